Source: an optimization exercise on an open RTL-to-GDS flow (aim: small area). Production flows keep margins and buffers that such runs may drop. Only simulation tests tie the RTL to the original design; equivalence was not proved. The runs stand in the order in which they began. Some may have run side by side, so a run need not build on the results above it, and the first need not be the original design. Some runs may be left out. An edit can pass the tests and still lose a function that they never use. Power and IR drop assume default switching activity.

File: flow/run.sh
#!/bin/bash
# synth_recipe.tcl (not shown) runs the flow's synth.tcl, then flattens the netlist and writes it again
# the make line also repeats each setting of config.mk as NAME=value (left out here)
make -C /OpenROAD-flow-scripts/flow DESIGN_CONFIG=/design/flow/config.mk WORK_HOME=/design/flow/orfs CLKGATE_MAP_FILE= SYNTH_SCRIPT=/design/flow/synth_recipe.tcl finish
File: flow/config.mk
export PLATFORM = sky130hd
export DESIGN_NAME = sra_reg_slave
export DESIGN_NICKNAME = sra_reg_slave
export VERILOG_FILES = /design/flow/design.v
export SDC_FILE = /design/flow/constraint.sdc
export NUM_CORES = 4
export LEC_CHECK = 0
export CAP_MARGIN = 20
export CORE_MARGIN = 2
export CORE_UTILIZATION = 40
export SLEW_MARGIN = 20
File: flow/constraint.sdc
create_clock -name core_clock -period 4.0 [get_ports {clk}]
set_input_delay 0.8000 -clock core_clock [delete_from_list [all_inputs] [get_ports {clk}]]
set_output_delay 0.8000 -clock core_clock [all_outputs]
set_load 0.01 [all_outputs]
File: flow/design.v
module sra_reg_slave #(
  parameter int DATA_WIDTH_BYTES = 4,
  parameter int ADDR_WIDTH       = 8,
  parameter int M_USER_BITS      = 2,
  parameter int S_USER_BITS      = 2,
  parameter int NUM_REGS         = 16
) (
  input  logic                               clk,
  input  logic                               rst,
  input  logic                               m_valid,
  output logic                               m_ready,
  input  logic [DATA_WIDTH_BYTES*8-1:0]      m_data,
  input  logic [M_USER_BITS-1:0]             m_user,
  input  logic [ADDR_WIDTH-1:0]              m_addr,
  output logic                               s_valid,
  input  logic                               s_ready,
  output logic [DATA_WIDTH_BYTES*8-1:0]      s_data,
  output logic [S_USER_BITS-1:0]             s_user,
  output logic [ADDR_WIDTH-1:0]              s_addr,
  input  logic                               hw_wr_en,
  input  logic [$clog2(NUM_REGS)-1:0]        hw_wr_addr,
  input  logic [DATA_WIDTH_BYTES*8-1:0]      hw_wr_data,
  output logic [NUM_REGS*DATA_WIDTH_BYTES*8-1:0] reg_q,
  output logic [NUM_REGS-1:0]                bus_wr_pulse
);
  localparam int DW = DATA_WIDTH_BYTES * 8;
  localparam int IW = $clog2(NUM_REGS);
  localparam bit WRITE_ACK = 1'b0;
  typedef enum logic {SLOT_EMPTY, SLOT_FULL} slot_t;
  slot_t                   slot_q, slot_d;
  logic [DW-1:0]           s_data_q, s_data_d;
  logic [S_USER_BITS-1:0]  s_user_q, s_user_d;
  logic [ADDR_WIDTH-1:0]   s_addr_q, s_addr_d;
  logic [DW-1:0]           regs_q [NUM_REGS];
  logic [DW-1:0]           regs_d [NUM_REGS];
  logic [NUM_REGS-1:0]     pulse_q, pulse_d;
  logic                    accept;
  logic                    is_wr;
  logic                    in_range;
  logic                    resp_en;
  logic [IW-1:0]           idx;
  logic [DW-1:0]           rd_data;
  logic                    unused_m_user;
  assign s_valid  = (slot_q == SLOT_FULL);
  assign m_ready  = !s_valid || s_ready;
  assign accept   = m_valid && m_ready;
  assign is_wr    = m_user[0];
  assign in_range = {1'b0, m_addr} < (ADDR_WIDTH+1)'(NUM_REGS);
  assign idx      = m_addr[IW-1:0];
  assign resp_en  = accept && (WRITE_ACK || !is_wr);
  assign unused_m_user = ^m_user;
  always_comb begin
    rd_data = regs_q[idx];
    if (hw_wr_en && (hw_wr_addr == idx)) begin
      rd_data = hw_wr_data;
    end
  end
  always_comb begin
    slot_d   = slot_q;
    s_data_d = s_data_q;
    s_user_d = s_user_q;
    s_addr_d = s_addr_q;
    if (resp_en) begin
      slot_d      = SLOT_FULL;
      s_data_d    = (!is_wr && in_range) ? rd_data : '0;
      s_user_d    = '0;
      s_user_d[0] = !in_range;
      s_user_d[1] = is_wr;
      s_addr_d    = m_addr;
    end else if (s_ready) begin
      slot_d = SLOT_EMPTY;
    end
  end
  always_comb begin
    for (int i = 0; i < NUM_REGS; i++) begin
      pulse_d[i] = accept && is_wr && in_range && (idx == IW'(i));
      regs_d[i]  = regs_q[i];
      if (pulse_d[i]) begin
        regs_d[i] = m_data;
      end else if (hw_wr_en && (hw_wr_addr == IW'(i))) begin
        regs_d[i] = hw_wr_data;
      end
    end
  end
  always_ff @(posedge clk) begin
    if (rst) begin
      slot_q   <= SLOT_EMPTY;
      s_data_q <= '0;
      s_user_q <= '0;
      s_addr_q <= '0;
      pulse_q  <= '0;
      for (int i = 0; i < NUM_REGS; i++) begin
        regs_q[i] <= '0;
      end
    end else begin
      slot_q   <= slot_d;
      s_data_q <= s_data_d;
      s_user_q <= s_user_d;
      s_addr_q <= s_addr_d;
      pulse_q  <= pulse_d;
      for (int i = 0; i < NUM_REGS; i++) begin
        regs_q[i] <= regs_d[i];
      end
    end
  end
  assign s_data       = s_data_q;
  assign s_user       = s_user_q;
  assign s_addr       = s_addr_q;
  assign bus_wr_pulse = pulse_q;
  for (genvar gi = 0; gi < NUM_REGS; gi++) begin : g_flat
    assign reg_q[gi*DW +: DW] = regs_q[gi];
  end
endmodule
==> results.txt, run 1 <==
status=complete, no violations; critical path peak fanout=20; Post-synth top flop=dfxtp_1; synthesized flop and latch total=571; Crit path largest cell delay=a little under 0.7 ns; post-CTS resize count=0; Layout area overhead=29.35%; Period minus WS final=approximately 2.8 ns; share of cells above drive strength 1=0.1606; Clock Sinks=571; crit path kind=in2reg; Reg clk slew, reported paths=approximately 0.060 ns; Synth Warn #=3; CP bufs+invs=3; Worst Setup End Kind=register; period utilization=0.7107; Max VDD drop=approximately 0.00028 V; cell row count=roughly 100; Setup-failing EPs final=0; distinct cell type count after synthesis=60; largest net degree at the start of global routing=~170; combinational power share=0.100; H-tree depth=3; crit-path cells=buf_4 > buf_4 > and2_2 > buf_4 > a22oi_1 > o22ai_1 > nor3_1 > o31ai_1; GRT Overall Usage=0.3590; synthesized cell area=0.03075 mm2; sw frac=0.2672; Post-Syn Instances=about 3200; Final HPWL DP=about 100 mm; CTS Buf Count=roughly 70; syn avg cell area=9.564 um2; global-route wire length before repair=205.6 mm; placed cells=between 4000 and 5000; Area contributors post-synth=dfxtp_1 37%, mux2i_1 17%, a211oi_2 11%; CTS Hold Bufs=0; beginning of the critical path=m_addr[1]; Crit path max-delay family=buffers and inverters; die height=~280 um; CP endpoint=s_data_q[28]; DR vias=29190; slew margin rel.=0.1286; Port Buffers=about 650; total of max-cap violations=0; Hold Path Origin=s_addr_q[3]; largest area contributor in the netlist=dfxtp_1; Starting Density=0.4042; EDFF count, synth=0; Most common cell on crit path=buf_4; Seq pwr share=0.434; CTS tree=built; die area=0.07911 mm2; clock share of power=0.465; P per Cell Area=roughly 340 mW/mm2; initial antenna violation count=9; worst path required time=4.52 ns; Clock Skews=0.02582 ns; FMAX=roughly 0.35 GHz; vias in the first global route=roughly 28000; WL/cell=31.64 um; Die Span X=between 200 and 300 um; Final #Nets=~3700; critical path data arrival time=3.37 ns; Worst R2R Path Depth=7; Internal=around 9900 uW; sequential area share after synthesis=0.3717; Crit path depth=8; final setup TNS=0 ns; Pre-antenna DRT Iters=6; CP max-delay cell=and2_2; R2R Setup Slk=between 1.5 and 2 ns; RR Startpoint=slot_q; gr ovfl total=0; I/O pin total=approximately 660; area share of the largest cell type after synthesis=0.3717; Max Root-Sink Buffers=3; DR iter-0 viols=between 3000 and 4000; CP Launch Type=input pin; Clock Root Buffer=clkbuf_16; Net Switching=about 3600 uW; Post-DRT Antenna Nets=0; hold crit path type=reg2reg; Post-Route WL=~150 mm; Post-Layout Cell Count=4676; worst skew pair latency=between 0.6 and 0.7 ns; Util after Layout=0.5228; routed vias/inst=between 6 and 7; final-report hold violation count=0; placer congestion estimate=a little under 0.9; Net Count, Synth=between 3000 and 4000; RSZ-0062 raised after global routing=false; RR Endpoint=regs_q[15][12]; setup bufs post-CTS=0; Max Slew Vio Count=0; Fillers=slightly below 7000; worst slew pin tran=approximately 1.3 ns; Core Area=0.07608 mm2; Leak=0.01421 uW; Async SR Flop Fraction=0; drt drc=0
[kinds of logic after synthesis]
kind of cell,Yosys count,share of synthesized area
flops,571,0.3717
mux,566,0.1858
compound gates,887,0.2623
simple gates,736,0.1039
xor+xnor,4,0.001140
buf+inv,451,0.07515
[routing by layer]
metal,up-vias,track usage,share of wire
li1,12610,-,-
met1,14380,0.4527,0.40
met2,1741,0.5765,0.46
met3,446,0.07906,0.090
met4,12,0.1809,0.059
met5,-,0,0.00053
[power by group through the flow]
| stage | clock network [uW] | logic [uW] | registers (uW) |
|---|---|---|---|
| after detailed placement | 0 | 1320 | 5960 |
| after floorplan | 0 | 678 | 5980 |
| final | 6260 | 1350 | 5840 |
| after global routing | 6530 | 1380 | 5840 |
| after CTS | 6300 | 1320 | 5840 |
| after global placement | 0 | 1290 | 5960 |
[sequential cells by signal, summed over array words and instances, names as in the netlist]
register  flops
regs_q      512
pulse_q      16
slot_q        1
s_data_q     32
s_addr_q      8
s_user_q      2
[cell type report]
class	instances	area [um2]	share of cell area
well taps	1030	1289	0.03240
clock inverters	21	212.7	0.005348
clock buffers	95	1968	0.04948
diodes	3	7.507	0.0001887
flip-flops and latches	571	11430	0.2874
multi-input cells	2193	17290	0.4346
repair buffers	760	7567	0.1903
inverters	3	11.26	0.0002831
[worst min path at each step]
stage / endpoint / slack [ns] / depth (start not counted)
3_5_place_dp: s_addr_q[3] / 0.45 / 2
5_1_grt: s_addr_q[1] / 0.47 / 2
3_3_place_gp: s_addr_q[1] / 0.45 / 2
4_1_cts: s_addr_q[3] / 0.46 / 2
6_report: s_addr_q[3] / 0.46 / 2
2_1_floorplan: s_addr_q[0] / 0.48 / 2
[cells in the mapped netlist (all sizes together) (7+ instances only)]
library cell and count:
nand2b 31, a211oi 514, a22o 73, nand2 33, mux2 38, dfxtp 571, nand3 17, a32oi 7
a21oi 16, a22oi 147, mux2i 528, clkbuf 135, nor2 584, a221o 24, buf 313, nor3 28
o31ai 34, o22ai 58
[placed cells by master, fill, tap and decap left out, types with 38 or more instances in the layout]
cell type and n:
clkdlybuf4s50_1 648, dfxtp_1 571, nor2_1 570, mux2i_1 528, a211oi_2 262, a211oi_1 252
a22oi_1 147, buf_4 90, a22o_1 73, clkbuf_16 72, o22ai_1 58, mux2_2 38
[through the flow]
step	setup WS, ns	hold slack, ns	instance area, um2	power, uW
floorplan	1.724	0.4805	30750	6653
detailed placement	0.6184	0.4488	37590	7276
global route	1.058	0.4739	39770	13750
CTS	1.211	0.4564	39770	13460
finish	1.157	0.4576	39770	13440
global placement	0.7040	0.4495	37590	7252
[tightest hold or removal path, cell delays in order (launching register included)]
cell and delay, ns:
dfxtp_1 0.31, nand2_1 0.05, a21oi_1 0.05
==> inputs of run 2 (changes only) <==
==> flow/design.v (replaced) <==
module sra_wr_bit (
  input  logic b, h, k,
  input  logic m, hd, q,
  output logic d
);
  assign d = (b & m) | (h & hd) | (k & q);
endmodule
module sra_ao222n (
  input  logic a1, a2, b1, b2, c1, c2,
  output logic y
);
  assign y = !((a1 & a2) | (b1 & b2) | (c1 & c2));
endmodule
module sra_rd_bit (
  input  logic [17:0] s,
  input  logic [17:0] v,
  output logic        d
);
  logic [5:0] y;
  for (genvar g = 0; g < 6; g++) begin : g_ao
    sra_ao222n u_ao (
      .a1(s[3*g]), .a2(v[3*g]), .b1(s[3*g+1]), .b2(v[3*g+1]), .c1(s[3*g+2]), .c2(v[3*g+2]),
      .y(y[g])
    );
  end
  assign d = !(&y);
endmodule
module sra_reg_slave #(
  parameter int DATA_WIDTH_BYTES = 4,
  parameter int ADDR_WIDTH       = 8,
  parameter int M_USER_BITS      = 2,
  parameter int S_USER_BITS      = 2,
  parameter int NUM_REGS         = 16
) (
  input  logic                               clk,
  input  logic                               rst,
  input  logic                               m_valid,
  output logic                               m_ready,
  input  logic [DATA_WIDTH_BYTES*8-1:0]      m_data,
  input  logic [M_USER_BITS-1:0]             m_user,
  input  logic [ADDR_WIDTH-1:0]              m_addr,
  output logic                               s_valid,
  input  logic                               s_ready,
  output logic [DATA_WIDTH_BYTES*8-1:0]      s_data,
  output logic [S_USER_BITS-1:0]             s_user,
  output logic [ADDR_WIDTH-1:0]              s_addr,
  input  logic                               hw_wr_en,
  input  logic [$clog2(NUM_REGS)-1:0]        hw_wr_addr,
  input  logic [DATA_WIDTH_BYTES*8-1:0]      hw_wr_data,
  output logic [NUM_REGS*DATA_WIDTH_BYTES*8-1:0] reg_q,
  output logic [NUM_REGS-1:0]                bus_wr_pulse
);
  localparam int DW = DATA_WIDTH_BYTES * 8;
  localparam int IW = $clog2(NUM_REGS);
  logic                    slot_q;
  logic [DW-1:0]           s_data_q;
  logic [DW-1:0]           s_data_d;
  logic                    s_oor_q;
  logic [ADDR_WIDTH-1:0]   s_addr_q;
  logic [DW-1:0]           regs_q [NUM_REGS];
  logic [DW-1:0]           regs_d [NUM_REGS];
  logic [NUM_REGS-1:0]     pulse_q;
  logic                    accept;
  logic                    is_wr;
  logic                    in_range;
  logic                    hold;
  logic                    fwd;
  logic [IW-1:0]           idx;
  logic [NUM_REGS-1:0]     bus_sel;    
  logic [NUM_REGS-1:0]     hw_hit;     
  logic [NUM_REGS-1:0]     wb, wh, wk;  
  logic [NUM_REGS-1:0]     rsel;       
  logic                    rf, rk;     
  assign s_valid  = slot_q;
  assign m_ready  = !slot_q || s_ready;
  assign accept   = m_valid && m_ready;
  assign is_wr    = m_user[0];
  assign in_range = {1'b0, m_addr} < (ADDR_WIDTH+1)'(NUM_REGS);
  assign idx      = m_addr[IW-1:0];
  assign hold     = slot_q && !s_ready;
  assign fwd      = hw_wr_en && (hw_wr_addr == idx);
  always_comb begin
    for (int i = 0; i < NUM_REGS; i++) begin
      bus_sel[i] = accept && is_wr && in_range && (idx == IW'(i));
      hw_hit[i]  = hw_wr_en && (hw_wr_addr == IW'(i));
      wb[i]      = !rst && bus_sel[i];
      wh[i]      = !rst && !bus_sel[i] && hw_hit[i];
      wk[i]      = !rst && !bus_sel[i] && !hw_hit[i];
      rsel[i]    = !hold && in_range && !fwd && (idx == IW'(i));
    end
    rf = !hold && in_range && fwd;
    rk = hold;
  end
  for (genvar gi = 0; gi < NUM_REGS; gi++) begin : g_reg
    for (genvar gb = 0; gb < DW; gb++) begin : g_bit
      sra_wr_bit u_wr (
        .b(wb[gi]), .h(wh[gi]), .k(wk[gi]),
        .m(m_data[gb]), .hd(hw_wr_data[gb]), .q(regs_q[gi][gb]),
        .d(regs_d[gi][gb])
      );
    end
  end
  for (genvar gb = 0; gb < DW; gb++) begin : g_rd
    logic [NUM_REGS-1:0] col;
    for (genvar gi = 0; gi < NUM_REGS; gi++) begin : g_col
      assign col[gi] = regs_q[gi][gb];
    end
    sra_rd_bit u_rd (
      .s({rk, rf, rsel}), .v({s_data_q[gb], hw_wr_data[gb], col}),
      .d(s_data_d[gb])
    );
  end
  always_ff @(posedge clk) begin
    slot_q   <= !rst && ((accept && !is_wr) || hold);
    pulse_q  <= rst ? '0 : bus_sel;
    s_data_q <= s_data_d;
    if (!hold) begin
      s_oor_q  <= !in_range;
      s_addr_q <= m_addr;
    end
    for (int i = 0; i < NUM_REGS; i++) begin
      regs_q[i] <= regs_d[i];
    end
  end
  assign s_data       = s_data_q;
  assign s_user       = {1'b0, s_oor_q};
  assign s_addr       = s_addr_q;
  assign bus_wr_pulse = pulse_q;
  for (genvar gi = 0; gi < NUM_REGS; gi++) begin : g_flat
    assign reg_q[gi*DW +: DW] = regs_q[gi];
  end
endmodule
--- a/flow/config.mk
+++ b/flow/config.mk
@@ -9,3 +9,4 @@
 export CORE_MARGIN = 2
 export CORE_UTILIZATION = 40
 export SLEW_MARGIN = 20
+export SYNTH_HIERARCHICAL = 1
==> results.txt, run 2 <==
Leak=0.01532 uW (+7.8%); cell row count=86 (-15%); WL/cell=37.27 um (+18%); combinational power share=0.082 (-0.018); critical path peak fanout=13 (-35%); Setup-failing EPs final=0 (unchanged); Final #Nets=2971 (-19%); Max Slew Vio Count=0 (unchanged); largest net degree at the start of global routing=45 (-73%); die height=239.3 um (-15%); Crit path largest cell delay=1.06 ns (+0.38 ns); Layout area overhead=51.52%; CTS tree=built; max reg flops=512 (unchanged); CTS Buf Count=59 (-14%); Post-Syn Instances=2047 (-36%); routed vias/inst=7.433 (+19%); worst slew pin tran=1.207 ns (-0.1004 ns); synthesized flop and latch total=570 (-0.18%); period utilization=0.8680 (+0.1574); Reg clk slew, reported paths=0.06 ns (about the same); crit-path cells=clkdlybuf4s50_1 > or4_4 > nand2b_2 > a2111oi_4 > buf_4 > a222oi_1 > and4_1 > nand3_1; CP max-delay cell=a2111oi_4; Post-Route WL=135.6 mm (-8.3%); global-route wire length before repair=186.5 mm (-9.3%); clock share of power=0.452 (-0.013); Die Span X=239.3 um (-15%); FMAX=0.2880 GHz (-18%); Async SR Flop Fraction=0 (unchanged); biggest regs=regs_q (512), s_data_q (32), pulse_q (16); sw frac=0.2536 (-0.01355); slew margin rel.=0.1929 (+0.06438); pre-CTS setup slack=-0.06862 ns (-0.6870 ns); Starting Density=0.4037 (-0.0005265); EDFF count, synth=9 (+9); CP Launch Type=input pin; top cells by count, synth=704 x a222oi_1, 561 x dfxtp_1, 514 x inv_1; I/O pin total=655 (unchanged); Clock Skews=0.02439 ns (-0.001429 ns); initial antenna violation count=3 (-6); Final HPWL DP=88.17 mm (-9.7%); Synth Warn #=10 (+7); Worst Setup End Kind=register; P per Cell Area=373.9 mW/mm2 (+11%); drt drc=0 (unchanged); critical path data arrival time=4.03 ns (+0.66 ns); Port Buffers=652 (-0.15%); final setup margin=0.5278 ns (-0.6295 ns); syn avg cell area=10.82 um2 (+13%); most common cell in the synthesized netlist=a222oi_1; Core Area=0.05488 mm2 (-28%); Crit path max-delay family=compound AO/OA/AOI/OAI gates; Post-DRT Antenna Nets=0 (unchanged); H-tree depth=2 (-1); Util after Layout=0.6117 (+0.08882); share of cells above drive strength 1=0.1124 (-0.04815); RSZ-0062 raised after global routing=false; Net Switching=3183 uW (-11%); Clock Root Buffer=clkbuf_16; crit path kind=in2reg; Post-synth top flop=dfxtp_1; Hold Path Origin=regs_q[8][28]; final-report hold violation count=0 (unchanged); CP bufs+invs=2 (-1); DR vias=27050 (-7.3%); RR Startpoint=slot_q; Period minus WS final=3.472 ns (+0.6295 ns); vias in the first global route=25070 (-11%); Area contributors post-synth=dfxtp_1 51%, a222oi_1 32%, inv_1 8.7%; status=complete, no violations; gr ovfl total=0 (unchanged); die area=0.05728 mm2 (-28%); Seq pwr share=0.466 (+0.032); post-CTS resize count=0 (unchanged); area share of the largest cell type after synthesis=0.5070 (+0.1352); hold crit path type=reg2reg; antenna cells=0 (-3); total of max-cap violations=0 (unchanged); Pwr Total=12550 uW (-6.6%); Net Count, Synth=2130 (-35%); CTS Hold Bufs=0 (unchanged); Most flops, register=regs_q; worst path required time=4.56 ns (+0.04 ns); most common cell after layout, fill and taps aside=a222oi_1; beginning of the critical path=m_addr[5]; DR iter-0 viols=8538 (+180%); Internal=9367 uW (-4.9%); worst skew pair latency=0.64 ns (about the same); Max VDD drop=0.0003682 V (+31%); Max Root-Sink Buffers=3 (unchanged); most frequent cells in the layout=704 x a222oi_1, 651 x clkdlybuf4s50_1, 561 x dfxtp_1; synthesized cell area=0.02215 mm2 (-28%); largest area contributor in the netlist=dfxtp_1; setup bufs post-CTS=0 (unchanged); distinct cell type count after synthesis=40 (-33%); GRT Overall Usage=0.4501 (+0.09108); sequential area share after synthesis=0.5192 (+0.1474); Pre-antenna DRT Iters=13 (+7); placer congestion estimate=0.9075 (+3.1%); Clock Sinks=570 (-0.18%)
run 2: stage by stage:
| stage | area [um2] | hold WS (ns) | setup TNS, ns | cells |
|---|---|---|---|---|
| 2_1_floorplan | 22230 | 0.5398 | -329.65 | 2047 |
| 3_3_place_gp | 31490 | 0.4865 | -1.529 | 3523 |
| 3_5_place_dp | 31580 | 0.4942 | -0.9389 | 3528 |
| 4_1_cts | 33530 | 0.5099 | 0 | 3636 |
| 5_1_grt | 33570 | 0.5308 | 0 | 3639 |
| 6_report | 33570 | 0.5138 | 0 | 3639 |
run 2: final cells by class:
| type | count | area [um2] |
|---|---|---|
| Fill cell | 4513 | 21310 |
| Clock inverter | 19 | 201.4 |
| Clock buffer | 89 | 1749 |
| Timing Repair Buffer | 815 | 8107 |
| Multi-Input combinational cell | 927 | 9194 |
| Sequential cell | 570 | 11500 |
| Tap cell | 704 | 880.8 |
| Inverter | 515 | 1933 |
run 2: worst register-to-register path, delay by kind of cell, from the launching register on:
family | cells | cell delay (ns)
compound gates | 2 | 0.58
buf+inv | 3 | 1.12
flops | 1 | 0.34
simple gates | 4 | 0.88
run 2: power groups by stage:
| stage | combinational (uW) | sequential (uW) | clock [uW] |
|---|---|---|---|
| after floorplan | 237 | 5980 | 0 |
| after global placement | 954 | 5970 | 0 |
| after detailed placement | 976 | 5970 | 0 |
| after CTS | 979 | 5840 | 5650 |
| after global routing | 1040 | 5850 | 5880 |
| final | 1030 | 5850 | 5680 |
run 2: per-layer routing:
layer / GRT usage / up-vias / share of wire
met5: 0 / - / 0.00027
met4: 0.2636 / 6 / 0.073
met3: 0.1446 / 600 / 0.17
met2: 0.6667 / 2930 / 0.42
met1: 0.5734 / 12930 / 0.34
li1: - / 10580 / -
run 2: modules after synthesis (local to each module, per instance):
module / cells inside / flops+latches / cell area, um2
sra_reg_slave: 767 / 570 / 12740
sra_rd_bit: 2 / 0 / 13.76
sra_wr_bit: 2 / 0 / 13.76
sra_ao222n: 1 / 0 / 10.01
run 2: path summary, 6_finish.rpt:
path	end	slack, ns	cells after the start
max reg2reg	s_data_q[25]	1.00	9
min reg2reg	regs_q[8][28]	0.51	2
min	regs_q[8][28]	0.51	2
max	s_data_q[0]	0.53	8
run 2: logic make-up (layout without fill, tap and decap cells):
family | count (synthesis) | in the layout | synth area share
AO/OA/AOI/OAI | 740 | 740 | 0.3317
buffers and inverters | 550 | 1438 | 0.09517
other | 1 | 1 | 0.0001693
AND/OR/NAND/NOR | 182 | 182 | 0.05225
XOR/XNOR | 4 | 4 | 0.001582
flip-flops | 570 | 570 | 0.5192
==> inputs of run 3 (changes only) <==
==> flow/flow/run.sh (new file) <==
#!/bin/bash
# Standard ORFS layout, with two changes: ports are buffered with the smallest
# buffer (buf_1) instead of the default pick, and the clock tree uses smaller
# buffers and no dummy loads. Every step's full output stays in the ORFS logs
# under orfs/logs; make's own output goes to flow_make.log.
set -euo pipefail
cd "$(dirname "$0")/.."
bash standard.sh \
  "BUFFER_PORTS_ARGS=-buffer_cell sky130_fd_sc_hd__buf_1" \
  "CTS_ARGS=-sink_clustering_enable -repair_clock_nets -dont_use_dummy_load -buf_list sky130_fd_sc_hd__clkbuf_8 -root_buf sky130_fd_sc_hd__clkbuf_16" \
  finish > flow_make.log 2>&1
==> flow/standard.sh (new file) <==
#!/bin/bash
# synth_recipe.tcl (not shown) runs the flow's synth.tcl, then flattens the netlist and writes it again
# the make line also repeats each setting of config.mk as NAME=value (left out here)
make -C /OpenROAD-flow-scripts/flow DESIGN_CONFIG=/design/flow/config.mk WORK_HOME=/design/flow/orfs CLKGATE_MAP_FILE= SYNTH_SCRIPT=/design/flow/synth_recipe.tcl "${@:-finish}"
removed: flow/run.sh
==> results.txt, run 3 <==
most common cell after layout, fill and taps aside=a222oi_1; Layout area overhead=30.75%; DP Area=0.02750 mm2 (-13%); RSZ-0062 raised after global routing=false; crit path kind=in2reg; die area=0.05728 mm2 (unchanged); Final HPWL DP=86.95 mm (-1.4%); Reg clk slew, reported paths=0.05 ns (about the same); Most common cell on crit path=buf_4; WL/cell=36.29 um (-2.6%); gr ovfl total=0 (unchanged); Area contributors post-synth=dfxtp_1 51%, a222oi_1 32%, inv_1 8.7%; area share of the largest cell type after synthesis=0.5070 (unchanged); Net Count, Synth=2130 (unchanged); Max Slew Vio Count=0 (unchanged); placer congestion estimate=0.9538 (+5.1%); slew margin rel.=0.2437 (+0.05080); CTS Hold Bufs=0 (unchanged); Setup-failing EPs final=0 (unchanged); Synth Warn #=10 (unchanged); EDFF count, synth=9 (unchanged); Worst R2R Path Depth=8 (-1); Crit path depth=8 (unchanged); Async SR Flop Fraction=0 (unchanged); Util after Layout=0.5278 (-0.08386); Pre-antenna DRT Iters=15 (+2); most common cell in the synthesized netlist=a222oi_1; hold crit path type=in2reg; CP Launch Type=input pin; drt drc=0 (unchanged); Post-DRT Antenna Nets=0 (unchanged); Clock Sinks=570 (unchanged); critical path peak fanout=25 (+12); H-tree depth=3 (+1); Die Span X=239.3 um (unchanged); worst skew pair latency=0.61 ns (-0.03 ns); Final #Nets=3011 (+1.3%); Core Area=0.05488 mm2 (unchanged); largest area contributor in the netlist=dfxtp_1; Crit path largest cell delay=0.77 ns (-0.29 ns); GRT Overall Usage=0.4332 (-0.01690); status=complete, no violations; Starting Density=0.4037 (unchanged); cell row count=86 (unchanged); global-route wire length before repair=179.6 mm (-3.7%); Fillers=5017 (+11%); Port Buffers=652 (unchanged); Reg area=0.01150 mm2 (unchanged); Clock Root Buffer=clkbuf_16; routed vias/inst=7.428 (about the same); CP max-delay cell=nor4_1; sequential area share after synthesis=0.5192 (unchanged); max reg flops=512 (unchanged); Max VDD drop=0.0002748 V (-25%); CP endpoint=regs_q[15][3]; I/O pin total=655 (unchanged); top cells by count, synth=704 x a222oi_1, 561 x dfxtp_1, 514 x inv_1; antenna cells=0 (unchanged); DR vias=26960 (-0.32%); setup bufs post-CTS=0 (unchanged); Post-Route WL=131.7 mm (-2.9%); crit-path cells=buf_1 > or4_4 > buf_4 > nor4_1 > a311oi_4 > buf_4 > a222oi_1 > inv_1; Final Cell Area=0.02896 mm2 (-14%); critical path data arrival time=3.59 ns (-0.44 ns); final-report hold violation count=0 (unchanged); Worst Setup End Kind=register; distinct cell type count after synthesis=40 (unchanged); Crit path max-delay family=simple AND/OR/NAND/NOR gates; CP bufs+invs=4 (+2); worst slew pin tran=1.134 ns (-0.07233 ns); most frequent cells in the layout=704 x a222oi_1, 651 x buf_1, 561 x dfxtp_1; Period minus WS final=3.148 ns (-0.3244 ns); CTS tree=built; Pwr Total=11320 uW (-9.8%); worst path required time=4.45 ns (-0.11 ns); post-CTS resize count=0 (unchanged); RR Startpoint=slot_q; synthesized flop and latch total=570 (unchanged); initial antenna violation count=2 (-1); total of max-cap violations=0 (unchanged); R2R Setup Slk=1.09 ns (+0.09 ns); die height=239.3 um (unchanged); share of cells above drive strength 1=0.1145 (+0.002055); DR iter-0 viols=8395 (-1.7%); beginning of the critical path=m_addr[5]; vias in the first global route=25050 (-0.084%); syn avg cell area=10.82 um2 (unchanged); Multi-input gate area=0.009200 mm2 (about the same); CTS Buf Count=98 (+66%); RR Endpoint=regs_q[3][3]; Post-synth top flop=dfxtp_1; FMAX=0.3177 GHz (+10%); Clock Skews=0.05319 ns (+0.02880 ns); P per Cell Area=390.7 mW/mm2 (+4.5%); synthesized cell area=0.02215 mm2 (unchanged); Leak=0.01360 uW (-11%); Most flops, register=regs_q; Max Root-Sink Buffers=3 (unchanged); Post-Syn Instances=2047 (unchanged); largest net degree at the start of global routing=33 (-27%); biggest regs=regs_q (512), s_data_q (32), pulse_q (16); period utilization=0.7870 (-0.08109)
run 3: how the worst min path moves through the flow:
| stage | start | to | slack [ns] | cells past startpoint |
|---|---|---|---|---|
| 3_5_place_dp | regs_q[9][11] | regs_q[9][11] | 0.49 | 2 |
| 5_1_grt | m_addr[5] | s_addr_q[5] | 0.41 | 1 |
| 4_1_cts | m_addr[5] | s_addr_q[5] | 0.39 | 1 |
| 6_report | m_addr[5] | s_addr_q[5] | 0.42 | 1 |
| 2_1_floorplan | regs_q[0][0] | regs_q[0][0] | 0.54 | 2 |
| 3_3_place_gp | regs_q[9][12] | regs_q[9][12] | 0.49 | 2 |
run 3: per-module statistics from Yosys, one instance, submodules excluded:
module	cell area (um2)	copies in the design	cells	flip-flops and latches
sra_wr_bit	13.76	512	2	0
sra_reg_slave	12740	1	767	570
sra_rd_bit	13.76	32	2	0
sra_ao222n	10.01	192	1	0
run 3: final cells by class:
type,count,area share
tap,704,0.03041
inverter,515,0.06674
sequential,570,0.3971
multi-input combinational,927,0.3176
timing repair buffer,816,0.1381
clock buffer,98,0.05007
run 3: where the power goes:
part | internal [uW] | switching, uW
combinational | 193 | 688
sequential | 5780 | 68.8
clock | 2360 | 2230
total | 8330 | 2990
run 3: logic make-up after synthesis:
logic type	share of synthesized area
AOI/OAI and AO/OA	0.3317
xor gates and xnor gates	0.001582
DFF	0.5192
other	0.0001693
and+or+nand+nor	0.05225
buffers and inverters	0.09517
run 3: metal layers:
metal / vias to the layer above / track usage / share of wire
met5: - / 0 / 0.000061
met4: 2 / 0.2621 / 0.073
met3: 618 / 0.1673 / 0.18
met2: 2890 / 0.6262 / 0.41
met1: 12870 / 0.5436 / 0.34
li1: 10590 / - / -
run 3: per-stage QoR:
stage,TNS (ns),instances,setup WS [ns],hold WS (ns)
final,0,3630,0.8522,0.4172
after global routing,0,3630,0.7902,0.4112
after CTS,0,3629,0.9702,0.3854
after detailed placement,0,3531,0.3676,0.4927
after global placement,0,3527,0.2346,0.4856
after floorplan,-329.65,2047,-0.6671,0.5398
==> inputs of run 4 (changes only) <==
--- a/flow/design.v
+++ b/flow/design.v
@@ -4,6 +4,12 @@
   output logic d
 );
   assign d = (b & m) | (h & hd) | (k & q);
+endmodule
+module sra_sel_drv (
+  input  logic a,
+  output logic y
+);
+  assign y = !a;
 endmodule
 module sra_ao222n (
   input  logic a1, a2, b1, b2, c1, c2,
@@ -12,17 +18,18 @@
   assign y = !((a1 & a2) | (b1 & b2) | (c1 & c2));
 endmodule
 module sra_rd_bit (
-  input  logic [17:0] s,
-  input  logic [17:0] v,
+  input  logic [16:0] s,
+  input  logic [16:0] v,
   output logic        d
 );
   logic [5:0] y;
-  for (genvar g = 0; g < 6; g++) begin : g_ao
+  for (genvar g = 0; g < 5; g++) begin : g_ao
     sra_ao222n u_ao (
       .a1(s[3*g]), .a2(v[3*g]), .b1(s[3*g+1]), .b2(v[3*g+1]), .c1(s[3*g+2]), .c2(v[3*g+2]),
       .y(y[g])
     );
   end
+  assign y[5] = !((s[15] & v[15]) | (s[16] & v[16]));
   assign d = !(&y);
 endmodule
 module sra_reg_slave #(
@@ -55,22 +62,21 @@
   logic                    slot_q;
   logic [DW-1:0]           s_data_q;
   logic [DW-1:0]           s_data_d;
-  logic                    s_oor_q;
   logic [ADDR_WIDTH-1:0]   s_addr_q;
   logic [DW-1:0]           regs_q [NUM_REGS];
   logic [DW-1:0]           regs_d [NUM_REGS];
-  logic [NUM_REGS-1:0]     pulse_q;
+  logic                    pulse_q;    
   logic                    accept;
   logic                    is_wr;
   logic                    in_range;
   logic                    hold;
-  logic                    fwd;
   logic [IW-1:0]           idx;
-  logic [NUM_REGS-1:0]     bus_sel;    
-  logic [NUM_REGS-1:0]     hw_hit;     
+  logic [NUM_REGS-1:0]     nb, nh;     
+  logic [NUM_REGS-1:0]     nwb, nwh, nwk;  
   logic [NUM_REGS-1:0]     wb, wh, wk;  
+  logic [NUM_REGS-1:0]     nrsel;      
   logic [NUM_REGS-1:0]     rsel;       
-  logic                    rf, rk;     
+  logic                    rk;         
   assign s_valid  = slot_q;
   assign m_ready  = !slot_q || s_ready;
   assign accept   = m_valid && m_ready;
@@ -78,19 +84,23 @@
   assign in_range = {1'b0, m_addr} < (ADDR_WIDTH+1)'(NUM_REGS);
   assign idx      = m_addr[IW-1:0];
   assign hold     = slot_q && !s_ready;
-  assign fwd      = hw_wr_en && (hw_wr_addr == idx);
   always_comb begin
     for (int i = 0; i < NUM_REGS; i++) begin
-      bus_sel[i] = accept && is_wr && in_range && (idx == IW'(i));
-      hw_hit[i]  = hw_wr_en && (hw_wr_addr == IW'(i));
-      wb[i]      = !rst && bus_sel[i];
-      wh[i]      = !rst && !bus_sel[i] && hw_hit[i];
-      wk[i]      = !rst && !bus_sel[i] && !hw_hit[i];
-      rsel[i]    = !hold && in_range && !fwd && (idx == IW'(i));
+      nb[i]    = !(!rst && accept && is_wr && in_range && (idx == IW'(i)));
+      nh[i]    = !(!rst && hw_wr_en && (hw_wr_addr == IW'(i)));
+      nwb[i]   = nb[i];
+      nwh[i]   = nh[i] || !nb[i];
+      nwk[i]   = !(!rst && nb[i] && nh[i]);
+      nrsel[i] = !(!hold && in_range && (idx == IW'(i)));
     end
-    rf = !hold && in_range && fwd;
-    rk = hold;
   end
+  for (genvar gi = 0; gi < NUM_REGS; gi++) begin : g_sel
+    sra_sel_drv u_wb (.a(nwb[gi]), .y(wb[gi]));
+    sra_sel_drv u_wh (.a(nwh[gi]), .y(wh[gi]));
+    sra_sel_drv u_wk (.a(nwk[gi]), .y(wk[gi]));
+    sra_sel_drv u_rs (.a(nrsel[gi]), .y(rsel[gi]));
+  end
+  sra_sel_drv u_rk (.a(!hold), .y(rk));
   for (genvar gi = 0; gi < NUM_REGS; gi++) begin : g_reg
     for (genvar gb = 0; gb < DW; gb++) begin : g_bit
       sra_wr_bit u_wr (
@@ -103,19 +113,18 @@
   for (genvar gb = 0; gb < DW; gb++) begin : g_rd
     logic [NUM_REGS-1:0] col;
     for (genvar gi = 0; gi < NUM_REGS; gi++) begin : g_col
-      assign col[gi] = regs_q[gi][gb];
+      assign col[gi] = regs_d[gi][gb];
     end
     sra_rd_bit u_rd (
-      .s({rk, rf, rsel}), .v({s_data_q[gb], hw_wr_data[gb], col}),
+      .s({rk, rsel}), .v({s_data_q[gb], col}),
       .d(s_data_d[gb])
     );
   end
   always_ff @(posedge clk) begin
     slot_q   <= !rst && ((accept && !is_wr) || hold);
-    pulse_q  <= rst ? '0 : bus_sel;
+    pulse_q  <= !rst && accept && is_wr && in_range;
     s_data_q <= s_data_d;
     if (!hold) begin
-      s_oor_q  <= !in_range;
       s_addr_q <= m_addr;
     end
     for (int i = 0; i < NUM_REGS; i++) begin
@@ -123,9 +132,13 @@
     end
   end
   assign s_data       = s_data_q;
-  assign s_user       = {1'b0, s_oor_q};
+  assign s_user       = {1'b0, s_addr_q >= ADDR_WIDTH'(NUM_REGS)};
   assign s_addr       = s_addr_q;
-  assign bus_wr_pulse = pulse_q;
+  always_comb begin
+    for (int i = 0; i < NUM_REGS; i++) begin
+      bus_wr_pulse[i] = pulse_q && (s_addr_q[IW-1:0] == IW'(i));
+    end
+  end
   for (genvar gi = 0; gi < NUM_REGS; gi++) begin : g_flat
     assign reg_q[gi*DW +: DW] = regs_q[gi];
   end
==> flow/flow/run.sh (replaced) <==
#!/bin/bash
# Standard ORFS layout, with two changes: ports are buffered with the smallest
# buffer (buf_1) instead of the default pick, and the clock tree uses larger
# sink clusters, smaller buffers and no dummy loads. Every step's full output
# stays in the ORFS logs under orfs/logs; make's own output goes to flow_make.log.
set -euo pipefail
cd "$(dirname "$0")/.."
bash standard.sh \
  "BUFFER_PORTS_ARGS=-buffer_cell sky130_fd_sc_hd__buf_1" \
  "CTS_ARGS=-sink_clustering_enable -repair_clock_nets -dont_use_dummy_load -sink_clustering_size 14 -sink_clustering_max_diameter 45 -buf_list sky130_fd_sc_hd__clkbuf_8 -root_buf sky130_fd_sc_hd__clkbuf_16" \
  finish > flow_make.log 2>&1
==> flow/config.mk (replaced) <==
export PLATFORM = sky130hd
export DESIGN_NAME = sra_reg_slave
export DESIGN_NICKNAME = sra_reg_slave
export VERILOG_FILES = /design/flow/design.v
export SDC_FILE = /design/flow/constraint.sdc
export NUM_CORES = 4
export LEC_CHECK = 0
export CAP_MARGIN = 0
export CELL_PAD_IN_SITES_DETAIL_PLACEMENT = 1
export CELL_PAD_IN_SITES_GLOBAL_PLACEMENT = 1
export CORE_MARGIN = 2
export CORE_UTILIZATION = 30
export GPL_TIMING_DRIVEN = 0
export PLACE_DENSITY = 0.5
export SLEW_MARGIN = 0
export SYNTH_HIERARCHICAL = 1
==> results.txt, run 4 <==
CP endpoint=s_data_q[19]; DP Area=0.02672 mm2 (-2.8%); die area=0.07480 mm2 (+31%); RSZ-0062 raised after global routing=false; worst skew pair latency=0.62 ns (about the same); Post-synth top flop=dfxtp_1; RR Startpoint=slot_q; setup bufs post-CTS=0 (unchanged); Reg clk slew, reported paths=0.06 ns (about the same); slew margin rel.=0.3486 (+0.1048); Post-Syn Instances=2109 (+3.0%); DR vias=26220 (-2.8%); final setup TNS=0 ns (unchanged); share of cells above drive strength 1=0.07853 (-0.03596); die height=273.5 um (+14%); worst path required time=4.47 ns (+0.02 ns); synthesized flop and latch total=554 (-2.8%); Max VDD drop=0.0001826 V (-34%); biggest regs=regs_q (512), s_data_q (32), s_addr_q (8); Pre-antenna DRT Iters=13 (-2); crit path kind=in2reg; total of max-cap violations=0 (unchanged); vias in the first global route=26350 (+5.2%); distinct cell type count after synthesis=36 (-10%); P per Cell Area=391.4 mW/mm2 (+0.19%); final-report hold violation count=0 (unchanged); worst slew pin tran=0.9640 ns (-0.1704 ns); CTS tree=built; drt drc=0 (unchanged); Final HPWL DP=102.4 mm (+18%); placer congestion estimate=0.8611 (-9.7%); sequential area share after synthesis=0.5127 (-0.006455); Max Slew Vio Count=0 (unchanged); global-route wire length before repair=211.2 mm (+18%); CTS Buf Count=90 (-8.2%); GRT Overall Usage=0.4009 (-0.03231); Max Root-Sink Buffers=3 (unchanged); most common cell after layout, fill and taps aside=a222oi_1; Util after Layout=0.3914 (-0.1364); Post-DRT Antenna Nets=0 (unchanged); Fillers=8365 (+67%); Final #Nets=3001 (-0.33%); area share of the largest cell type after synthesis=0.5017 (-0.005281); critical path data arrival time=4.32 ns (+0.73 ns); routed vias/inst=6.776 (-8.8%); critical path peak fanout=19 (-24%); Post-Route WL=157.8 mm (+20%); Net Count, Synth=2192 (+2.9%); Port Buffers=652 (unchanged); Post-Layout Cell Count=3869 (+6.6%); synthesized cell area=0.02179 mm2 (-1.6%); Clock Skews=0.06871 ns (+0.01551 ns); initial antenna violation count=5 (+3); CTS Hold Bufs=0 (unchanged); Clock Root Buffer=clkbuf_16; EDFF count, synth=8 (-1); WL/cell=40.78 um (+12%); Hold Path Cell Cnt=1 (unchanged); I/O pin total=655 (unchanged); FMAX=0.2593 GHz (-18%); top cells by count, synth=672 x a222oi_1, 577 x inv_1, 546 x dfxtp_1; Clock Sinks=554 (-2.8%); Hold Path Origin=m_addr[4]; syn avg cell area=10.33 um2 (-4.5%); period utilization=0.9642 (+0.1773); Final Cell Area=0.02808 mm2 (-3.1%); Worst R2R Path Depth=11 (+3); Die Span X=273.5 um (+14%); post-CTS resize count=0 (unchanged); most common cell in the synthesized netlist=a222oi_1; Leak=0.01398 uW (+2.7%); max reg flops=512 (unchanged); largest area contributor in the netlist=dfxtp_1; largest net degree at the start of global routing=26 (-21%); Setup-failing EPs final=0 (unchanged); Synth Warn #=10 (unchanged); RR Endpoint=s_data_q[8]; Async SR Flop Fraction=0 (unchanged); Starting Density=0.3037 (-0.09994); placed cells=3776 (+6.9%); Core Area=0.07173 mm2 (+31%); DR iter-0 viols=6091 (-27%); Period minus WS final=3.857 ns (+0.7090 ns); Worst Setup End Kind=register; hold crit path type=in2reg; CP Launch Type=input pin; Area contributors post-synth=dfxtp_1 50%, a222oi_1 31%, inv_1 9.9%; H-tree depth=3 (unchanged); beginning of the critical path=m_addr[0]; Most flops, register=regs_q; most frequent cells in the layout=672 x a222oi_1, 652 x buf_1, 546 x dfxtp_1; R2R Setup Slk=0.25 ns (-0.84 ns); status=complete, no violations; Layout area overhead=28.88%; cell row count=98 (+14%); gr ovfl total=0 (unchanged)
-- run 4: changes by cell type in the layout (fill, tap and decap cells not counted), sizes merged, moves of 19 or more --
cell    delta
nor2      +19
a222oi    -32
nor4      -46
inv       +62
a22o      +32
or3       +27
buf       -92
nand2     +63
and4      -31
-- run 4: layout make-up --
cell class                 instances  area, um2  share of cell area
sequential                       554      11170              0.3978
tap                              950       1189             0.04233
clock buffer                      90       1340             0.04773
inverter                         577       2166             0.07714
antenna                            3      7.507           0.0002674
multi-input combinational        962       8376              0.2983
buffer                            16      81.33            0.002896
timing repair buffer             717       3749              0.1335
-- run 4: cell families after synthesis --
group / share of synthesized area
flip-flops: 0.5127
other: 0.0001721
buffers and inverters: 0.1029
AND/OR/NAND/NOR: 0.05657
AO/OA/AOI/OAI: 0.3277
-- run 4: how the worst min path moves through the flow --
| stage | to | slack, ns |
|---|---|---|
| finish | s_addr_q[4] | 0.48 |
| global route | s_addr_q[6] | 0.48 |
| CTS | s_addr_q[6] | 0.47 |
| detailed placement | regs_q[14][28] | 0.49 |
| global placement | regs_q[11][20] | 0.48 |
| floorplan | regs_q[0][0] | 0.54 |
-- run 4: power breakdown --
group	total, uW	switching, uW	internal [uW]
Combinational	859	686	173
Sequential	5660	50.9	5610
Clock	4470	2280	2190
Total	11000	3020	7970
-- run 4: worst max-delay path, stage by stage --
cell      delay (ns)
buf_1           0.19
nor4bb_1        0.87
nand4_1         0.34
nand2_1         0.17
inv_2           0.25
buf_12          0.29
a222oi_1        0.34
inv_1           0.10
a222oi_1        0.42
nand3_1         0.17
or3_1           0.34
-- run 4: Yosys stat by module, one instance, submodules excluded --
module / times used / cell area [um2]
sra_rd_bit: 32 / 23.77
sra_sel_drv: 65 / 3.754
sra_reg_slave: 1 / 12130
sra_wr_bit: 512 / 13.76
sra_ao222n: 160 / 10.01
-- run 4: metrics by stage --
step                      power, uW  hold WS (ns)  worst slack (ns)
after floorplan                6018        0.5370            0.6937
after global placement         6521        0.4790            -1.027
after detailed placement       6596        0.4876           -0.3236
after CTS                     11000        0.4687            0.1944
after global routing          11290        0.4780          0.009031
final                         10990        0.4845            0.1432
-- run 4: layer usage --
metal,routed length (um),track usage,vias to the layer above
li1,-,-,10350
met1,57430,0.4893,13470
met2,70420,0.6243,1978
met3,20840,0.1305,412
met4,9060,0.2187,4
met5,26,0,-
==> inputs of run 5 (changes only) <==
==> flow/flow/run.sh (replaced) <==
#!/bin/bash
# Standard ORFS layout, with two changes: ports are buffered with the smallest
# buffer (buf_1) instead of the default pick, and the clock tree uses smaller
# buffers and no dummy loads. Every step's full output stays in the ORFS logs
# under orfs/logs; make's own output goes to flow_make.log.
set -euo pipefail
cd "$(dirname "$0")/.."
bash standard.sh \
  "BUFFER_PORTS_ARGS=-buffer_cell sky130_fd_sc_hd__buf_1" \
  "CTS_ARGS=-sink_clustering_enable -repair_clock_nets -dont_use_dummy_load -buf_list sky130_fd_sc_hd__clkbuf_8 -root_buf sky130_fd_sc_hd__clkbuf_16" \
  finish > flow_make.log 2>&1
--- a/flow/config.mk
+++ b/flow/config.mk
@@ -6,11 +6,8 @@
 export NUM_CORES = 4
 export LEC_CHECK = 0
 export CAP_MARGIN = 0
-export CELL_PAD_IN_SITES_DETAIL_PLACEMENT = 1
-export CELL_PAD_IN_SITES_GLOBAL_PLACEMENT = 1
 export CORE_MARGIN = 2
 export CORE_UTILIZATION = 30
-export GPL_TIMING_DRIVEN = 0
 export PLACE_DENSITY = 0.5
 export SLEW_MARGIN = 0
 export SYNTH_HIERARCHICAL = 1
==> results.txt, run 5 <==
critical path peak fanout=10 (-9); most common cell after layout, fill and taps aside=a222oi_1; final setup margin=0.4804 ns (+0.3372 ns); share of cells above drive strength 1=0.1044 (+0.02585); combinational power share=0.076 (-0.002); most common cell in the synthesized netlist=a222oi_1; Pre-antenna DRT Iters=17 (+4); Seq pwr share=0.504 (-0.011); CP max-delay cell=a222oi_1; Hold Path Cell Cnt=2 (+1); sequential area share after synthesis=0.5127 (unchanged); period utilization=0.8799 (-0.08430); Net Count, Synth=2192 (unchanged); total of max-cap violations=0 (unchanged); Post-synth top flop=dfxtp_1; worst slew pin tran=1.350 ns (+0.3858 ns); Worst R2R Path Depth=11 (unchanged); Final HPWL DP=96.24 mm (-6.0%); I/O pin total=655 (unchanged); critical path data arrival time=3.99 ns (-0.33 ns); Post-Syn Instances=2109 (unchanged); Area contributors post-synth=dfxtp_1 50%, a222oi_1 31%, inv_1 9.9%; met1 WL=52.45 mm (-8.7%); setup bufs post-CTS=0 (unchanged); R2R Setup Slk=0.90 ns (+0.65 ns); hold crit path type=reg2reg; Hold Path End=regs_q[5][23]; Starting Density=0.3037 (unchanged); global-route wire length before repair=197.1 mm (-6.7%); placer congestion estimate=0.9297 (+8.0%); CTS Hold Bufs=0 (unchanged); Max VDD drop=0.0001961 V (+7.4%); Internal=8209 uW (+3.0%); gr ovfl total=0 (unchanged); Leak=0.01435 uW (+2.7%); Highest Signal Layer=met4; syn avg cell area=10.33 um2 (unchanged); max reg flops=512 (unchanged); Clock Skews=0.07264 ns (+0.003934 ns); DR iter-0 viols=7258 (+19%); cell row count=98 (unchanged); top cells by count, synth=672 x a222oi_1, 577 x inv_1, 546 x dfxtp_1; CTS tree=built; largest area contributor in the netlist=dfxtp_1; antenna cells=0 (-3); Pwr Total=11240 uW (+2.3%); Die Span X=273.5 um (unchanged); Synth Warn #=10 (unchanged); initial antenna violation count=1 (-4); H-tree depth=3 (unchanged); Clock Sinks=554 (unchanged); Async SR Flop Fraction=0 (unchanged); Crit path max-delay family=simple AND/OR/NAND/NOR gates; EDFF count, synth=8 (unchanged); CP bufs+invs=4 (unchanged); CP Launch Type=input pin; GRT Overall Usage=0.3719 (-0.02897); crit-path cells=buf_1 > and3b_1 > nand4_1 > o21ai_0 > inv_2 > buf_12 > a222oi_1 > inv_1 > a222oi_1 > nand2_1 > or3_1; synthesized flop and latch total=554 (unchanged); DP Area=0.02698 mm2 (+0.95%); Hold Path Origin=regs_q[5][23]; distinct cell type count after synthesis=36 (unchanged); Most common cell on crit path=a222oi_1; Clock Root Buffer=clkbuf_16; Most flops, register=regs_q; clock share of power=0.420 (+0.013); area share of the largest cell type after synthesis=0.5017 (unchanged); Setup-failing EPs final=0 (unchanged); met2 wire length=64.47 mm (-8.5%); largest net degree at the start of global routing=33 (+27%); die area=0.07480 mm2 (unchanged); die height=273.5 um (unchanged); routed vias/inst=6.769 (about the same); RR Startpoint=slot_q; final setup TNS=0 ns (unchanged); drt drc=0 (unchanged); synthesized cell area=0.02179 mm2 (unchanged); Core Area=0.07173 mm2 (unchanged); WL/cell=37.44 um (-8.2%); DR vias=26660 (+1.7%); Max Root-Sink Buffers=3 (unchanged); status=complete, no violations; Layout area overhead=30.62%; Final #Nets=3074 (+2.4%); Post-Route WL=147.5 mm (-6.5%); worst path required time=4.47 ns (about the same); met3 WL=22.52 mm (+8.1%); Worst Setup End Kind=register; most frequent cells in the layout=672 x a222oi_1, 652 x buf_1, 546 x dfxtp_1; Port Buffers=652 (unchanged); final-report hold violation count=0 (unchanged); Crit path largest cell delay=0.43 ns (-0.44 ns); pre-CTS setup slack=-0.02538 ns (+0.2982 ns); vias in the first global route=25290 (-4.0%); RR Endpoint=s_data_q[11]; Max Slew Vio Count=0 (unchanged); Post-DRT Antenna Nets=0 (unchanged); worst skew pair latency=0.63 ns (about the same); Net Switching=3033 uW (+0.41%); P per Cell Area=395.0 mW/mm2 (+0.92%); Final Cell Area=0.02846 mm2 (+1.4%); sw frac=0.2698 (-0.005019); crit path kind=in2reg; slew margin rel.=0.09883 (-0.2498); biggest regs=regs_q (512), s_data_q (32), s_addr_q (8); CTS Buf Count=100 (+11%); post-CTS resize count=0 (unchanged); RSZ-0062 raised after global routing=false; Reg clk slew, reported paths=0.06 ns (about the same); Period minus WS final=3.520 ns (-0.3372 ns); FMAX=0.2841 GHz (+9.6%)
[run 5: cell counts after synthesis]
Identical to the previous run, type by type.
[run 5: logic make-up after synthesis]
family	synth area share
flip-flops	0.5127
AND/OR/NAND/NOR	0.05657
other	0.0001721
buffers and inverters	0.1029
AO/OA/AOI/OAI	0.3277
[run 5: cell type report]
| cell class | count | area [um2] |
|---|---|---|
| Inverter | 577 | 2166 |
| Clock buffer | 100 | 1478 |
| Sequential cell | 554 | 11170 |
| Timing Repair Buffer | 796 | 4079 |
| Fill cell | 7287 | 43270 |
| Multi-Input combinational cell | 962 | 8376 |
| Tap cell | 950 | 1189 |
[run 5: worst max path at each step]
stage,startpoint,endpoint,cells past startpoint
after global placement,m_valid,s_data_q[3],11
after floorplan,s_ready,s_data_q[0],10
after global routing,m_addr[3],s_data_q[22],12
after detailed placement,m_valid,s_data_q[3],11
final,m_valid,s_data_q[11],11
after CTS,m_valid,s_data_q[3],11
[run 5: per-layer routing]
layer,vias to the layer above,global-route usage
met1,13050,0.4612
met3,459,0.1294
met5,-,0
met4,0,0.1997
li1,10540,-
met2,2614,0.5653
[run 5: power groups by stage]
stage	Combinational, uW	Sequential, uW	Clock [uW]
6_report	860	5670	4720
5_1_grt	873	5670	4980
2_1_floorplan	215	5800	0
4_1_cts	822	5660	4740
3_3_place_gp	805	5780	0
3_5_place_dp	819	5780	0
[run 5: modules after synthesis (local to each module, per instance)]
module         times used  flip-flops and latches
sra_reg_slave           1                     554
sra_rd_bit             32                       0
sra_sel_drv            65                       0
sra_ao222n            160                       0
sra_wr_bit            512                       0
[run 5: worst min-delay path, cell delays in order (launching register included)]
cell	delay [ns]
dfxtp_1	0.32
a222oi_1	0.08
inv_1	0.07
[run 5: metrics by stage]
step	instances	util	hold WS, ns
2_1_floorplan	2109	-	0.5370
3_3_place_gp	3839	0.3761	0.4798
3_5_place_dp	3839	0.3761	0.4852
4_1_cts	3939	0.3967	0.4971
5_1_grt	3939	0.3967	0.5173
6_report	3939	0.3967	0.4959
==> inputs of run 6 (changes only) <==
==> flow/flow/run.sh (replaced) <==
#!/bin/bash
# Standard ORFS layout with these changes:
# - ports are buffered with the smallest buffer (buf_1) instead of the default pick;
# - before repair_design, the inverters that drive the long select lines are
#   sized up (presize.tcl) instead of being buffered;
# - the clock tree uses sink clusters of up to 16 flip-flops, clkbuf_8 leaf
#   buffers and no dummy loads.
# Every step's full output stays in the ORFS logs under orfs/logs; make's own
# output goes to flow_make.log.
set -euo pipefail
cd "$(dirname "$0")/.."
bash standard.sh \
  "BUFFER_PORTS_ARGS=-buffer_cell sky130_fd_sc_hd__buf_1" \
  "PRE_RESIZE_TCL=$(pwd)/flow/presize.tcl" \
  "CTS_ARGS=-sink_clustering_enable -repair_clock_nets -dont_use_dummy_load -sink_clustering_size 16 -sink_clustering_max_diameter 80 -buf_list sky130_fd_sc_hd__clkbuf_8 -root_buf sky130_fd_sc_hd__clkbuf_16" \
  finish > flow_make.log 2>&1
==> flow/flow/presize.tcl (new file) <==
# Size up the inverters that drive a select line of a register or of the
# response data (fanout 16 or more, a net spanning the block), so that
# repair_design does not need to add buffers to them.
foreach inst [get_cells -filter "ref_name =~ sky130_fd_sc_hd__inv_*"] {
  set net [get_nets -of_objects [get_pins -of_objects $inst -filter "direction == output"]]
  set fanout [llength [get_pins -of_objects $net -filter "direction == input"]]
  if { $fanout >= 16 } {
    replace_cell $inst sky130_fd_sc_hd__inv_4
  }
}
--- a/flow/config.mk
+++ b/flow/config.mk
@@ -6,8 +6,11 @@
 export NUM_CORES = 4
 export LEC_CHECK = 0
 export CAP_MARGIN = 0
+export CELL_PAD_IN_SITES_DETAIL_PLACEMENT = 1
+export CELL_PAD_IN_SITES_GLOBAL_PLACEMENT = 1
 export CORE_MARGIN = 2
 export CORE_UTILIZATION = 30
+export GPL_TIMING_DRIVEN = 0
 export PLACE_DENSITY = 0.5
 export SLEW_MARGIN = 0
 export SYNTH_HIERARCHICAL = 1
==> results.txt, run 6 <==
most common cell in the synthesized netlist=a222oi_1; Seq pwr share=0.588 (+0.084); die area=0.07480 mm2 (unchanged); DR iter-0 viols=6263 (-14%); Synth Warn #=10 (unchanged); Reg clk slew, reported paths=0.10 ns (+0.04 ns); Final Cell Area=0.02626 mm2 (-7.7%); drt drc=0 (unchanged); CTS Buf Count=44 (-56%); RSZ-0062 raised after global routing=false; setup bufs post-CTS=0 (unchanged); Layout area overhead=20.52%; Final HPWL DP=85.99 mm (-11%); area share of the largest cell type after synthesis=0.5017 (unchanged); placer congestion estimate=0.8611 (-7.4%); H-tree depth=2 (-1); global-route wire length before repair=207.1 mm (+5.1%); critical path peak fanout=32 (+22); total of max-cap violations=0 (unchanged); Clock Skews=0.05461 ns (-0.01803 ns); Post-Layout Cell Count=3759 (-4.6%); Leak=0.01305 uW (-9.1%); max reg flops=512 (unchanged); EDFF count, synth=8 (unchanged); most common cell after layout, fill and taps aside=a222oi_1; combinational power share=0.084 (+0.008); largest area contributor in the netlist=dfxtp_1; cell row count=98 (unchanged); Post-Route WL=155.7 mm (+5.6%); Max Root-Sink Buffers=3 (unchanged); period utilization=0.9489 (+0.06904); largest net degree at the start of global routing=33 (unchanged); Setup-failing EPs final=0 (unchanged); Worst R2R Path Depth=10 (-1); synthesized flop and latch total=554 (unchanged); Core Area=0.07173 mm2 (unchanged); Async SR Flop Fraction=0 (unchanged); Clock Root Buffer=clkbuf_16; initial antenna violation count=4 (+3); Area contributors post-synth=dfxtp_1 50%, a222oi_1 31%, inv_1 9.9%; final setup TNS=0 ns (unchanged); CP Launch Type=input pin; distinct cell type count after synthesis=36 (unchanged); Die Span X=273.5 um (unchanged); gr ovfl total=0 (unchanged); placed cells=3711 (-3.3%); slew margin rel.=0.3745 (+0.2757); vias in the first global route=25460 (+0.69%); Fillers=8437 (+16%); Post-synth top flop=dfxtp_1; P per Cell Area=366.2 mW/mm2 (-7.3%); worst skew pair latency=0.59 ns (-0.04 ns); biggest regs=regs_q (512), s_data_q (32), s_addr_q (8); Post-Syn Instances=2109 (unchanged); Max VDD drop=0.0002503 V (+28%); Pre-antenna DRT Iters=11 (-6); Net Switching=2774 uW (-8.5%); Most flops, register=regs_q; Post-DRT Antenna Nets=0 (unchanged); sequential area share after synthesis=0.5127 (unchanged); I/O pin total=655 (unchanged); worst path required time=4.44 ns (-0.03 ns); GRT Overall Usage=0.3939 (+0.02199); synthesized cell area=0.02179 mm2 (unchanged); Internal=6843 uW (-17%); Period minus WS final=3.796 ns (+0.2762 ns); WL/cell=41.42 um (+11%); hold crit path type=in2reg; share of cells above drive strength 1=0.04242 (-0.06196); Hold Path Cell Cnt=1 (-1); clock share of power=0.328 (-0.092); CTS tree=built; die height=273.5 um (unchanged); crit path kind=in2reg; routed vias/inst=6.841 (+1.1%); Port Buffers=652 (unchanged); Clock Sinks=554 (unchanged); syn avg cell area=10.33 um2 (unchanged); DR vias=25720 (-3.6%); FMAX=0.2635 GHz (-7.3%); most frequent cells in the layout=672 x a222oi_1, 652 x buf_1, 546 x dfxtp_1; Max Slew Vio Count=0 (unchanged); Worst Setup End Kind=register; Final #Nets=2890 (-6.0%); Net Count, Synth=2192 (unchanged); worst slew pin tran=0.9256 ns (-0.4242 ns); critical path data arrival time=4.23 ns (+0.24 ns); top cells by count, synth=672 x a222oi_1, 577 x inv_1, 546 x dfxtp_1; DP Area=0.02559 mm2 (-5.2%); sw frac=0.2885 (+0.01868); Starting Density=0.3037 (unchanged); status=complete, no violations; final-report hold violation count=0 (unchanged)
-- run 6: cell counts after synthesis --
No cell type changed its count.
-- run 6: power groups by stage --
| stage | Clock, uW | Sequential, uW | Combinational [uW] |
|---|---|---|---|
| finish | 3150 | 5650 | 811 |
| global route | 3380 | 5660 | 821 |
| CTS | 3210 | 5650 | 772 |
| detailed placement | 0 | 5780 | 770 |
| global placement | 0 | 5770 | 746 |
| floorplan | 0 | 5800 | 215 |
-- run 6: worst paths after layout --
check / startpoint / endpoint / slack, ns
worst max-delay path: m_addr[7] / s_data_q[8] / 0.20
worst min-delay path: m_addr[6] / s_addr_q[6] / 0.49
worst max register to register: slot_q / s_data_q[2] / 0.43
worst min register to register: regs_q[13][30] / regs_q[13][30] / 0.51
-- run 6: what timing repair did --
item / in CTS / in global routing
endpoints found under the hold margin: 0 / 0
hold buffers: 0 / 0
endpoints found under the setup margin: 0 / 24
gates resized for setup: 0 / 3
-- run 6: routing by layer --
layer	part of all wire	track usage	up-vias
met3	0.13	0.1132	383
met5	0.00017	0	-
met4	0.056	0.2015	4
met1	0.37	0.4846	13140
li1	-	-	10150
met2	0.45	0.6264	2040
-- run 6: logic make-up (layout without fill, tap and decap cells) --
family,Yosys count,count (layout),share of synthesized area
DFF,554,554,0.5127
and+or+nand+nor,233,233,0.05657
AOI/OAI and AO/OA,728,728,0.3277
buffers and inverters,593,1289,0.1029
other,1,5,0.0001721
-- run 6: through the flow --
stage / utilization / setup slack [ns] / hold slack (ns) / total power [uW]
2_1_floorplan: - / 0.6937 / 0.5370 / 6018
3_3_place_gp: 0.3544 / -1.027 / 0.4790 / 6521
3_5_place_dp: 0.3567 / -0.4341 / 0.4877 / 6548
4_1_cts: 0.3659 / 0.04909 / 0.4676 / 9630
5_1_grt: 0.3660 / 0.08486 / 0.4808 / 9866
6_report: 0.3661 / 0.2042 / 0.4879 / 9617
-- run 6: area by class of cell --
class	instances	area, um2	area share
antenna	4	10.01	0.0003812
inverter	577	2328	0.08867
sequential	554	11170	0.4254
clock buffer	44	661.9	0.02521
timing repair buffer	652	2447	0.09320
buffer	16	76.32	0.002907
multi-input combinational	962	8376	0.3190
tap	950	1189	0.04527
-- run 6: critical path, stage by stage --
cell	delay, ns
buf_1	0.11
nor4_4	0.76
buf_4	0.31
nand4_1	0.24
nand2_1	0.23
inv_4	0.30
a222oi_1	0.41
inv_1	0.10
a222oi_1	0.43
nand3_1	0.19
or3_1	0.35
-- run 6: per-module statistics from Yosys (local to each module, per instance) --
module,copies in the design,cells inside,cell area (um2)
sra_reg_slave,1,732,12130
sra_wr_bit,512,2,13.76
sra_sel_drv,65,1,3.754
sra_ao222n,160,1,10.01
sra_rd_bit,32,4,23.77
==> inputs of run 7 (changes only) <==
--- a/flow/design.v
+++ b/flow/design.v
@@ -18,18 +18,17 @@
   assign y = !((a1 & a2) | (b1 & b2) | (c1 & c2));
 endmodule
 module sra_rd_bit (
-  input  logic [16:0] s,
-  input  logic [16:0] v,
+  input  logic [17:0] s,
+  input  logic [17:0] v,
   output logic        d
 );
   logic [5:0] y;
-  for (genvar g = 0; g < 5; g++) begin : g_ao
+  for (genvar g = 0; g < 6; g++) begin : g_ao
     sra_ao222n u_ao (
       .a1(s[3*g]), .a2(v[3*g]), .b1(s[3*g+1]), .b2(v[3*g+1]), .c1(s[3*g+2]), .c2(v[3*g+2]),
       .y(y[g])
     );
   end
-  assign y[5] = !((s[15] & v[15]) | (s[16] & v[16]));
   assign d = !(&y);
 endmodule
 module sra_reg_slave #(
@@ -76,7 +75,8 @@
   logic [NUM_REGS-1:0]     wb, wh, wk;  
   logic [NUM_REGS-1:0]     nrsel;      
   logic [NUM_REGS-1:0]     rsel;       
-  logic                    rk;         
+  logic                    fwd;        
+  logic                    rk, rf;     
   assign s_valid  = slot_q;
   assign m_ready  = !slot_q || s_ready;
   assign accept   = m_valid && m_ready;
@@ -84,6 +84,7 @@
   assign in_range = {1'b0, m_addr} < (ADDR_WIDTH+1)'(NUM_REGS);
   assign idx      = m_addr[IW-1:0];
   assign hold     = slot_q && !s_ready;
+  assign fwd      = hw_wr_en && (hw_wr_addr == idx);
   always_comb begin
     for (int i = 0; i < NUM_REGS; i++) begin
       nb[i]    = !(!rst && accept && is_wr && in_range && (idx == IW'(i)));
@@ -91,7 +92,7 @@
       nwb[i]   = nb[i];
       nwh[i]   = nh[i] || !nb[i];
       nwk[i]   = !(!rst && nb[i] && nh[i]);
-      nrsel[i] = !(!hold && in_range && (idx == IW'(i)));
+      nrsel[i] = !(!hold && in_range && !fwd && (idx == IW'(i)));
     end
   end
   for (genvar gi = 0; gi < NUM_REGS; gi++) begin : g_sel
@@ -101,6 +102,7 @@
     sra_sel_drv u_rs (.a(nrsel[gi]), .y(rsel[gi]));
   end
   sra_sel_drv u_rk (.a(!hold), .y(rk));
+  sra_sel_drv u_rf (.a(!(!hold && in_range && fwd)), .y(rf));
   for (genvar gi = 0; gi < NUM_REGS; gi++) begin : g_reg
     for (genvar gb = 0; gb < DW; gb++) begin : g_bit
       sra_wr_bit u_wr (
@@ -113,10 +115,10 @@
   for (genvar gb = 0; gb < DW; gb++) begin : g_rd
     logic [NUM_REGS-1:0] col;
     for (genvar gi = 0; gi < NUM_REGS; gi++) begin : g_col
-      assign col[gi] = regs_d[gi][gb];
+      assign col[gi] = regs_q[gi][gb];
     end
     sra_rd_bit u_rd (
-      .s({rk, rsel}), .v({s_data_q[gb], col}),
+      .s({rk, rf, rsel}), .v({s_data_q[gb], hw_wr_data[gb], col}),
       .d(s_data_d[gb])
     );
   end
--- a/flow/config.mk
+++ b/flow/config.mk
@@ -12,5 +12,6 @@
 export CORE_UTILIZATION = 30
 export GPL_TIMING_DRIVEN = 0
 export PLACE_DENSITY = 0.5
+export SETUP_SLACK_MARGIN = 0.2
 export SLEW_MARGIN = 0
 export SYNTH_HIERARCHICAL = 1
==> results.txt, run 7 <==
Die Span X=274.7 um (+0.44%); status=complete, no violations; Reg clk slew, reported paths=0.10 ns (about the same); Worst Setup End Kind=register; Max Slew Vio Count=0 (unchanged); RR Endpoint=regs_q[5][19]; share of cells above drive strength 1=0.04784 (+0.005417); Hold Path End=s_addr_q[1]; vias in the first global route=25120 (-1.4%); Final #Nets=2865 (-0.87%); setup bufs post-CTS=0 (unchanged); I/O pin total=655 (unchanged); Port Buffers=650 (-0.31%); FMAX=0.3211 GHz (+22%); DR vias=25880 (+0.64%); global-route wire length before repair=201.6 mm (-2.7%); post-CTS resize count=0 (unchanged); period utilization=0.7786 (-0.1703); Most flops, register=regs_q; H-tree depth=2 (unchanged); DP Area=0.02579 mm2 (+0.78%); Synth Warn #=10 (unchanged); RSZ-0062 raised after global routing=false; Post-synth top flop=dfxtp_1; synthesized flop and latch total=554 (unchanged); most common cell in the synthesized netlist=a222oi_1; area share of the largest cell type after synthesis=0.4973 (-0.004426); critical path peak fanout=32 (unchanged); sequential area share after synthesis=0.5082 (-0.004524); Final HPWL DP=85.60 mm (-0.46%); global route hottest layer=met2; most common cell after layout, fill and taps aside=a222oi_1; pre-CTS setup slack=0.3572 ns (+0.7913 ns); routed vias/inst=6.920 (+1.1%); Util after Layout=0.3634 (-0.002679); critical path data arrival time=3.58 ns (-0.65 ns); gr ovfl total=0 (unchanged); Most common cell on crit path=buf_1; R2R Setup Slk=0.93 ns (+0.50 ns); worst path required time=4.47 ns (+0.03 ns); Async SR Flop Fraction=0 (unchanged); EDFF count, synth=8 (unchanged); cell row count=99 (+1.0%); CP max-delay cell=buf_1; final setup margin=0.8855 ns (+0.6813 ns); Setup-failing EPs final=0 (unchanged); CTS Hold Bufs=0 (unchanged); Starting Density=0.3023 (-0.001425); Period minus WS final=3.115 ns (-0.6813 ns); die height=274.7 um (+0.44%); Post-DRT Antenna Nets=0 (unchanged); synthesized cell area=0.02198 mm2 (+0.89%); Clock Sinks=554 (unchanged); Hold Path Origin=m_addr[1]; met2 usage=0.5952 (-0.03119); hold crit path type=in2reg; Clock Root Buffer=clkbuf_16; CP Launch Type=input pin; crit-path cells=buf_1 > nand2b_1 > buf_2 > buf_1 > nand4_1 > nand2_1 > inv_4 > a222oi_1 > inv_1; final setup TNS=0 ns (unchanged); worst slew pin tran=1.069 ns (+0.1433 ns); most frequent cells in the layout=704 x a222oi_1, 651 x buf_1, 546 x dfxtp_1; met3 Track Usage GR=0.1031 (-0.01008); slew margin rel.=0.2874 (-0.08709); Crit path max-delay family=buffers and inverters; GRT Overall Usage=0.3775 (-0.01639); placer congestion estimate=0.8566 (-0.52%); Crit path largest cell delay=0.82 ns (+0.06 ns); Final Cell Area=0.02642 mm2 (+0.62%); Net Count, Synth=2171 (-0.96%); crit path kind=in2reg; Post-Syn Instances=2088 (-1.0%); Area contributors post-synth=dfxtp_1 50%, a222oi_1 32%, inv_1 9.9%; top cells by count, synth=704 x a222oi_1, 579 x inv_1, 546 x dfxtp_1; CTS Buf Count=42 (-4.5%); Worst R2R Path Depth=8 (-2); Core Area=0.07271 mm2 (+1.4%); Hold Path Cell Cnt=1 (unchanged); distinct cell type count after synthesis=41 (+14%); largest net degree at the start of global routing=33 (unchanged); largest area contributor in the netlist=dfxtp_1; Layout area overhead=20.21%; die area=0.07545 mm2 (+0.88%); Max VDD drop=0.0001949 V (-22%); CP bufs+invs=5 (+1); P per Cell Area=361.0 mW/mm2 (-1.4%); Pre-antenna DRT Iters=13 (+2); drt drc=0 (unchanged); total of max-cap violations=0 (unchanged); RR Startpoint=slot_q; Max Root-Sink Buffers=3 (unchanged); worst skew pair latency=0.61 ns (+0.02 ns); biggest regs=regs_q (512), s_data_q (32), s_addr_q (8); Leak=0.01262 uW (-3.3%); DR iter-0 viols=6580 (+5.1%); initial antenna violation count=0 (-4); CTS tree=built; Clock Skews=0.06380 ns (+0.009187 ns); WL/cell=40.51 um (-2.2%); final-report hold violation count=0 (unchanged); Post-Route WL=151.5 mm (-2.7%); met1 Usage GRT=0.4646 (-0.02002); syn avg cell area=10.53 um2 (+1.9%); max reg flops=512 (unchanged)
[run 7: cell count changes after synthesis, sizes merged, moves of 7 or more]
| cell | delta |
|---|---|
| nand2 | -42 |
| a222oi | +32 |
| a22o | -32 |
| and4 | +32 |
| or3 | -31 |
| o211ai | +16 |
| buf | +7 |
[run 7: worst max path at each step]
stage	endpoint	startpoint	cells after the start	slack [ns]
after floorplan	s_data_q[0]	s_ready	7	1.10
after global placement	s_data_q[26]	m_addr[7]	10	-0.57
after detailed placement	regs_q[6][31]	s_ready	9	0.36
after CTS	m_ready	s_ready	5	0.94
after global routing	regs_q[5][19]	s_ready	9	0.68
final	regs_q[5][19]	s_ready	9	0.89
[run 7: layout make-up]
type                       instances  area (um2)
sequential                       554       11170
fill                            8540       46290
multi-input combinational        931        8503
clock buffer                      42       634.4
inverter                         579        2338
antenna                            1       2.502
buffer                            24       133.9
timing repair buffer             650        2440
tap                              959        1200
[run 7: kinds of logic (layout without fill, tap and decap cells)]
group | Yosys count | after routing | synth area share
AOI/OAI and AO/OA | 739 | 739 | 0.3306
buffers and inverters | 603 | 1295 | 0.1050
DFF | 554 | 554 | 0.5082
and+or+nand+nor | 187 | 187 | 0.05448
xor gates and xnor gates | 4 | 4 | 0.001594
other | 1 | 2 | 0.0001706
[run 7: worst register-to-register path: stages, from the launching register on]
cell and delay (ns):
dfxtp_1 0.31, nand2b_1 0.09, buf_2 0.23, buf_1 0.82, nand4_1 0.45, nand2_1 0.24
inv_4 0.28, a222oi_1 0.48, inv_1 0.08
[run 7: through the flow]
| step | instances | hold WS (ns) | power [uW] |
|---|---|---|---|
| after floorplan | 2088 | 0.5398 | 6039 |
| after CTS | 3739 | 0.4285 | 9552 |
| after global placement | 3697 | 0.4856 | 6527 |
| final | 3740 | 0.4498 | 9539 |
| after global routing | 3739 | 0.4544 | 9770 |
| after detailed placement | 3697 | 0.4924 | 6556 |
[run 7: power breakdown]
group / internal, uW / total, uW / switching, uW / leakage, uW
registers: 5600 / 5670 / 71.4 / 0.00449
clock network: 1070 / 3070 / 2010 / 0.000328
logic: 139 / 791 / 652 / 0.00780
[run 7: routing by layer]
metal  routed length, um  vias up  share of wire
met1               55940    13310           0.37
met5                   0        -              0
met3               18480      429           0.12
met4                9279        0          0.061
met2               67810     1954           0.45
li1                    -    10190              -
[run 7: Yosys stat by module, one instance, submodules excluded]
module         flops+latches  copies in the design  cells inside
sra_ao222n                 0                   192             1
sra_rd_bit                 0                    32             2
sra_reg_slave            554                     1           742
sra_sel_drv                0                    66             1
sra_wr_bit                 0                   512             2
==> inputs of run 8 (changes only) <==
--- a/flow/design.v
+++ b/flow/design.v
@@ -18,17 +18,18 @@
   assign y = !((a1 & a2) | (b1 & b2) | (c1 & c2));
 endmodule
 module sra_rd_bit (
-  input  logic [17:0] s,
-  input  logic [17:0] v,
+  input  logic [16:0] s,
+  input  logic [16:0] v,
   output logic        d
 );
   logic [5:0] y;
-  for (genvar g = 0; g < 6; g++) begin : g_ao
+  for (genvar g = 0; g < 5; g++) begin : g_ao
     sra_ao222n u_ao (
       .a1(s[3*g]), .a2(v[3*g]), .b1(s[3*g+1]), .b2(v[3*g+1]), .c1(s[3*g+2]), .c2(v[3*g+2]),
       .y(y[g])
     );
   end
+  assign y[5] = !((s[15] & v[15]) | (s[16] & v[16]));
   assign d = !(&y);
 endmodule
 module sra_reg_slave #(
@@ -75,8 +76,7 @@
   logic [NUM_REGS-1:0]     wb, wh, wk;  
   logic [NUM_REGS-1:0]     nrsel;      
   logic [NUM_REGS-1:0]     rsel;       
-  logic                    fwd;        
-  logic                    rk, rf;     
+  logic                    rk;         
   assign s_valid  = slot_q;
   assign m_ready  = !slot_q || s_ready;
   assign accept   = m_valid && m_ready;
@@ -84,7 +84,6 @@
   assign in_range = {1'b0, m_addr} < (ADDR_WIDTH+1)'(NUM_REGS);
   assign idx      = m_addr[IW-1:0];
   assign hold     = slot_q && !s_ready;
-  assign fwd      = hw_wr_en && (hw_wr_addr == idx);
   always_comb begin
     for (int i = 0; i < NUM_REGS; i++) begin
       nb[i]    = !(!rst && accept && is_wr && in_range && (idx == IW'(i)));
@@ -92,7 +91,7 @@
       nwb[i]   = nb[i];
       nwh[i]   = nh[i] || !nb[i];
       nwk[i]   = !(!rst && nb[i] && nh[i]);
-      nrsel[i] = !(!hold && in_range && !fwd && (idx == IW'(i)));
+      nrsel[i] = !(!hold && in_range && (idx == IW'(i)));
     end
   end
   for (genvar gi = 0; gi < NUM_REGS; gi++) begin : g_sel
@@ -102,7 +101,6 @@
     sra_sel_drv u_rs (.a(nrsel[gi]), .y(rsel[gi]));
   end
   sra_sel_drv u_rk (.a(!hold), .y(rk));
-  sra_sel_drv u_rf (.a(!(!hold && in_range && fwd)), .y(rf));
   for (genvar gi = 0; gi < NUM_REGS; gi++) begin : g_reg
     for (genvar gb = 0; gb < DW; gb++) begin : g_bit
       sra_wr_bit u_wr (
@@ -115,10 +113,10 @@
   for (genvar gb = 0; gb < DW; gb++) begin : g_rd
     logic [NUM_REGS-1:0] col;
     for (genvar gi = 0; gi < NUM_REGS; gi++) begin : g_col
-      assign col[gi] = regs_q[gi][gb];
+      assign col[gi] = regs_d[gi][gb];
     end
     sra_rd_bit u_rd (
-      .s({rk, rf, rsel}), .v({s_data_q[gb], hw_wr_data[gb], col}),
+      .s({rk, rsel}), .v({s_data_q[gb], col}),
       .d(s_data_d[gb])
     );
   end
==> flow/flow/run.sh (replaced) <==
#!/bin/bash
# Standard ORFS layout with these changes:
# - ports are buffered with the smallest buffer (buf_1) instead of the default pick;
# - before repair_design, the inverters that drive the long select lines are
#   sized up (presize.tcl) instead of being buffered;
# - the clock tree uses sink clusters of up to 14 flip-flops, clkbuf_8 leaf
#   buffers and no dummy loads.
# Every step's full output stays in the ORFS logs under orfs/logs; make's own
# output goes to flow_make.log.
set -euo pipefail
cd "$(dirname "$0")/.."
bash standard.sh \
  "BUFFER_PORTS_ARGS=-buffer_cell sky130_fd_sc_hd__buf_1" \
  "PRE_RESIZE_TCL=$(pwd)/flow/presize.tcl" \
  "CTS_ARGS=-sink_clustering_enable -repair_clock_nets -dont_use_dummy_load -sink_clustering_size 14 -sink_clustering_max_diameter 70 -buf_list sky130_fd_sc_hd__clkbuf_8 -root_buf sky130_fd_sc_hd__clkbuf_16" \
  finish > flow_make.log 2>&1
==> results.txt, run 8 <==
Max VDD drop=0.0002319 V (+19%); slew margin rel.=0.3865 (+0.09905); Async SR Flop Fraction=0 (unchanged); Fillers=8433 (-1.3%); H-tree depth=2 (unchanged); synthesized cell area=0.02179 mm2 (-0.88%); die height=273.5 um (-0.44%); drt drc=0 (unchanged); distinct cell type count after synthesis=36 (-12%); Clock Sinks=554 (unchanged); worst skew pair latency=0.61 ns (about the same); global-route wire length before repair=207.1 mm (+2.7%); Final #Nets=2898 (+1.2%); most common cell after layout, fill and taps aside=a222oi_1; placer congestion estimate=0.8611 (+0.53%); DR iter-0 viols=6285 (-4.5%); FMAX=0.2780 GHz (-13%); worst path required time=4.49 ns (+0.02 ns); CP Launch Type=input pin; Starting Density=0.3037 (+0.001425); synthesized flop and latch total=554 (unchanged); Max Slew Vio Count=0 (unchanged); status=complete, no violations; period utilization=0.8991 (+0.1205); syn avg cell area=10.33 um2 (-1.9%); Post-Route WL=155.6 mm (+2.7%); biggest regs=regs_q (512), s_data_q (32), s_addr_q (8); most common cell in the synthesized netlist=a222oi_1; routed vias/inst=6.833 (-1.3%); max reg flops=512 (unchanged); Synth Warn #=10 (unchanged); sw frac=0.2876 (+0.001495); Reg clk slew, reported paths=0.10 ns (about the same); die area=0.07480 mm2 (-0.87%); Seq pwr share=0.579 (-0.016); sequential area share after synthesis=0.5127 (+0.004524); CTS Hold Bufs=0 (unchanged); initial antenna violation count=5 (+5); Multi-input gate area=0.008382 mm2 (-1.4%); Pre-antenna DRT Iters=10 (-3); combinational power share=0.083 (about the same); worst slew pin tran=0.9203 ns (-0.1486 ns); I/O pin total=655 (unchanged); largest area contributor in the netlist=dfxtp_1; CTS tree=built; Reg area=0.01117 mm2 (unchanged); largest net degree at the start of global routing=33 (unchanged); Port Buffers=652 (+0.31%); Die Span X=273.5 um (-0.44%); Net Count, Synth=2192 (+0.97%); Area contributors post-synth=dfxtp_1 50%, a222oi_1 31%, inv_1 9.9%; Internal=6949 uW (+2.0%); placed cells=3711 (+0.38%); Layout area overhead=20.95%; final-report hold violation count=0 (unchanged); GRT Overall Usage=0.3937 (+0.01618); Max Root-Sink Buffers=3 (unchanged); crit path kind=in2reg; share of cells above drive strength 1=0.04550 (-0.002339); Period minus WS final=3.597 ns (+0.4820 ns); Setup-failing EPs final=0 (unchanged); Net Switching=2805 uW (+2.8%); P per Cell Area=370.1 mW/mm2 (+2.5%); critical path peak fanout=32 (unchanged); cell row count=98 (-1.0%); Clock Skews=0.05527 ns (-0.008528 ns); Post-Syn Instances=2109 (+1.0%); DR vias=25730 (-0.60%); most frequent cells in the layout=672 x a222oi_1, 652 x buf_1, 546 x dfxtp_1; hold crit path type=in2reg; EDFF count, synth=8 (unchanged); Final HPWL DP=85.99 mm (+0.46%); top cells by count, synth=672 x a222oi_1, 577 x inv_1, 546 x dfxtp_1; WL/cell=41.32 um (+2.0%); total of max-cap violations=0 (unchanged); clock share of power=0.337 (+0.015); area share of the largest cell type after synthesis=0.5017 (+0.004426); Core Area=0.07173 mm2 (-1.3%); vias in the first global route=25450 (+1.3%); Pwr Total=9754 uW (+2.3%); Leak=0.01310 uW (+3.9%); gr ovfl total=0 (unchanged); RSZ-0062 raised after global routing=false; Post-synth top flop=dfxtp_1; Post-Layout Cell Count=3765 (+0.67%); critical path data arrival time=4.09 ns (+0.51 ns); CTS Buf Count=49 (+17%); Post-DRT Antenna Nets=0 (unchanged); Clock Root Buffer=clkbuf_16; Worst Setup End Kind=register; Most flops, register=regs_q
run 8: logic make-up (layout without fill, tap and decap cells):
kind of cell | after synthesis | count (layout) | share of synthesized area
buf+inv | 593 | 1297 | 0.1029
simple gates | 233 | 233 | 0.05657
flops | 554 | 554 | 0.5127
compound gates | 728 | 728 | 0.3277
other cells | 1 | 3 | 0.0001721
run 8: per-stage QoR:
stage / hold slack (ns) / utilization / setup slack (ns) / cell area (um2) / TNS [ns]
floorplan: 0.5370 / - / 0.6937 / 21790 / 0
global placement: 0.4790 / 0.3544 / -1.027 / 25420 / -192.87
detailed placement: 0.4877 / 0.3567 / -0.4341 / 25590 / -9.478
CTS: 0.4806 / 0.3669 / 0.3247 / 26320 / 0
global route: 0.4869 / 0.3673 / 0.2395 / 26350 / 0
finish: 0.4880 / 0.3674 / 0.4035 / 26350 / 0
run 8: critical path, stage by stage:
cell      delay (ns)
buf_1           0.29
clkbuf_1        0.38
and4b_1         0.36
nand4_1         0.25
nand2_1         0.22
inv_4           0.29
a222oi_1        0.41
inv_1           0.10
a222oi_1        0.43
nand3_1         0.19
or3_1           0.35
run 8: power groups by stage:
stage               Clock, uW  Sequential (uW)  Combinational [uW]
floorplan                   0             5800                 215
global placement            0             5770                 746
detailed placement          0             5780                 770
CTS                      3330             5650                 772
global route             3540             5660                 821
finish                   3290             5650                 811
run 8: per-layer routing:
| metal | global-route usage | wire length [um] |
|---|---|---|
| met1 | 0.4786 | 57320 |
| met2 | 0.6297 | 70240 |
| met3 | 0.1195 | 19510 |
| met4 | 0.1982 | 8482 |
| met5 | 0 | 26 |
run 8: final timing paths:
path	start	endpoint	slack, ns	cells past startpoint
min reg2reg	regs_q[0][9]	regs_q[0][9]	0.51	2
max reg2reg	slot_q	s_data_q[2]	0.42	10
max	m_addr[0]	s_data_q[8]	0.40	11
min	m_addr[6]	s_addr_q[6]	0.49	1
run 8: layout make-up:
| class | count | area share |
|---|---|---|
| sequential | 554 | 0.4239 |
| inverter | 577 | 0.08836 |
| timing repair buffer | 655 | 0.09373 |
| tap | 950 | 0.04511 |
| antenna | 2 | 0.0001899 |
| buffer | 16 | 0.002896 |
| multi-input combinational | 962 | 0.3181 |
| clock buffer | 49 | 0.02773 |
run 8: Yosys stat by module, one instance, submodules excluded:
module	cells inside	flops+latches
sra_sel_drv	1	0
sra_wr_bit	2	0
sra_reg_slave	732	554
sra_rd_bit	4	0
sra_ao222n	1	0
run 8: timing repair:
item                                    4_1_cts  5_1_grt
endpoints found under the setup margin        4       17
pin swaps                                     0        1
hold endpoints to repair                      0        0
setup buffers                                 0        3
gates resized for setup                       1        1

static timing again, ports no longer ideal:
How much do the figures lean on ideal ports? The routed layouts below were timed once more, with nothing changed but the port constraints. Step 1: set_driving_cell puts a clkbuf_16 on clk and a buf_2 on each other input, an assumption about the parent block. Step 2, shift: input delay + t, output delay - t, t = (earliest + latest rising clock arrival at the registers) / 2. This alone moves slack from input paths to output paths. Slacks: no drivers / after step 1 / after step 2; pairs: no drivers / after step 1.
run	shift t [ns]	slack for setup (ns)	worst setup path at the end	worst data-port slew with drivers (ns)	pins driven straight from the clock port
run 1	0.683	1.157 / 1.161 / 0.518	input to register	0.13	1
run 2	0.692	0.528 / 0.567 / -0.124	input to register	0.05	1
run 3	0.647	0.852 / 0.891 / 0.244	input to register	0.08	1
run 4	0.651	0.143 / 0.118 / -0.534	input to register	0.12	1
run 5	0.654	0.480 / 0.515 / -0.139	input to register	0.13	1
run 6	0.636	0.204 / 0.243 / -0.393	input to register	0.13	1
run 7	0.641	0.886 / 0.902 / 0.279	input to register	0.12	1
run 8	0.651	0.403 / 0.417 / -0.206	input to register	0.14	1
With both steps, setup timing fails in 5 of these runs, where it was met with ideal ports. The setup slack of run 4, which loses most, moves by -0.025 ns with the drivers and by -0.677 ns with both steps.
